This design comes from an exercise in tuning for a short achievable clock period and few clock cycles per item on the open sky130 flow, not from production work. In this exercise RTL edits were held to simulation tests only and were not proved equivalent to the original. Order is by start time. A run may have started before the one above it ended, and the first run may already hold edits. Some runs may be left out. An edit can pass the tests and still lose a function that they never use. Power figures rest on the tool's default switching activity, not on a simulated workload.

===== flow/config.mk =====
export PLATFORM = sky130hd
export DESIGN_NAME = cpu
export DESIGN_NICKNAME = cpu
export VERILOG_FILES = /design/flow/design.v
export SDC_FILE = /design/flow/constraint.sdc
export NUM_CORES = 4
export LEC_CHECK = 0
export ABC_CLOCK_PERIOD_IN_PS = 3000
export CAP_MARGIN = 20
export CORE_MARGIN = 2
export CORE_UTILIZATION = 40
export SETUP_SLACK_MARGIN = 5
export SLEW_MARGIN = 20

===== flow/constraint.sdc =====
create_clock -name core_clock -period 9.5 [get_ports {clk}]
set_input_delay 1.9000 -clock core_clock [delete_from_list [all_inputs] [get_ports {clk}]]
set_output_delay 1.9000 -clock core_clock [all_outputs]
set_load 0.01 [all_outputs]

===== flow/design.v =====
package cpu_pkg;
    localparam logic [6:0] OPC_LOAD   = 7'b0000011;
    localparam logic [6:0] OPC_STORE  = 7'b0100011;
    localparam logic [6:0] OPC_OP_IMM = 7'b0010011;
    localparam logic [6:0] OPC_OP     = 7'b0110011;
    localparam logic [6:0] OPC_BRANCH = 7'b1100011;
    localparam logic [6:0] OPC_LUI    = 7'b0110111;
    localparam logic [6:0] OPC_AUIPC  = 7'b0010111;
    localparam logic [6:0] OPC_JAL    = 7'b1101111;
    localparam logic [6:0] OPC_JALR   = 7'b1100111;
endpackage
`timescale 1ns/1ps
import cpu_pkg::*;
module instr_decoder (
    input  logic [31:0]          instr,
    output logic                 is_load,
    output logic                 is_store,
    output logic                 is_branch,
    output logic                 is_jal,
    output logic                 is_jalr,
    output logic                 writes_rd,    
    output logic                 uses_rs1,
    output logic                 uses_rs2,
    output logic                 a_rs1,        
    output logic                 a_pc,
    output logic                 a_pc4,
    output logic                 b_rs2,        
    output logic                 sub,
    output logic                 sel_add,
    output logic                 sel_sll,
    output logic                 sel_shr,
    output logic                 sra,
    output logic                 sel_slt,
    output logic                 sel_sltu,
    output logic                 sel_xor,
    output logic                 sel_or,
    output logic                 sel_and,
    output logic [5:0]           cond,         
    output logic [32-1:0] imm,          
    output logic [32-1:0] imm_jb        
);
    logic [6:0] opc;
    logic [2:0] f3;
    logic [6:0] f7;
    logic       ok_f7;
    logic       is_op;
    logic       is_opimm;
    logic       is_lui;
    logic       is_auipc;
    logic       arith;
    logic [32-1:0] imm_i;
    logic [32-1:0] imm_s;
    logic [32-1:0] imm_u;
    logic [32-1:0] imm_b;
    logic [32-1:0] imm_j;
    assign opc = instr[6:0];
    assign f3  = instr[14:12];
    assign f7  = instr[31:25];
    assign ok_f7 = (f7 == 7'b0000000) ||
                   (f7 == 7'b0100000 && (f3 == 3'b000 || f3 == 3'b101));
    assign is_op     = (opc == OPC_OP) && ok_f7;
    assign is_opimm  = (opc == OPC_OP_IMM) && (f3[1:0] != 2'b01 || ok_f7);
    assign is_lui    = (opc == OPC_LUI);
    assign is_auipc  = (opc == OPC_AUIPC);
    assign is_jal    = (opc == OPC_JAL);
    assign is_jalr   = (opc == OPC_JALR) && (f3 == 3'b000);
    assign is_load   = (opc == OPC_LOAD) && (f3 == 3'b010);
    assign is_store  = (opc == OPC_STORE) && (f3 == 3'b010);
    assign is_branch = (opc == OPC_BRANCH) && (f3[2:1] != 2'b01);
    assign writes_rd = is_op | is_opimm | is_lui | is_auipc | is_jal | is_jalr | is_load;
    assign uses_rs1  = is_op | is_opimm | is_load | is_store | is_branch | is_jalr;
    assign uses_rs2  = is_op | is_store | is_branch;
    assign a_rs1 = is_op | is_opimm | is_load | is_store | is_branch;
    assign a_pc  = is_auipc;
    assign a_pc4 = is_jal | is_jalr;
    assign b_rs2 = is_op | is_branch;
    assign arith    = is_op | is_opimm;
    assign sub      = is_op && f3 == 3'b000 && f7[5];
    assign sel_add  = !arith || f3 == 3'b000;
    assign sel_sll  = arith && f3 == 3'b001;
    assign sel_slt  = arith && f3 == 3'b010;
    assign sel_sltu = arith && f3 == 3'b011;
    assign sel_xor  = arith && f3 == 3'b100;
    assign sel_shr  = arith && f3 == 3'b101;
    assign sra      = f7[5];
    assign sel_or   = arith && f3 == 3'b110;
    assign sel_and  = arith && f3 == 3'b111;
    assign cond = {f3 == 3'b111, f3 == 3'b110, f3 == 3'b101,
                   f3 == 3'b100, f3 == 3'b001, f3 == 3'b000};
    assign imm_i = {{20{instr[31]}}, instr[31:20]};
    assign imm_s = {{20{instr[31]}}, instr[31:25], instr[11:7]};
    assign imm_u = {instr[31:12], 12'b0};
    assign imm_b = {{20{instr[31]}}, instr[7], instr[30:25], instr[11:8], 1'b0};
    assign imm_j = {{12{instr[31]}}, instr[19:12], instr[20], instr[30:21], 1'b0};
    assign imm    = (is_lui | is_auipc) ? imm_u : (is_store ? imm_s : imm_i);
    assign imm_jb = instr[2] ? imm_j : imm_b;   
endmodule
`timescale 1ns/1ps
module register_file (
    input  logic                       clk,
    input  logic                       reset,
    input  logic [5-1:0] raddr1,
    input  logic [5-1:0] raddr2,
    output logic [32-1:0]       rdata1,
    output logic [32-1:0]       rdata2,
    input  logic                       we,
    input  logic [5-1:0] waddr,
    input  logic [32-1:0]       wdata
);
    logic [32-1:0] regs [32];
    always_ff @(posedge clk) begin
        if (reset) begin
            for (int i = 0; i < 32; i++) begin
                regs[i] <= '0;
            end
        end else if (we && waddr != '0) begin   
            regs[waddr] <= wdata;
        end
    end
    assign rdata1 = (raddr1 == '0) ? '0 : regs[raddr1];
    assign rdata2 = (raddr2 == '0) ? '0 : regs[raddr2];
endmodule
`timescale 1ns/1ps
module alu (
    input  logic [32-1:0] a,
    input  logic [32-1:0] b,       
    input  logic [32-1:0] b_add,   
    input  logic                 cin,     
    input  logic                 sel_add,
    input  logic                 sel_sll,
    input  logic                 sel_shr,
    input  logic                 sra,
    input  logic                 sel_slt,
    input  logic                 sel_sltu,
    input  logic                 sel_xor,
    input  logic                 sel_or,
    input  logic                 sel_and,
    output logic [32-1:0] sum,
    output logic [32-1:0] result,
    output logic                 eq,
    output logic                 lt_s,
    output logic                 lt_u
);
    logic [4:0]           shamt;
    logic [32-1:0] sll_r;
    logic [32-1:0] shr_r;
    logic [32:0]   shr_w;
    assign shamt = b[4:0];
    assign sum   = a + b_add + {{(32-1){1'b0}}, cin};
    assign sll_r = a << shamt;
    assign shr_w = $signed({sra & a[32-1], a}) >>> shamt;
    assign shr_r = shr_w[32-1:0];
    assign eq    = (a == b);
    assign lt_s  = $signed(a) < $signed(b);
    assign lt_u  = a < b;
    assign result = ({32{sel_add}}  & sum)
                  | ({32{sel_sll}}  & sll_r)
                  | ({32{sel_shr}}  & shr_r)
                  | ({32{sel_xor}}  & (a ^ b))
                  | ({32{sel_or}}   & (a | b))
                  | ({32{sel_and}}  & (a & b))
                  | {{(32-1){1'b0}}, (sel_slt & lt_s) | (sel_sltu & lt_u)};
endmodule
`timescale 1ns/1ps
module cpu_control (
    input  logic [5:0] cond,   
    input  logic       eq,
    input  logic       lt_s,
    input  logic       lt_u,
    output logic       taken
);
    assign taken = (cond[0] &  eq)   | (cond[1] & !eq)
                 | (cond[2] &  lt_s) | (cond[3] & !lt_s)
                 | (cond[4] &  lt_u) | (cond[5] & !lt_u);
endmodule
`timescale 1ns/1ps
import cpu_pkg::*;
module cpu (
    input  logic                 clk,
    input  logic                 reset,
    output logic [32-1:0] iaddr,
    input  logic [32-1:0] idata,
    output logic [32-1:0] daddr,
    input  logic [32-1:0] drdata,
    output logic [32-1:0] dwdata,
    output logic [3:0]           dwe
);
    logic [32-1:0] pc_f;
    logic [32-1:0] pc_f4;
    logic                 id_valid;
    logic [31:0]          id_instr;
    logic [32-1:0] id_pc;
    logic [32-1:0] id_pc4;
    logic                 ex_valid;
    logic                 ex_we;
    logic [4:0]           ex_rd;
    logic                 ex_load;
    logic                 ex_store;
    logic                 ex_branch;
    logic                 ex_jalr;
    logic                 ex_pred;
    logic [5:0]           ex_cond;
    logic [32-1:0] ex_a;
    logic [32-1:0] ex_b;
    logic [32-1:0] ex_b_add;
    logic [32-1:0] ex_c;
    logic [32-1:0] ex_imm;
    logic [32-1:0] ex_alt_pc;
    logic                 ex_sub;
    logic                 ex_sel_add;
    logic                 ex_sel_sll;
    logic                 ex_sel_shr;
    logic                 ex_sra;
    logic                 ex_sel_slt;
    logic                 ex_sel_sltu;
    logic                 ex_sel_xor;
    logic                 ex_sel_or;
    logic                 ex_sel_and;
    logic                 mem_we;
    logic [4:0]           mem_rd;
    logic                 mem_load;
    logic [32-1:0] mem_res;
    logic                 wb_we;
    logic [4:0]           wb_rd;
    logic [32-1:0] wb_val;
    assign iaddr = pc_f;
    assign pc_f4 = pc_f + 4;
    logic       d_load, d_store, d_branch, d_jal, d_jalr, d_writes;
    logic       d_uses1, d_uses2, d_a_rs1, d_a_pc, d_a_pc4, d_b_rs2;
    logic       d_sub, d_sel_add, d_sel_sll, d_sel_shr, d_sra, d_sel_slt;
    logic       d_sel_sltu, d_sel_xor, d_sel_or, d_sel_and;
    logic [5:0] d_cond;
    logic [32-1:0] d_imm;
    logic [32-1:0] d_imm_jb;
    logic [4:0] rs1;
    logic [4:0] rs2;
    logic [4:0] rd;
    instr_decoder u_decoder (
        .instr     (id_instr),
        .is_load   (d_load),
        .is_store  (d_store),
        .is_branch (d_branch),
        .is_jal    (d_jal),
        .is_jalr   (d_jalr),
        .writes_rd (d_writes),
        .uses_rs1  (d_uses1),
        .uses_rs2  (d_uses2),
        .a_rs1     (d_a_rs1),
        .a_pc      (d_a_pc),
        .a_pc4     (d_a_pc4),
        .b_rs2     (d_b_rs2),
        .sub       (d_sub),
        .sel_add   (d_sel_add),
        .sel_sll   (d_sel_sll),
        .sel_shr   (d_sel_shr),
        .sra       (d_sra),
        .sel_slt   (d_sel_slt),
        .sel_sltu  (d_sel_sltu),
        .sel_xor   (d_sel_xor),
        .sel_or    (d_sel_or),
        .sel_and   (d_sel_and),
        .cond      (d_cond),
        .imm       (d_imm),
        .imm_jb    (d_imm_jb)
    );
    assign rs1 = id_instr[19:15];
    assign rs2 = id_instr[24:20];
    assign rd  = id_instr[11:7];
    logic [32-1:0] rf_rdata1;
    logic [32-1:0] rf_rdata2;
    register_file u_regfile (
        .clk    (clk),
        .reset  (reset),
        .raddr1 (rs1),
        .raddr2 (rs2),
        .rdata1 (rf_rdata1),
        .rdata2 (rf_rdata2),
        .we     (wb_we),
        .waddr  (wb_rd),
        .wdata  (wb_val)
    );
    logic [32-1:0] ex_sum;
    logic [32-1:0] ex_res;
    logic                 ex_eq, ex_lt_s, ex_lt_u, ex_taken;
    logic [32-1:0] mem_val;
    logic                 hit1_ex, hit1_mem, hit1_wb;
    logic                 hit2_ex, hit2_mem, hit2_wb;
    logic [32-1:0] early1, early2;
    logic [32-1:0] fwd1, fwd2;
    assign mem_val = mem_load ? drdata : mem_res;
    assign hit1_ex  = ex_we  && ex_rd  == rs1;
    assign hit1_mem = mem_we && mem_rd == rs1;
    assign hit1_wb  = wb_we  && wb_rd  == rs1;
    assign hit2_ex  = ex_we  && ex_rd  == rs2;
    assign hit2_mem = mem_we && mem_rd == rs2;
    assign hit2_wb  = wb_we  && wb_rd  == rs2;
    assign early1 = hit1_mem ? mem_val : (hit1_wb ? wb_val : rf_rdata1);
    assign early2 = hit2_mem ? mem_val : (hit2_wb ? wb_val : rf_rdata2);
    assign fwd1   = hit1_ex ? ex_res : early1;
    assign fwd2   = hit2_ex ? ex_res : early2;
    logic stall;
    assign stall = id_valid && ex_load &&
                   ((d_uses1 && hit1_ex) || (d_uses2 && hit2_ex));
    logic                 d_pred;
    logic [32-1:0] d_target;
    logic                 id_redirect;
    assign d_pred      = d_jal || (d_branch && d_imm_jb[32-1]);
    assign d_target    = id_pc + d_imm_jb;
    assign id_redirect = id_valid && d_pred && !stall;
    logic [32-1:0] a_other;
    logic [32-1:0] b_imm;
    logic [32-1:0] op_a;
    logic [32-1:0] op_b;
    assign a_other = d_a_pc ? id_pc : (d_a_pc4 ? id_pc4 : '0);
    assign b_imm   = d_a_pc4 ? '0 : d_imm;
    assign op_a    = d_a_rs1 ? fwd1 : a_other;
    assign op_b    = d_b_rs2 ? fwd2 : b_imm;
    alu u_alu (
        .a        (ex_a),
        .b        (ex_b),
        .b_add    (ex_b_add),
        .cin      (ex_sub),
        .sel_add  (ex_sel_add),
        .sel_sll  (ex_sel_sll),
        .sel_shr  (ex_sel_shr),
        .sra      (ex_sra),
        .sel_slt  (ex_sel_slt),
        .sel_sltu (ex_sel_sltu),
        .sel_xor  (ex_sel_xor),
        .sel_or   (ex_sel_or),
        .sel_and  (ex_sel_and),
        .sum      (ex_sum),
        .result   (ex_res),
        .eq       (ex_eq),
        .lt_s     (ex_lt_s),
        .lt_u     (ex_lt_u)
    );
    cpu_control u_branch (
        .cond  (ex_cond),
        .eq    (ex_eq),
        .lt_s  (ex_lt_s),
        .lt_u  (ex_lt_u),
        .taken (ex_taken)
    );
    logic                 ex_redirect;
    logic [32-1:0] jalr_target;
    logic [32-1:0] ex_target;
    assign jalr_target = ex_c + ex_imm;
    assign ex_redirect = ex_valid && (ex_jalr || (ex_branch && (ex_taken != ex_pred)));
    assign ex_target   = ex_jalr ? {jalr_target[32-1:1], 1'b0} : ex_alt_pc;
    always_ff @(posedge clk) begin
        if (reset) begin
            pc_f     <= 32'h0000_0000;
            id_valid <= 1'b0;
            ex_valid <= 1'b0;
            ex_we    <= 1'b0;
            ex_load  <= 1'b0;
            mem_we   <= 1'b0;
            mem_load <= 1'b0;
            wb_we    <= 1'b0;
        end else begin
            if (ex_redirect) begin
                pc_f     <= ex_target;
                id_valid <= 1'b0;
            end else if (id_redirect) begin
                pc_f     <= d_target;
                id_valid <= 1'b0;
            end else if (!stall) begin
                pc_f     <= pc_f4;
                id_valid <= 1'b1;
            end
            if (ex_redirect || stall || !id_valid) begin
                ex_valid <= 1'b0;
                ex_we    <= 1'b0;
                ex_load  <= 1'b0;
            end else begin
                ex_valid <= 1'b1;
                ex_we    <= d_writes && rd != 5'd0;
                ex_load  <= d_load;
            end
            mem_we   <= ex_we;
            mem_load <= ex_load;
            wb_we    <= mem_we;
        end
    end
    always_ff @(posedge clk) begin
        if (!stall) begin
            id_instr <= idata;
            id_pc    <= pc_f;
            id_pc4   <= pc_f4;
        end
    end
    always_ff @(posedge clk) begin
        ex_rd       <= rd;
        ex_store    <= d_store;
        ex_branch   <= d_branch;
        ex_jalr     <= d_jalr;
        ex_pred     <= d_pred;
        ex_cond     <= d_cond;
        ex_a        <= op_a;
        ex_b        <= op_b;
        ex_b_add    <= d_sub ? ~op_b : op_b;
        ex_c        <= d_store ? fwd2 : fwd1;
        ex_imm      <= d_imm;
        ex_alt_pc   <= d_pred ? id_pc4 : d_target;
        ex_sub      <= d_sub;
        ex_sel_add  <= d_sel_add;
        ex_sel_sll  <= d_sel_sll;
        ex_sel_shr  <= d_sel_shr;
        ex_sra      <= d_sra;
        ex_sel_slt  <= d_sel_slt;
        ex_sel_sltu <= d_sel_sltu;
        ex_sel_xor  <= d_sel_xor;
        ex_sel_or   <= d_sel_or;
        ex_sel_and  <= d_sel_and;
    end
    always_ff @(posedge clk) begin
        mem_rd  <= ex_rd;
        mem_res <= ex_res;
        wb_rd   <= mem_rd;
        wb_val  <= mem_val;
    end
    always_ff @(posedge clk) begin
        if (reset) begin
            daddr <= '0;
            dwe   <= '0;
        end else begin
            dwe <= {4{ex_valid && ex_store}};
            if (ex_valid && (ex_load || ex_store)) begin
                daddr <= ex_sum;
            end
        end
    end
    always_ff @(posedge clk) begin
        if (ex_valid && ex_store) begin
            dwdata <= ex_c;
        end
    end
endmodule

===== flow/run.sh =====
#!/bin/bash
# synth_recipe.tcl (not shown) runs the flow's synth.tcl, then flattens the netlist and writes it again
# the make line also repeats each setting of config.mk as NAME=value (left out here)
make -C /OpenROAD-flow-scripts/flow DESIGN_CONFIG=/design/flow/config.mk WORK_HOME=/design/flow/orfs CLKGATE_MAP_FILE= SYNTH_SCRIPT=/design/flow/synth_recipe.tcl finish

==> results.txt, run 1 <==
# TYPE chip_impl_metric gauge
chip_impl_info{name="status",value="complete, no violations"} 1
chip_impl_info{name="busiest_layer",value="met2"} 1
chip_impl_info{name="rsz0062_at_grt",value="yes"} 1
chip_impl_metric{name="timing.final.crit_period",unit="ps"} 4470
chip_impl_metric{name="clk_latency",unit="ps"} 880
chip_impl_info{name="hold_class",value="reg2reg"} 1
chip_impl_metric{name="drc",unit=""} 0
chip_impl_info{name="clock_tree.root_cell",value="clkbuf_16"} 1
chip_impl_metric{name="first_global_vias",unit=""} 56200
chip_impl_metric{name="area_growth",unit="%"} 13.4
chip_impl_metric{name="dp.cells",unit=""} 9090
chip_impl_metric{name="drt_iter0_drc",unit=""} 7777
chip_impl_metric{name="static-leakage-power",unit="nW"} 35.3
chip_impl_metric{name="finalPower",unit="mW"} 16.5
chip_impl_metric{name="total_number_of_vias",unit=""} 58300
chip_impl_metric{name="design.portCount",unit=""} 166
chip_impl_metric{name="total_routing_resource_utilization_after_global_routing",unit=""} 0.288
chip_impl_info{name="timing.critical_path.from",value="ex_a[0]"} 1
chip_impl_metric{name="vdd_drop_max",unit="mV"} 0.168
chip_impl_metric{name="cts_buffers",unit=""} 170
chip_impl_metric{name="synth_edf_count",unit=""} 1150
chip_impl_metric{name="count_of_final_setup_violators",unit=""} 0
chip_impl_metric{name="ff2ff_path_depth",unit=""} 12
chip_impl_metric{name="mappedNetlistArea",unit="µm²"} 84300
chip_impl_metric{name="synth_seq_area_share",unit=""} 0.498
chip_impl_metric{name="gp_routability_congestion",unit=""} 1.01
chip_impl_metric{name="final.setup_skew",unit="ps"} 59.9
chip_impl_metric{name="crit_fanout",unit=""} 7
chip_impl_info{name="startpoint_type",value="flip-flop"} 1
chip_impl_metric{name="finalWorstSetupSlack",unit="ps"} 5030
chip_impl_metric{name="routed_wire_length_per_instance",unit="µm"} 33.7
chip_impl_metric{name="synthCells",unit=""} 6514
chip_impl_info{name="worst_hold_startpoint",value="mem_rd[2]"} 1
chip_impl_metric{name="maxClockFrequency",unit="GHz"} 0.224
chip_impl_metric{name="nFillCells",unit=""} 18500
chip_impl_metric{name="synth_area_per_cell",unit="µm²"} 12.9
chip_impl_metric{name="route.detailed.vias_per_inst",unit=""} 6.19
chip_impl_metric{name="globalRouteMet3Util",unit=""} 0.0558
chip_impl_info{name="crit_slowest_cell",value="a221oi_2"} 1
chip_impl_info{name="r2r_start",value="ex_a[0]"} 1
chip_impl_metric{name="fp-row-count",unit=""} 168
chip_impl_metric{name="timing.reg2reg.setup_slack",unit="ps"} 5030
chip_impl_metric{name="num-nets-final",unit=""} 6728
chip_impl_metric{name="port-buffer-count",unit=""} 165
chip_impl_info{name="timing.setup.critical_path_class",value="reg2reg"} 1
chip_impl_metric{name="synthArstFlopShare",unit=""} 0
chip_impl_metric{name="critical_path_required",unit="ps"} 10220
chip_impl_metric{name="maximum_number_of_pins_on_one_net_before_global_route_repair",unit=""} 104
chip_impl_metric{name="multi_input_area",unit="µm²"} 40200
chip_impl_metric{name="finalWirelength",unit="µm"} 317000
chip_impl_metric{name="final_design_area_no_fill",unit="µm²"} 95500
chip_impl_metric{name="cts.sinks",unit=""} 1523
chip_impl_metric{name="die_width",unit="µm"} 463
chip_impl_metric{name="dieHeight",unit="µm"} 463
chip_impl_metric{name="preCtsSetupSlack",unit="ps"} 4340
chip_impl_metric{name="drv.max_cap_violation_count",unit=""} 0
chip_impl_metric{name="hold_violations",unit=""} 0
chip_impl_metric{name="grt-ovfl-total",unit=""} 0
chip_impl_metric{name="synth_seq_cells",unit=""} 1523
chip_impl_metric{name="layout.core_utilization",unit=""} 0.456
chip_impl_metric{name="initial_utilization",unit=""} 0.402
chip_impl_info{name="timing.critical_path.cells",value="fa_1, a211oi_1, o21ai_0, a221oi_2, buf_4, o211ai_1, a21oi_1, xnor2_1, a221oi_2, o22a_1, o22ai_1, mux2_2"} 1
chip_impl_metric{name="relSlewSlack",unit=""} 0.156
chip_impl_metric{name="finalCritPeriodShare",unit=""} 0.471
chip_impl_info{name="timing.critical_path.mode_cell",value="a221oi_2"} 1
chip_impl_metric{name="setup_tns",unit="ps"} 0
chip_impl_metric{name="ys_warn_count",unit=""} 2
chip_impl_info{name="synth_ff_type",value="edfxtp_1"} 1
chip_impl_info{name="tritoncts",value="built"} 1
chip_impl_metric{name="placement.cell_area",unit="µm²"} 89300
chip_impl_info{name="critical_path.reg2reg.endpoint",value="ex_b_add[15]"} 1
chip_impl_info{name="crit_path_end_kind",value="flip-flop"} 1
chip_impl_metric{name="use_met1",unit=""} 0.362
chip_impl_metric{name="worst_setup_hold_path_clk_slew",unit="ps"} 70
chip_impl_metric{name="global_route_track_usage_on_met2",unit=""} 0.453
chip_impl_metric{name="fin_hold_ws",unit="ps"} 391
chip_impl_metric{name="worst_path_largest_cell_delay",unit="ps"} 630
chip_impl_metric{name="place_hpwl",unit="µm"} 219000
chip_impl_metric{name="drtAntennaViolNets",unit=""} 0
chip_impl_metric{name="yosys_cell_types",unit=""} 89
chip_impl_metric{name="post_route_cells_drive_above_1_share",unit=""} 0.216
chip_impl_metric{name="design.die.area",unit="µm²"} 214000
chip_impl_metric{name="grt_pass1_wl",unit="µm"} 439000
chip_impl_info{name="cp-endpoint",value="ex_b_add[15]"} 1
chip_impl_metric{name="timing.critical_path.arrival",unit="ps"} 5190
chip_impl_metric{name="sequential_cell_area",unit="µm²"} 42100
chip_impl_metric{name="antenna_found_initial",unit=""} 18
chip_impl_metric{name="placeableCoreArea",unit="µm²"} 210000
chip_impl_metric{name="clock_path_buffers",unit=""} 3
chip_impl_metric{name="power_per_cell_area",unit="nW/µm²"} 173
chip_impl_metric{name="final-max-slew-violation-count",unit=""} 0
chip_impl_metric{name="layout.cells.non_filler",unit=""} 9424
chip_impl_metric{name="worstMarginPinSlew",unit="ps"} 1270
chip_impl_metric{name="cts-htree-levels",unit=""} 4
chip_impl_metric{name="drt_first_pass_iters",unit=""} 6
where the power goes:
part,switching (mW),leakage [nW],internal (mW)
combinational,1.16,17.1,0.745
clock,2.92,2.80,4.01
sequential,0.316,15.4,7.37
total,4.39,35.3,12.1
metal layers:
layer  wire, µm  up-vias
li1           -    24600
met3      26800      707
met4      25100        6
met5         34        -
met2     147000     3252
met1     119000    29700
worst max-delay path: cells and delay by family (launching register included):
family / cells / cell delay [ps]
compound gates: 8 / 2450
fa+ha+maj: 1 / 520
flops: 1 / 410
mux: 1 / 380
xor+xnor: 1 / 300
buf+inv: 1 / 260
logic make-up after synthesis:
kind of cell             synth area share
AO/OA/AOI/OAI                      0.0812
XOR/XNOR                           0.0143
adder cells (fa/ha/maj)            0.0289
buffers and inverters              0.0360
flip-flops                          0.498
multiplexers                        0.216
other                           0.0000445
AND/OR/NAND/NOR                     0.125
area by class of cell:
cell class / count / area share
Inverter: 176 / 0.00695
Clock inverter: 91 / 0.0114
Timing Repair Buffer: 332 / 0.0350
Tap cell: 2805 / 0.0367
Clock buffer: 224 / 0.0490
Sequential cell: 1523 / 0.440
Multi-Input combinational cell: 4267 / 0.420
Antenna cell: 6 / 0.000157
what timing repair did:
action,CTS,global route
gates resized for setup,24,34
pin swaps,0,3
setup buffers,1,7
hold buffers,0,0
setup endpoints to repair,81,71
gates cloned,0,2
cell usage after synthesis (all sizes together), types with 143 or more instances:
cell type  number  area, µm²
buf           143        738
edfxtp       1150      34500
clkbuf        436       1640
nor2          283       1060
inv           173        649
o21ai         234       1170
ha            188       2350
mux4          708      15900
a21oi         290       1450
nand2         347       1310
and2         1010       6320
dfxtp         373       7470
worst min path at each step:
stage | to | slack [ps] | depth (start not counted)
after global placement | ex_alt_pc[0] | 380 | 0
final | wb_rd[2] | 390 | 0
after detailed placement | wb_rd[2] | 390 | 0
after CTS | wb_rd[2] | 390 | 0
after floorplan | mem_rd[0] | 370 | 0
after global routing | wb_rd[2] | 400 | 0
cells in the final DEF (no fill, tap or decap), types with 19 or more instances in the layout:
cell | Yosys | routed
mux4_2 | 708 | 708
dfxtp_1 | 373 | 327
mux2i_1 | 107 | 106
clkdlybuf4s50_1 | 0 | 164
nand3_1 | 52 | 50
bufinv_16 | 0 | 19
and2_1 | 1010 | 1009
nand2_1 | 346 | 345
nor2_4 | 0 | 32
edfxtp_1 | 1150 | 1150
xor2_1 | 63 | 63
clkbuf_16 | 0 | 178
conb_1 | 1 | 32
a31oi_1 | 23 | 20
a221oi_1 | 94 | 89
buf_4 | 17 | 135
xnor2_1 | 75 | 75
a22oi_1 | 28 | 28
ha_1 | 188 | 187
o21ai_0 | 228 | 195
a211oi_1 | 64 | 62
nor3_1 | 48 | 46
clkinv_2 | 0 | 28
clkinv_1 | 3 | 20
and3_1 | 31 | 26
o21ai_4 | 0 | 31
nor2b_1 | 31 | 31
a21o_1 | 68 | 68
a21oi_1 | 290 | 288
inv_1 | 172 | 172
nand4_1 | 20 | 20
nor2_1 | 282 | 250
o211ai_1 | 27 | 27
clkbuf_1 | 436 | 38
dfxtp_2 | 0 | 37
o21a_1 | 27 | 27
mux2_2 | 106 | 106
flip-flops by register name (all words and copies together) (netlist names), 5 cells and up, named ones only:
register / flops
pc_f: 32
wb_rd: 5
id_pc: 32
ex_cond: 6
wb_val: 32
mem_res: 32
dwdata: 32
id_instr: 32
ex_c: 32
u_regfile.regs: 1024
id_pc4: 30
mem_rd: 5
ex_rd: 5
ex_b_add: 32
daddr: 32
ex_b: 32
ex_a: 32
ex_imm: 32
ex_alt_pc: 32
Testbench counts, summed over its fixed seeds: cycles 89,859, instret 70,809.
==> run 2: changes to the inputs <==
--- a/flow/design.v
+++ b/flow/design.v
@@ -192,4 +192,8 @@
     logic [32-1:0] id_pc;
     logic [32-1:0] id_pc4;
+    logic                 id_hit;
+    logic [1:0]           id_ctr;
+    logic                 id_pred;
+    logic [32-1:0] id_ptgt;
     logic                 ex_valid;
     logic                 ex_we;
@@ -199,5 +203,12 @@
     logic                 ex_branch;
     logic                 ex_jalr;
-    logic                 ex_pred;
+    logic                 ex_jal;
+    logic                 ex_pred;      
+    logic [32-1:0] ex_ptgt;
+    logic                 ex_hit;
+    logic [1:0]           ex_ctr;
+    logic [32-1:0] ex_pc;
+    logic [32-1:0] ex_pc4;
+    logic [32-1:0] ex_btgt;      
     logic [5:0]           ex_cond;
     logic [32-1:0] ex_a;
@@ -206,5 +217,4 @@
     logic [32-1:0] ex_c;
     logic [32-1:0] ex_imm;
-    logic [32-1:0] ex_alt_pc;
     logic                 ex_sub;
     logic                 ex_sel_add;
@@ -226,4 +236,21 @@
     assign iaddr = pc_f;
     assign pc_f4 = pc_f + 4;
+    localparam int BTB_IDX = 4;
+    localparam int BTB_TAG = 6;
+    localparam int BTB_N   = 1 << BTB_IDX;
+    logic [BTB_N-1:0]     btb_v;
+    logic [BTB_TAG-1:0]   btb_tag [BTB_N];
+    logic [32-1:0] btb_tgt [BTB_N];
+    logic [1:0]           btb_ctr [BTB_N];
+    logic [BTB_IDX-1:0]   f_idx;
+    logic                 f_hit;
+    logic                 f_pred;
+    logic [32-1:0] f_tgt;
+    logic [1:0]           f_ctr;
+    assign f_idx  = pc_f[BTB_IDX+1:2];
+    assign f_hit  = btb_v[f_idx] && btb_tag[f_idx] == pc_f[BTB_IDX+BTB_TAG+1:BTB_IDX+2];
+    assign f_ctr  = btb_ctr[f_idx];
+    assign f_tgt  = btb_tgt[f_idx];
+    assign f_pred = f_hit && f_ctr[1];
     logic       d_load, d_store, d_branch, d_jal, d_jalr, d_writes;
     logic       d_uses1, d_uses2, d_a_rs1, d_a_pc, d_a_pc4, d_b_rs2;
@@ -289,10 +316,27 @@
     logic [32-1:0] fwd1, fwd2;
     assign mem_val = mem_load ? drdata : mem_res;
-    assign hit1_ex  = ex_we  && ex_rd  == rs1;
-    assign hit1_mem = mem_we && mem_rd == rs1;
-    assign hit1_wb  = wb_we  && wb_rd  == rs1;
-    assign hit2_ex  = ex_we  && ex_rd  == rs2;
-    assign hit2_mem = mem_we && mem_rd == rs2;
-    assign hit2_wb  = wb_we  && wb_rd  == rs2;
+    logic [4:0] n_rs1;
+    logic [4:0] n_rs2;
+    logic       n_ex_we;
+    assign n_rs1   = stall ? rs1 : idata[19:15];
+    assign n_rs2   = stall ? rs2 : idata[24:20];
+    assign n_ex_we = !stall && id_valid && d_writes && rd != 5'd0;
+    always_ff @(posedge clk) begin
+        if (reset) begin
+            hit1_ex  <= 1'b0;
+            hit1_mem <= 1'b0;
+            hit1_wb  <= 1'b0;
+            hit2_ex  <= 1'b0;
+            hit2_mem <= 1'b0;
+            hit2_wb  <= 1'b0;
+        end else begin
+            hit1_ex  <= n_ex_we && rd == n_rs1;
+            hit1_mem <= ex_we   && ex_rd == n_rs1;
+            hit1_wb  <= mem_we  && mem_rd == n_rs1;
+            hit2_ex  <= n_ex_we && rd == n_rs2;
+            hit2_mem <= ex_we   && ex_rd == n_rs2;
+            hit2_wb  <= mem_we  && mem_rd == n_rs2;
+        end
+    end
     assign early1 = hit1_mem ? mem_val : (hit1_wb ? wb_val : rf_rdata1);
     assign early2 = hit2_mem ? mem_val : (hit2_wb ? wb_val : rf_rdata2);
@@ -307,5 +351,5 @@
     assign d_pred      = d_jal || (d_branch && d_imm_jb[32-1]);
     assign d_target    = id_pc + d_imm_jb;
-    assign id_redirect = id_valid && d_pred && !stall;
+    assign id_redirect = id_valid && d_pred && !id_pred && !stall;
     logic [32-1:0] a_other;
     logic [32-1:0] b_imm;
@@ -346,7 +390,78 @@
     logic [32-1:0] jalr_target;
     logic [32-1:0] ex_target;
+    logic                 ex_act;        
+    logic                 btgt_ok;       
+    logic                 jtgt_ok;       
+    logic [32-1:0] jc;            
+    logic [32-1:0] jx;
     assign jalr_target = ex_c + ex_imm;
-    assign ex_redirect = ex_valid && (ex_jalr || (ex_branch && (ex_taken != ex_pred)));
-    assign ex_target   = ex_jalr ? {jalr_target[32-1:1], 1'b0} : ex_alt_pc;
+    assign btgt_ok     = (ex_ptgt == ex_btgt);
+    assign jc[0] = 1'b0;
+    assign jc[1] = ex_c[0] & ex_imm[0];
+    for (genvar i = 2; i < 32; i++) begin : g_jc
+        assign jc[i] = (ex_c[i-1] & ex_imm[i-1]) | ((ex_c[i-1] ^ ex_imm[i-1]) & !ex_ptgt[i-1]);
+    end
+    assign jx      = ex_c ^ ex_imm ^ jc ^ ex_ptgt;
+    assign jtgt_ok = (jx[32-1:1] == '0) && !ex_ptgt[0];
+    assign ex_act = ex_jal || ex_jalr || (ex_branch && ex_taken);
+    logic                 red_t, red_n;
+    logic [32-1:0] tgt_t, tgt_n;
+    logic [32-1:0] jalr_pc;
+    logic [32-1:0] f_next;        
+    logic                 id_valid_next;
+    logic [32-1:0] nxt_t, nxt_n;
+    assign jalr_pc = {jalr_target[32-1:1], 1'b0};
+    assign red_t = ex_valid && (ex_jalr ? !(ex_pred && jtgt_ok) :
+                                (ex_jal || ex_branch) ? !(ex_pred && btgt_ok) : ex_pred);
+    assign red_n = ex_valid && (ex_jalr ? !(ex_pred && jtgt_ok) :
+                                ex_jal ? !(ex_pred && btgt_ok) : ex_pred);
+    assign tgt_t = ex_jalr ? jalr_pc : ((ex_jal || ex_branch) ? ex_btgt : ex_pc4);
+    assign tgt_n = ex_jalr ? jalr_pc : (ex_jal ? ex_btgt : ex_pc4);
+    assign f_next        = id_redirect ? d_target : (stall ? pc_f : (f_pred ? f_tgt : pc_f4));
+    assign id_valid_next = !id_redirect && (stall ? id_valid : 1'b1);
+    assign nxt_t         = red_t ? tgt_t : f_next;
+    assign nxt_n         = red_n ? tgt_n : f_next;
+    assign ex_redirect = ex_taken ? red_t : red_n;
+    assign ex_target   = ex_taken ? tgt_t : tgt_n;
+    logic                 u_en;
+    logic                 u_ctrl;
+    logic                 u_act;
+    logic                 u_hit;
+    logic [1:0]           u_ctr;
+    logic [BTB_IDX-1:0]   u_idx;
+    logic [BTB_TAG-1:0]   u_tag;
+    logic [32-1:0] u_tgt;
+    always_ff @(posedge clk) begin
+        if (reset) begin
+            u_en <= 1'b0;
+        end else begin
+            u_en <= ex_valid && (ex_jal || ex_jalr || ex_branch || ex_hit);
+        end
+        u_ctrl <= ex_jal || ex_jalr || ex_branch;
+        u_act  <= ex_act;
+        u_hit  <= ex_hit;
+        u_ctr  <= ex_ctr;
+        u_idx  <= ex_pc[BTB_IDX+1:2];
+        u_tag  <= ex_pc[BTB_IDX+BTB_TAG+1:BTB_IDX+2];
+        u_tgt  <= ex_jalr ? jalr_pc : ex_btgt;
+    end
+    always_ff @(posedge clk) begin
+        if (reset) begin
+            btb_v <= '0;
+        end else if (u_en) begin
+            if (u_ctrl) begin
+                if (u_act) begin
+                    btb_v[u_idx]   <= 1'b1;
+                    btb_tag[u_idx] <= u_tag;
+                    btb_tgt[u_idx] <= u_tgt;
+                    btb_ctr[u_idx] <= !u_hit ? 2'b10 : (u_ctr == 2'b11 ? 2'b11 : u_ctr + 2'b01);
+                end else if (u_hit) begin
+                    btb_ctr[u_idx] <= (u_ctr == 2'b00) ? 2'b00 : u_ctr - 2'b01;
+                end
+            end else begin
+                btb_v[u_idx] <= 1'b0;   
+            end
+        end
+    end
     always_ff @(posedge clk) begin
         if (reset) begin
@@ -360,14 +475,6 @@
             wb_we    <= 1'b0;
         end else begin
-            if (ex_redirect) begin
-                pc_f     <= ex_target;
-                id_valid <= 1'b0;
-            end else if (id_redirect) begin
-                pc_f     <= d_target;
-                id_valid <= 1'b0;
-            end else if (!stall) begin
-                pc_f     <= pc_f4;
-                id_valid <= 1'b1;
-            end
+            pc_f     <= ex_taken ? nxt_t : nxt_n;
+            id_valid <= !ex_redirect && id_valid_next;
             if (ex_redirect || stall || !id_valid) begin
                 ex_valid <= 1'b0;
@@ -389,4 +496,8 @@
             id_pc    <= pc_f;
             id_pc4   <= pc_f4;
+            id_hit   <= f_hit;
+            id_ctr   <= f_ctr;
+            id_pred  <= f_pred;
+            id_ptgt  <= f_tgt;
         end
     end
@@ -396,5 +507,12 @@
         ex_branch   <= d_branch;
         ex_jalr     <= d_jalr;
-        ex_pred     <= d_pred;
+        ex_jal      <= d_jal;
+        ex_pred     <= id_pred || d_pred;
+        ex_ptgt     <= id_pred ? id_ptgt : d_target;
+        ex_hit      <= id_hit;
+        ex_ctr      <= id_ctr;
+        ex_pc       <= id_pc;
+        ex_pc4      <= id_pc4;
+        ex_btgt     <= d_target;
         ex_cond     <= d_cond;
         ex_a        <= op_a;
@@ -403,5 +521,4 @@
         ex_c        <= d_store ? fwd2 : fwd1;
         ex_imm      <= d_imm;
-        ex_alt_pc   <= d_pred ? id_pc4 : d_target;
         ex_sub      <= d_sub;
         ex_sel_add  <= d_sel_add;
==> results.txt, run 2 <==
# TYPE chip_impl_metric gauge
chip_impl_info{name="status",value="complete, no violations"} 1
chip_impl_metric{name="total_number_of_vias",unit=""} 76300
chip_impl_metric{name="ys_warn_count",unit=""} 2
chip_impl_info{name="crit_slowest_cell",value="buf_4"} 1
chip_impl_info{name="synth.top_cells.by_count",value="edfxtp_1 (1,826), and2_1 (1,038), mux4_2 (890), dfxtp_1 (520), clkbuf_1 (493)"} 1
chip_impl_info{name="most-common-layout-cells",value="edfxtp_1 (1,826), and2_1 (1,027), mux4_2 (890)"} 1
chip_impl_metric{name="drv.max_cap_violation_count",unit=""} 0
chip_impl_metric{name="relSlewSlack",unit=""} 0.0914
chip_impl_metric{name="multi_input_area",unit="µm²"} 48200
chip_impl_info{name="final_common_cell",value="edfxtp_1"} 1
chip_impl_metric{name="synthArstFlopShare",unit=""} 0
chip_impl_metric{name="power_per_cell_area",unit="nW/µm²"} 193
chip_impl_metric{name="grt-ovfl-total",unit=""} 0
chip_impl_metric{name="preCtsSetupSlack",unit="ps"} 3860
chip_impl_metric{name="final.setup_skew",unit="ps"} 96.1
chip_impl_metric{name="gp_routability_congestion",unit=""} 1.02
chip_impl_metric{name="synth_seq_area_share",unit=""} 0.562
chip_impl_metric{name="hold_violations",unit=""} 0
chip_impl_metric{name="vdd_drop_max",unit="mV"} 0.149
chip_impl_metric{name="setup_tns",unit="ps"} 0
chip_impl_metric{name="maxClockFrequency",unit="GHz"} 0.218
chip_impl_info{name="largest_register",value="u_regfile.regs"} 1
chip_impl_metric{name="holdBufCountCts",unit=""} 0
chip_impl_metric{name="worst_path_largest_cell_delay",unit="ps"} 800
chip_impl_info{name="clock_tree.root_cell",value="clkbuf_16"} 1
chip_impl_metric{name="placement.cell_area",unit="µm²"} 122000
chip_impl_metric{name="synth_area_per_cell",unit="µm²"} 14.0
chip_impl_metric{name="synth_seq_cells",unit=""} 2346
chip_impl_info{name="startpoint_type",value="flip-flop"} 1
chip_impl_metric{name="route.detailed.vias_per_inst",unit=""} 6.20
chip_impl_metric{name="design.portCount",unit=""} 166
chip_impl_metric{name="place_hpwl",unit="µm"} 276000
chip_impl_metric{name="post_route_cells_drive_above_1_share",unit=""} 0.219
chip_impl_metric{name="crit_fanout",unit=""} 99
chip_impl_metric{name="first_global_vias",unit=""} 75300
chip_impl_info{name="synth_ff_type",value="edfxtp_1"} 1
chip_impl_metric{name="total_routing_resource_utilization_after_global_routing",unit=""} 0.280
chip_impl_metric{name="final_design_area_no_fill",unit="µm²"} 132000
chip_impl_info{name="tritoncts",value="built"} 1
chip_impl_metric{name="clock_path_buffers",unit=""} 4
chip_impl_info{name="yosysMostFrequentCell",value="edfxtp_1"} 1
chip_impl_metric{name="grt_pass1_wl",unit="µm"} 584000
chip_impl_info{name="synth.top_cells.by_area",value="edfxtp_1 (47%), mux4_2 (17%), dfxtp_1 (9.0%)"} 1
chip_impl_metric{name="nFillCells",unit=""} 25300
chip_impl_metric{name="design.die.area",unit="µm²"} 295000
chip_impl_metric{name="timing.critical_path.arrival",unit="ps"} 5260
chip_impl_metric{name="timing.final.crit_period",unit="ps"} 4580
chip_impl_info{name="timing.critical_path.mode_cell",value="mux4_2"} 1
chip_impl_info{name="crit_path_end_kind",value="flip-flop"} 1
chip_impl_metric{name="port-buffer-count",unit=""} 165
chip_impl_metric{name="timing.reg2reg.setup_slack",unit="ps"} 4920
chip_impl_info{name="synth_largest_area_cell",value="edfxtp_1"} 1
chip_impl_metric{name="finalCritPeriodShare",unit=""} 0.483
chip_impl_metric{name="critical_path_required",unit="ps"} 10170
chip_impl_metric{name="initial_utilization",unit=""} 0.403
chip_impl_metric{name="timing.critical_path.depth",unit=""} 9
chip_impl_info{name="largest_registers",value="u_regfile.regs (1024), btb_tgt (512), btb_tag (96)"} 1
chip_impl_metric{name="timing.hold.worst_path_depth",unit=""} 0
chip_impl_metric{name="worstMarginPinSlew",unit="ps"} 1360
chip_impl_metric{name="maximum_number_of_pins_on_one_net_before_global_route_repair",unit=""} 100
chip_impl_metric{name="netlist.area_leader.share",unit=""} 0.472
chip_impl_metric{name="ff2ff_path_depth",unit=""} 9
chip_impl_metric{name="synthCells",unit=""} 8277
chip_impl_metric{name="worst-path-buf-inv",unit=""} 2
chip_impl_metric{name="drc",unit=""} 0
chip_impl_info{name="worstHoldEndpoint",value="u_tag[2]"} 1
chip_impl_info{name="crit_family",value="multiplexers"} 1
chip_impl_metric{name="synth_edf_count",unit=""} 1826
chip_impl_metric{name="placeableCoreArea",unit="µm²"} 288000
chip_impl_info{name="hold_class",value="reg2reg"} 1
chip_impl_metric{name="dp.cells",unit=""} 11800
chip_impl_metric{name="largest_register_ffs",unit=""} 1024
chip_impl_metric{name="cts_buffers",unit=""} 265
chip_impl_metric{name="clk_latency",unit="ps"} 910
chip_impl_info{name="timing.setup.critical_path_class",value="reg2reg"} 1
chip_impl_metric{name="worst_setup_hold_path_clk_slew",unit="ps"} 60
chip_impl_metric{name="drt_iter0_drc",unit=""} 10800
chip_impl_metric{name="sequential_cell_area",unit="µm²"} 65300
chip_impl_metric{name="static-leakage-power",unit="nW"} 47.1
chip_impl_metric{name="finalWirelength",unit="µm"} 419000
chip_impl_metric{name="cts.sinks",unit=""} 2346
chip_impl_metric{name="antenna_found_initial",unit=""} 36
chip_impl_metric{name="count_of_final_setup_violators",unit=""} 0
chip_impl_metric{name="finalWorstSetupSlack",unit="ps"} 4920
chip_impl_info{name="critical_path.reg2reg.endpoint",value="ex_a[1]"} 1
chip_impl_metric{name="drt_first_pass_iters",unit=""} 9
chip_impl_metric{name="die_width",unit="µm"} 543
chip_impl_metric{name="fp-row-count",unit=""} 197
chip_impl_metric{name="yosys_cell_types",unit=""} 101
chip_impl_info{name="worst_hold_startpoint",value="ex_pc[8]"} 1
chip_impl_metric{name="final-max-slew-violation-count",unit=""} 0
chip_impl_metric{name="area_growth",unit="%"} 13.4
chip_impl_metric{name="mappedNetlistArea",unit="µm²"} 116000
chip_impl_metric{name="routed_wire_length_per_instance",unit="µm"} 34.0
chip_impl_metric{name="cts-htree-levels",unit=""} 5
chip_impl_metric{name="dieHeight",unit="µm"} 543
chip_impl_metric{name="drtAntennaViolNets",unit=""} 0
chip_impl_metric{name="num-nets-final",unit=""} 8568
chip_impl_metric{name="layout.core_utilization",unit=""} 0.457
chip_impl_metric{name="layout.cells.non_filler",unit=""} 12300
chip_impl_info{name="timing.critical_path.cells",value="buf_12, buf_4, mux4_2, mux4_2, mux2_2, a221oi_1, a211oi_1, a21oi_1, o21ai_0"} 1
chip_impl_info{name="rsz0062_at_grt",value="yes"} 1
==> run 2: changes by cell type after synthesis, moves of 28 or more <==
| cell | change |
|---|---|
| nor2_1 | +148 |
| a21oi_1 | +54 |
| nand2_1 | +29 |
| nand3_1 | +28 |
| and2_1 | +28 |
| clkbuf_1 | +57 |
| mux4_2 | +182 |
| xnor2_1 | +70 |
| xor2_1 | +40 |
| edfxtp_1 | +676 |
| mux2i_1 | +37 |
| dfxtp_1 | +147 |
| inv_1 | +77 |
==> run 2: stage by stage <==
stage | hold slack [ps] | total power, mW
final | 328 | 25.4
after floorplan | 310 | 13.9
after detailed placement | 314 | 15.3
after global placement | 315 | 15.2
after global routing | 331 | 26.0
after CTS | 326 | 25.4
==> run 2: kinds of logic (layout without fill, tap and decap cells) <==
kind of cell	after synthesis	after routing	share of synthesized area
other cells	1	43	0.0000323
xor+xnor	248	248	0.0187
mux	1160	1160	0.197
buf+inv	919	1125	0.0316
compound gates	1178	1179	0.0665
fa+ha+maj	196	196	0.0214
flops	2346	2346	0.562
simple gates	2229	2229	0.103
==> run 2: layout make-up <==
| type | instances | area share |
|---|---|---|
| inverters | 253 | 0.00730 |
| well taps | 3781 | 0.0359 |
| flip-flops and latches | 2346 | 0.496 |
| repair buffers | 396 | 0.0290 |
| diodes | 11 | 0.000209 |
| clock buffers | 364 | 0.0576 |
| clock inverters | 112 | 0.00738 |
| multi-input cells | 5044 | 0.366 |
==> run 2: metal layers <==
layer  global-route usage  up-vias  wire, µm
met5                    0        -        59
met4                0.140       10     24500
met3               0.0509      910     38200
met2                0.435     4285    191000
met1                0.377    39600    165000
li1                     -    31500         -
==> run 2: timing repair <==
| item | 4_1_cts | 5_1_grt |
|---|---|---|
| pin swaps | 5 | 2 |
| setup buffers | 17 | 3 |
| gates resized for setup | 63 | 36 |
| endpoints found under the hold margin | 0 | 0 |
| gates cloned | 3 | 1 |
| setup endpoints to repair | 121 | 67 |
==> run 2: power by group <==
part	total [mW]	internal, mW	switching (mW)
Combinational	3.08	1.21	1.87
Sequential	12.1	11.5	0.590
Clock	10.2	5.87	4.33
Total	25.4	18.6	6.78
==> run 2: worst max path at each step <==
stage                     startpoint                     to  slack (ps)
after floorplan                reset  u_regfile.regs[15][0]        4050
after global placement       ex_b[1]               pc_f[21]        3800
after detailed placement     ex_b[1]               pc_f[13]        3860
after CTS                    ex_a[0]               ex_b[29]        4990
after global routing         ex_a[0]           ex_b_add[30]        4960
final                      flip-flop                ex_a[1]        4920
Testbench counts for the RTL of run 2, summed over its fixed seeds: cycles 78,381, instret 70,809.
==> run 3: changes to the inputs <==
--- a/flow/design.v
+++ b/flow/design.v
@@ -124,8 +124,7 @@
 module alu (
     input  logic [32-1:0] a,
-    input  logic [32-1:0] b,       
-    input  logic [32-1:0] b_add,   
-    input  logic                 cin,     
+    input  logic [32-1:0] b,
     input  logic                 sel_add,
+    input  logic                 sel_sub,
     input  logic                 sel_sll,
     input  logic                 sel_shr,
@@ -147,5 +146,7 @@
     logic [32:0]   shr_w;
     assign shamt = b[4:0];
-    assign sum   = a + b_add + {{(32-1){1'b0}}, cin};
+    logic [32-1:0] diff;
+    assign sum   = a + b;
+    assign diff  = a - b;
     assign sll_r = a << shamt;
     assign shr_w = $signed({sra & a[32-1], a}) >>> shamt;
@@ -155,4 +156,5 @@
     assign lt_u  = a < b;
     assign result = ({32{sel_add}}  & sum)
+                  | ({32{sel_sub}}  & diff)
                   | ({32{sel_sll}}  & sll_r)
                   | ({32{sel_shr}}  & shr_r)
@@ -214,5 +216,4 @@
     logic [32-1:0] ex_a;
     logic [32-1:0] ex_b;
-    logic [32-1:0] ex_b_add;
     logic [32-1:0] ex_c;
     logic [32-1:0] ex_imm;
@@ -241,5 +242,5 @@
     logic [BTB_N-1:0]     btb_v;
     logic [BTB_TAG-1:0]   btb_tag [BTB_N];
-    logic [32-1:0] btb_tgt [BTB_N];
+    logic [11:1]          btb_tgt [BTB_N];
     logic [1:0]           btb_ctr [BTB_N];
     logic [BTB_IDX-1:0]   f_idx;
@@ -251,5 +252,5 @@
     assign f_hit  = btb_v[f_idx] && btb_tag[f_idx] == pc_f[BTB_IDX+BTB_TAG+1:BTB_IDX+2];
     assign f_ctr  = btb_ctr[f_idx];
-    assign f_tgt  = btb_tgt[f_idx];
+    assign f_tgt  = {pc_f[32-1:12], btb_tgt[f_idx], 1'b0};
     assign f_pred = f_hit && f_ctr[1];
     logic       d_load, d_store, d_branch, d_jal, d_jalr, d_writes;
@@ -314,5 +315,4 @@
     logic                 hit2_ex, hit2_mem, hit2_wb;
     logic [32-1:0] early1, early2;
-    logic [32-1:0] fwd1, fwd2;
     assign mem_val = mem_load ? drdata : mem_res;
     logic [4:0] n_rs1;
@@ -341,6 +341,4 @@
     assign early1 = hit1_mem ? mem_val : (hit1_wb ? wb_val : rf_rdata1);
     assign early2 = hit2_mem ? mem_val : (hit2_wb ? wb_val : rf_rdata2);
-    assign fwd1   = hit1_ex ? ex_res : early1;
-    assign fwd2   = hit2_ex ? ex_res : early2;
     logic stall;
     assign stall = id_valid && ex_load &&
@@ -358,12 +356,11 @@
     assign a_other = d_a_pc ? id_pc : (d_a_pc4 ? id_pc4 : '0);
     assign b_imm   = d_a_pc4 ? '0 : d_imm;
-    assign op_a    = d_a_rs1 ? fwd1 : a_other;
-    assign op_b    = d_b_rs2 ? fwd2 : b_imm;
+    assign op_a    = (d_a_rs1 && hit1_ex) ? ex_res : (d_a_rs1 ? early1 : a_other);
+    assign op_b    = (d_b_rs2 && hit2_ex) ? ex_res : (d_b_rs2 ? early2 : b_imm);
     alu u_alu (
         .a        (ex_a),
         .b        (ex_b),
-        .b_add    (ex_b_add),
-        .cin      (ex_sub),
         .sel_add  (ex_sel_add),
+        .sel_sub  (ex_sub),
         .sel_sll  (ex_sel_sll),
         .sel_shr  (ex_sel_shr),
@@ -431,5 +428,5 @@
     logic [BTB_IDX-1:0]   u_idx;
     logic [BTB_TAG-1:0]   u_tag;
-    logic [32-1:0] u_tgt;
+    logic [11:1]          u_tgt;
     always_ff @(posedge clk) begin
         if (reset) begin
@@ -444,5 +441,5 @@
         u_idx  <= ex_pc[BTB_IDX+1:2];
         u_tag  <= ex_pc[BTB_IDX+BTB_TAG+1:BTB_IDX+2];
-        u_tgt  <= ex_jalr ? jalr_pc : ex_btgt;
+        u_tgt  <= ex_jalr ? jalr_pc[11:1] : ex_btgt[11:1];
     end
     always_ff @(posedge clk) begin
@@ -518,9 +515,8 @@
         ex_a        <= op_a;
         ex_b        <= op_b;
-        ex_b_add    <= d_sub ? ~op_b : op_b;
-        ex_c        <= d_store ? fwd2 : fwd1;
+        ex_c        <= (d_store ? hit2_ex : hit1_ex) ? ex_res : (d_store ? early2 : early1);
         ex_imm      <= d_imm;
         ex_sub      <= d_sub;
-        ex_sel_add  <= d_sel_add;
+        ex_sel_add  <= d_sel_add && !d_sub;
         ex_sel_sll  <= d_sel_sll;
         ex_sel_shr  <= d_sel_shr;
==> flow/flow/run.sh (new file) <==
#!/bin/bash
set -euo pipefail
bash standard.sh SETUP_SLACK_MARGIN=6.2 finish > standard.log 2>&1
==> flow/standard.sh (new file) <==
#!/bin/bash
# synth_recipe.tcl (not shown) runs the flow's synth.tcl, then flattens the netlist and writes it again
# the make line also repeats each setting of config.mk as NAME=value (left out here)
make -C /OpenROAD-flow-scripts/flow DESIGN_CONFIG=/design/flow/config.mk WORK_HOME=/design/flow/orfs CLKGATE_MAP_FILE= SYNTH_SCRIPT=/design/flow/synth_recipe.tcl "${@:-finish}"
removed: flow/run.sh
==> results.txt, run 3 <==
# TYPE chip_impl_metric gauge
chip_impl_info{name="highest_layer",value="met5"} 1
chip_impl_info{name="status",value="complete, no violations"} 1
chip_impl_metric{name="worst_setup_hold_path_clk_slew",unit="ps"} 60
chip_impl_metric{name="synthCells",unit=""} 7848
chip_impl_metric{name="grt_pass1_wl",unit="µm"} 589000
chip_impl_info{name="synth.top_cells.by_area",value="edfxtp_1 (43%), mux4_2 (17%), dfxtp_1 (9.1%)"} 1
chip_impl_metric{name="drtAntennaViolNets",unit=""} 0
chip_impl_metric{name="timing.hold.worst_path_depth",unit=""} 0
chip_impl_metric{name="route.detailed.vias_per_inst",unit=""} 6.40
chip_impl_metric{name="drt_iter0_drc",unit=""} 11500
chip_impl_metric{name="timing.critical_path.arrival",unit="ps"} 4690
chip_impl_metric{name="dieHeight",unit="µm"} 510
chip_impl_metric{name="static-leakage-power",unit="nW"} 47.3
chip_impl_metric{name="routed_wire_length_per_instance",unit="µm"} 36.0
chip_impl_metric{name="maxClockFrequency",unit="GHz"} 0.262
chip_impl_info{name="hold_class",value="reg2reg"} 1
chip_impl_metric{name="synthArstFlopShare",unit=""} 0
chip_impl_metric{name="fin_hold_ws",unit="ps"} 327
chip_impl_metric{name="layout.cells.non_filler",unit=""} 12000
chip_impl_metric{name="post_route_cells_drive_above_1_share",unit=""} 0.352
chip_impl_metric{name="place_hpwl",unit="µm"} 265000
chip_impl_metric{name="design.portCount",unit=""} 166
chip_impl_metric{name="clk_latency",unit="ps"} 930
chip_impl_metric{name="port-buffer-count",unit=""} 165
chip_impl_info{name="critical_path.reg2reg.endpoint",value="pc_f[13]"} 1
chip_impl_info{name="most-common-layout-cells",value="edfxtp_1 (1,469), and2_1 (1,016), mux4_2 (779)"} 1
chip_impl_info{name="worstHoldEndpoint",value="u_tag[3]"} 1
chip_impl_metric{name="preCtsSetupSlack",unit="ps"} 4200
chip_impl_info{name="synth_largest_area_cell",value="edfxtp_1"} 1
chip_impl_info{name="tritoncts",value="built"} 1
chip_impl_metric{name="first_global_vias",unit=""} 74200
chip_impl_metric{name="ys_warn_count",unit=""} 2
chip_impl_metric{name="synth_area_per_cell",unit="µm²"} 13.0
chip_impl_metric{name="synth_edf_count",unit=""} 1469
chip_impl_metric{name="synth_seq_area_share",unit=""} 0.523
chip_impl_metric{name="total_number_of_vias",unit=""} 76800
chip_impl_metric{name="relSlewSlack",unit=""} 0.0932
chip_impl_metric{name="cts.sinks",unit=""} 1936
chip_impl_metric{name="die_width",unit="µm"} 510
chip_impl_metric{name="largest_register_ffs",unit=""} 1024
chip_impl_metric{name="detail_route.wirelength.met1",unit="µm"} 157000
chip_impl_info{name="synth_ff_type",value="edfxtp_1"} 1
chip_impl_metric{name="placeableCoreArea",unit="µm²"} 254000
chip_impl_metric{name="sequential_cell_area",unit="µm²"} 53800
chip_impl_metric{name="vdd_drop_max",unit="mV"} 0.168
chip_impl_metric{name="worstMarginPinSlew",unit="ps"} 1360
chip_impl_metric{name="met2_length",unit="µm"} 189000
chip_impl_metric{name="drt_first_pass_iters",unit=""} 7
chip_impl_metric{name="netlist.area_leader.share",unit=""} 0.431
chip_impl_metric{name="hold_violations",unit=""} 0
chip_impl_metric{name="timing.final.crit_period",unit="ps"} 3820
chip_impl_metric{name="cts_buffers",unit=""} 208
chip_impl_info{name="largest_register",value="u_regfile.regs"} 1
chip_impl_metric{name="area_growth",unit="%"} 25.7
chip_impl_metric{name="final.setup_skew",unit="ps"} 84.3
chip_impl_metric{name="finalCritPeriodShare",unit=""} 0.402
chip_impl_metric{name="detailroute.wirelength.met3",unit="µm"} 52900
chip_impl_metric{name="fp-row-count",unit=""} 185
chip_impl_metric{name="synth_seq_cells",unit=""} 1936
chip_impl_metric{name="count_of_final_setup_violators",unit=""} 0
chip_impl_metric{name="cellInternalPower",unit="mW"} 15.5
chip_impl_metric{name="ff2ff_path_depth",unit=""} 13
chip_impl_metric{name="yosys_cell_types",unit=""} 108
chip_impl_metric{name="clock_power_share",unit=""} 0.397
chip_impl_metric{name="finalWorstSetupSlack",unit="ps"} 5680
chip_impl_metric{name="p_sw",unit="mW"} 5.96
chip_impl_metric{name="cts-htree-levels",unit=""} 4
chip_impl_info{name="r2r_start",value="ex_c[12]"} 1
chip_impl_metric{name="multi_input_area",unit="µm²"} 50600
chip_impl_info{name="crit_path_end_kind",value="flip-flop"} 1
chip_impl_metric{name="final-max-slew-violation-count",unit=""} 0
chip_impl_metric{name="maximum_number_of_pins_on_one_net_before_global_route_repair",unit=""} 64
chip_impl_metric{name="power.combinational.fraction",unit=""} 0.148
chip_impl_info{name="final_common_cell",value="edfxtp_1"} 1
chip_impl_metric{name="mappedNetlistArea",unit="µm²"} 102000
chip_impl_info{name="worst_hold_startpoint",value="ex_pc[9]"} 1
chip_impl_metric{name="worst_path_largest_cell_delay",unit="ps"} 600
chip_impl_info{name="clock_tree.root_cell",value="clkbuf_16"} 1
chip_impl_metric{name="design.die.area",unit="µm²"} 260000
chip_impl_metric{name="initial_utilization",unit=""} 0.402
chip_impl_metric{name="layout.core_utilization",unit=""} 0.506
chip_impl_metric{name="power_per_cell_area",unit="nW/µm²"} 167
chip_impl_metric{name="num-nets-final",unit=""} 8676
chip_impl_info{name="timing.critical_path.cells",value="ha_1, xnor2_1, xnor2_1, nand4_1, or4_4, o31ai_4, a211o_4, nor2_4, buf_6, buf_12, buf_16, a221oi_1, o311a_1"} 1
chip_impl_info{name="largest_registers",value="u_regfile.regs (1024), btb_tgt (176), btb_tag (96)"} 1
chip_impl_info{name="rsz0062_at_grt",value="yes"} 1
chip_impl_metric{name="antenna_found_initial",unit=""} 46
chip_impl_metric{name="dp.cells",unit=""} 10900
chip_impl_info{name="crit_slowest_cell",value="dfxtp_1"} 1
chip_impl_info{name="timing.setup.critical_path_class",value="reg2reg"} 1
chip_impl_metric{name="drv.max_cap_violation_count",unit=""} 0
chip_impl_metric{name="netSwitchingFraction",unit=""} 0.277
chip_impl_metric{name="crit_fanout",unit=""} 7
chip_impl_info{name="timing.critical_path.mode_cell",value="xnor2_1"} 1
chip_impl_metric{name="seqPwrFrac",unit=""} 0.455
chip_impl_info{name="yosysMostFrequentCell",value="edfxtp_1"} 1
chip_impl_info{name="synth.top_cells.by_count",value="edfxtp_1 (1,469), and2_1 (1,033), mux4_2 (779), clkbuf_1 (503), dfxtp_1 (467)"} 1
chip_impl_metric{name="finalWirelength",unit="µm"} 433000
chip_impl_metric{name="gp_routability_congestion",unit=""} 1.00
chip_impl_metric{name="timing.reg2reg.setup_slack",unit="ps"} 5680
chip_impl_metric{name="setup_tns",unit="ps"} 0
chip_impl_metric{name="nFillCells",unit=""} 21400
chip_impl_metric{name="critical_path_required",unit="ps"} 10370
chip_impl_metric{name="grt-ovfl-total",unit=""} 0
chip_impl_metric{name="clock_path_buffers",unit=""} 3
chip_impl_info{name="startpoint_type",value="flip-flop"} 1
chip_impl_metric{name="drc",unit=""} 0
chip_impl_metric{name="total_routing_resource_utilization_after_global_routing",unit=""} 0.325
run 3: changes by cell type after synthesis, moves of 33 or more:
cell | previous run | this run
buf_2 | 77 | 44
dfxtp_1 | 520 | 467
edfxtp_1 | 1826 | 1469
mux2_2 | 125 | 92
mux4_2 | 890 | 779
nor2_1 | 430 | 343
nor3_1 | 72 | 112
nand2_1 | 375 | 427
a221oi_1 | 100 | 67
run 3: power by group through the flow:
| stage | Sequential (mW) | Combinational (mW) | Clock (mW) |
|---|---|---|---|
| 5_1_grt | 9.81 | 3.24 | 8.89 |
| 3_5_place_dp | 9.99 | 2.38 | 0 |
| 3_3_place_gp | 9.97 | 2.37 | 0 |
| 4_1_cts | 9.76 | 2.89 | 8.58 |
| 6_report | 9.79 | 3.17 | 8.53 |
| 2_1_floorplan | 9.70 | 1.59 | 0 |
run 3: final cells by class:
class / instances / area share
antenna: 16 / 0.000311
clock buffer: 265 / 0.0444
clock inverter: 128 / 0.0117
inverter: 273 / 0.00912
multi-input combinational: 5006 / 0.394
sequential: 1936 / 0.418
tap: 3366 / 0.0327
timing repair buffer: 1012 / 0.0893
timing repair inverter: 7 / 0.000710
run 3: stage by stage:
| step | cell area [µm²] | power (mW) |
|---|---|---|
| global route | 129000 | 21.9 |
| floorplan | 103000 | 11.3 |
| finish | 129000 | 21.5 |
| CTS | 125000 | 21.2 |
| global placement | 108000 | 12.3 |
| detailed placement | 108000 | 12.4 |
run 3: cells by family (layout without fill, tap and decap cells):
logic type	after synthesis	after routing	synth area share
AOI/OAI and AO/OA	1236	1236	0.0806
xor gates and xnor gates	254	254	0.0217
adders and majority gates	166	166	0.0206
buffers and inverters	945	1685	0.0369
DFF	1936	1936	0.523
muxes	1040	1040	0.198
other	1	48	0.0000367
and+or+nand+nor	2270	2278	0.119
run 3: worst max path at each step:
stage | from | endpoint | slack [ps] | cells after the start
global route | ex_a[22] | pc_f[22] | 5670 | 16
finish | ex_c[12] | pc_f[13] | 5680 | 13
global placement | ex_c[0] | pc_f[31] | 3800 | 11
floorplan | ex_b[2] | pc_f[26] | 5810 | 18
detailed placement | ex_b[4] | pc_f[4] | 4200 | 12
CTS | ex_a[22] | pc_f[9] | 5720 | 14
run 3: worst max-delay path: cells and delay by family, from the launching register on:
family / cells / cell delay (ps)
compound gates: 4 / 1100
simple gates: 3 / 820
flops: 1 / 600
fa+ha+maj: 1 / 440
xor+xnor: 2 / 430
buf+inv: 3 / 420
run 3: metal layers:
layer  global-route usage  vias to the layer above
li1                     -                    30800
met1                0.418                    39100
met2                0.486                     5574
met3               0.0873                     1272
met4                0.208                       20
met5                    0                        -
run 3: what timing repair did:
action                                   CTS  global route
endpoints found under the setup margin  1546           731
gates cloned                              71            12
pin swaps                                256           232
setup buffers                            407           190
gates resized for setup                 1521           427
hold buffers                               0             0
Testbench counts for the RTL of run 3, summed over its fixed seeds: cycles 78,381, instret 70,809.
==> run 4: changes to the inputs <==
--- a/flow/design.v
+++ b/flow/design.v
@@ -207,5 +207,7 @@
     logic                 ex_jal;
     logic                 ex_pred;      
-    logic [32-1:0] ex_ptgt;
+    logic                 ex_btgt_ok;   
+    logic [32-1:0] ex_k;         
+    logic [32-1:0] ex_k1;        
     logic                 ex_hit;
     logic [1:0]           ex_ctr;
@@ -390,15 +392,7 @@
     logic                 btgt_ok;       
     logic                 jtgt_ok;       
-    logic [32-1:0] jc;            
-    logic [32-1:0] jx;
     assign jalr_target = ex_c + ex_imm;
-    assign btgt_ok     = (ex_ptgt == ex_btgt);
-    assign jc[0] = 1'b0;
-    assign jc[1] = ex_c[0] & ex_imm[0];
-    for (genvar i = 2; i < 32; i++) begin : g_jc
-        assign jc[i] = (ex_c[i-1] & ex_imm[i-1]) | ((ex_c[i-1] ^ ex_imm[i-1]) & !ex_ptgt[i-1]);
-    end
-    assign jx      = ex_c ^ ex_imm ^ jc ^ ex_ptgt;
-    assign jtgt_ok = (jx[32-1:1] == '0) && !ex_ptgt[0];
+    assign btgt_ok = ex_btgt_ok;
+    assign jtgt_ok = (ex_c == ex_k) || (ex_c == ex_k1);
     assign ex_act = ex_jal || ex_jalr || (ex_branch && ex_taken);
     logic                 red_t, red_n;
@@ -506,5 +500,7 @@
         ex_jal      <= d_jal;
         ex_pred     <= id_pred || d_pred;
-        ex_ptgt     <= id_pred ? id_ptgt : d_target;
+        ex_btgt_ok  <= !id_pred || id_ptgt == d_target;
+        ex_k        <= {id_ptgt[32-1:1], 1'b0} - d_imm;
+        ex_k1       <= {id_ptgt[32-1:1], 1'b1} - d_imm;
         ex_hit      <= id_hit;
         ex_ctr      <= id_ctr;
==> results.txt, run 4 <==
# TYPE chip_impl_metric gauge
chip_impl_info{name="status",value="complete, no violations"} 1
chip_impl_metric{name="total_routing_resource_utilization_after_global_routing",unit=""} 0.316
chip_impl_metric{name="hold_violations",unit=""} 0
chip_impl_metric{name="worst_setup_hold_path_clk_slew",unit="ps"} 60
chip_impl_info{name="largest_registers",value="u_regfile.regs (1024), btb_tgt (176), btb_tag (96)"} 1
chip_impl_metric{name="seqPwrFrac",unit=""} 0.458
chip_impl_metric{name="timing.hold.worst_path_depth",unit=""} 0
chip_impl_metric{name="fp-row-count",unit=""} 187
chip_impl_metric{name="antenna_found_initial",unit=""} 32
chip_impl_metric{name="vdd_drop_max",unit="mV"} 0.197
chip_impl_info{name="yosysMostFrequentCell",value="edfxtp_1"} 1
chip_impl_metric{name="sequential_cell_area",unit="µm²"} 54400
chip_impl_metric{name="grt-ovfl-total",unit=""} 0
chip_impl_metric{name="maximum_number_of_pins_on_one_net_before_global_route_repair",unit=""} 65
chip_impl_metric{name="layout.core_utilization",unit=""} 0.506
chip_impl_metric{name="area_growth",unit="%"} 25.5
chip_impl_metric{name="gp_routability_congestion",unit=""} 1.00
chip_impl_metric{name="placeableCoreArea",unit="µm²"} 260000
chip_impl_metric{name="mappedNetlistArea",unit="µm²"} 105000
chip_impl_info{name="startpoint_type",value="flip-flop"} 1
chip_impl_metric{name="drt_iter0_drc",unit=""} 10800
chip_impl_info{name="timing.setup.critical_path_class",value="reg2reg"} 1
chip_impl_metric{name="nFillCells",unit=""} 22000
chip_impl_metric{name="route.detailed.vias_per_inst",unit=""} 6.19
chip_impl_info{name="r2r_start",value="id_instr[2]"} 1
chip_impl_metric{name="design.die.area",unit="µm²"} 266000
chip_impl_metric{name="synth_edf_count",unit=""} 1469
chip_impl_metric{name="finalWirelength",unit="µm"} 431000
chip_impl_metric{name="synth_seq_cells",unit=""} 1968
chip_impl_info{name="synth.top_cells.by_count",value="edfxtp_1 (1,469), and2_1 (1,032), mux4_2 (749), nand2_1 (543), clkbuf_1 (535)"} 1
chip_impl_metric{name="die_width",unit="µm"} 516
chip_impl_metric{name="clk_latency",unit="ps"} 930
chip_impl_metric{name="final.setup_skew",unit="ps"} 99.7
chip_impl_info{name="synth_largest_area_cell",value="edfxtp_1"} 1
chip_impl_metric{name="final_design_area_no_fill",unit="µm²"} 131000
chip_impl_metric{name="cts.sinks",unit=""} 1968
chip_impl_metric{name="netlist.area_leader.share",unit=""} 0.421
chip_impl_metric{name="fin_hold_ws",unit="ps"} 296
chip_impl_metric{name="clock_path_buffers",unit=""} 3
chip_impl_metric{name="initial_utilization",unit=""} 0.403
chip_impl_metric{name="first_global_vias",unit=""} 74800
chip_impl_metric{name="p_sw",unit="mW"} 6.17
chip_impl_info{name="tritoncts",value="built"} 1
chip_impl_metric{name="count_of_final_setup_violators",unit=""} 0
chip_impl_metric{name="port-buffer-count",unit=""} 165
chip_impl_info{name="worstHoldEndpoint",value="u_ctr[1]"} 1
chip_impl_metric{name="timing.final.crit_period",unit="ps"} 4230
chip_impl_metric{name="power_per_cell_area",unit="nW/µm²"} 166
chip_impl_metric{name="ys_warn_count",unit=""} 2
chip_impl_info{name="synth.top_cells.by_area",value="edfxtp_1 (42%), mux4_2 (16%), dfxtp_1 (9.5%)"} 1
chip_impl_info{name="most-common-layout-cells",value="edfxtp_1 (1,469), and2_1 (1,017), mux4_2 (749)"} 1
chip_impl_metric{name="static-leakage-power",unit="nW"} 48.4
chip_impl_metric{name="finalCritPeriodShare",unit=""} 0.445
chip_impl_metric{name="drtAntennaViolNets",unit=""} 0
chip_impl_info{name="clock_tree.root_cell",value="clkbuf_16"} 1
chip_impl_metric{name="yosys_cell_types",unit=""} 98
chip_impl_metric{name="num-nets-final",unit=""} 9216
chip_impl_metric{name="drc",unit=""} 0
chip_impl_metric{name="maxClockFrequency",unit="GHz"} 0.236
chip_impl_metric{name="clock_power_share",unit=""} 0.383
chip_impl_metric{name="critical_path_required",unit="ps"} 10320
chip_impl_metric{name="setup_tns",unit="ps"} 0
chip_impl_metric{name="cellInternalPower",unit="mW"} 15.6
chip_impl_metric{name="timing.critical_path.arrival",unit="ps"} 5060
chip_impl_metric{name="preCtsSetupSlack",unit="ps"} 4210
chip_impl_metric{name="largest_register_ffs",unit=""} 1024
chip_impl_metric{name="post_route_cells_drive_above_1_share",unit=""} 0.337
chip_impl_info{name="largest_register",value="u_regfile.regs"} 1
chip_impl_metric{name="design.portCount",unit=""} 166
chip_impl_metric{name="relSlewSlack",unit=""} 0.0462
chip_impl_metric{name="synth_area_per_cell",unit="µm²"} 12.5
chip_impl_metric{name="cts_buffers",unit=""} 213
chip_impl_metric{name="power.combinational.fraction",unit=""} 0.159
chip_impl_metric{name="layout.cells.non_filler",unit=""} 12600
chip_impl_metric{name="worstMarginPinSlew",unit="ps"} 1430
chip_impl_metric{name="crit_fanout",unit=""} 5
chip_impl_info{name="synth_ff_type",value="edfxtp_1"} 1
chip_impl_metric{name="routed_wire_length_per_instance",unit="µm"} 34.1
chip_impl_metric{name="cts-htree-levels",unit=""} 4
chip_impl_metric{name="placement.cell_area",unit="µm²"} 111000
chip_impl_metric{name="place_hpwl",unit="µm"} 273000
chip_impl_metric{name="ff2ff_path_depth",unit=""} 18
chip_impl_metric{name="drt_first_pass_iters",unit=""} 6
chip_impl_metric{name="synthArstFlopShare",unit=""} 0
chip_impl_metric{name="final-max-slew-violation-count",unit=""} 0
chip_impl_metric{name="timing.reg2reg.setup_slack",unit="ps"} 5270
chip_impl_info{name="hold_class",value="reg2reg"} 1
chip_impl_metric{name="total_number_of_vias",unit=""} 78200
chip_impl_metric{name="finalPower",unit="mW"} 21.8
chip_impl_metric{name="dp.cells",unit=""} 11500
chip_impl_metric{name="grt_pass1_wl",unit="µm"} 590000
chip_impl_metric{name="multi_input_area",unit="µm²"} 53300
chip_impl_info{name="critical_path.reg2reg.endpoint",value="ex_btgt_ok"} 1
chip_impl_info{name="worst_hold_startpoint",value="ex_ctr[1]"} 1
chip_impl_info{name="final_common_cell",value="edfxtp_1"} 1
chip_impl_metric{name="synth_seq_area_share",unit=""} 0.516
chip_impl_metric{name="finalWorstSetupSlack",unit="ps"} 5270
chip_impl_info{name="crit_path_end_kind",value="flip-flop"} 1
chip_impl_metric{name="drv.max_cap_violation_count",unit=""} 0
chip_impl_info{name="rsz0062_at_grt",value="yes"} 1
chip_impl_metric{name="synthCells",unit=""} 8348
chip_impl_metric{name="netSwitchingFraction",unit=""} 0.283
chip_impl_metric{name="dieHeight",unit="µm"} 516
## run 4: worst max-delay path, cell delays in order (launching register included)
cell	delay, ps
edfxtp_1	400
buf_6	170
mux2_4	330
ha_4	170
inv_2	50
fa_2	230
nor2b_4	50
o2111a_2	270
a211oi_4	320
buf_4	170
buf_4	110
o21ba_4	170
xnor2_4	130
xnor2_1	130
nand4_1	190
nor4_2	370
nand4_1	190
or4b_4	570
o31ai_2	170
## run 4: worst max path at each step
| stage | start | end |
|---|---|---|
| 6_report | id_instr[2] | ex_btgt_ok |
| 5_1_grt | id_instr[25] | ex_btgt_ok |
| 4_1_cts | id_pc[21] | ex_btgt_ok |
| 3_5_place_dp | ex_b[1] | pc_f[30] |
| 3_3_place_gp | ex_b[1] | pc_f[15] |
| 2_1_floorplan | reset | u_regfile.regs[30][0] |
## run 4: metal layers
layer  GRT usage  up-vias  part of all wire
met4       0.194        4             0.074
met1       0.416    40000              0.38
met5           0        -          0.000058
met2       0.475     4827              0.44
met3      0.0701     1036              0.10
li1            -    32400                 -
## run 4: logic make-up (layout without fill, tap and decap cells)
| group | after synthesis | in the layout | share of synthesized area |
|---|---|---|---|
| XOR/XNOR | 330 | 330 | 0.0277 |
| other | 1 | 44 | 0.0000358 |
| AO/OA/AOI/OAI | 1373 | 1374 | 0.0831 |
| AND/OR/NAND/NOR | 2498 | 2507 | 0.124 |
| flip-flops | 1968 | 1968 | 0.516 |
| buffers and inverters | 946 | 1691 | 0.0355 |
| adder cells (fa/ha/maj) | 200 | 200 | 0.0243 |
| multiplexers | 1032 | 1032 | 0.189 |
## run 4: timing repair
item / CTS / global route
gates resized for setup: 1555 / 572
gates cloned: 64 / 9
pin swaps: 216 / 299
hold buffers: 0 / 0
setup buffers: 408 / 212
endpoints found under the setup margin: 2297 / 736
## run 4: power by group through the flow
| stage | combinational [mW] | sequential (mW) | clock [mW] |
|---|---|---|---|
| floorplan | 1.66 | 9.90 | 0 |
| global placement | 2.58 | 10.2 | 0 |
| detailed placement | 2.58 | 10.2 | 0 |
| CTS | 3.14 | 9.95 | 8.41 |
| global route | 3.56 | 9.99 | 8.72 |
| finish | 3.46 | 9.98 | 8.34 |
## run 4: final cells by class
class                   instances  area share
inverters                     264     0.00876
flip-flops and latches       1968       0.414
well taps                    3496      0.0333
repair inverters                7    0.000438
multi-input cells            5475       0.405
diodes                         12    0.000228
repair buffers               1021      0.0852
clock inverters               109     0.00873
clock buffers                 290      0.0444
Testbench counts for the RTL of run 4, summed over its fixed seeds: cycles 78,381, instret 70,809.
==> run 5: changes to the inputs <==
--- a/flow/design.v
+++ b/flow/design.v
@@ -207,5 +207,5 @@
     logic                 ex_jal;
     logic                 ex_pred;      
-    logic                 ex_btgt_ok;   
+    logic [32-1:0] ex_ptgt;
     logic [32-1:0] ex_k;         
     logic [32-1:0] ex_k1;        
@@ -393,5 +393,5 @@
     logic                 jtgt_ok;       
     assign jalr_target = ex_c + ex_imm;
-    assign btgt_ok = ex_btgt_ok;
+    assign btgt_ok = (ex_ptgt == ex_btgt);
     assign jtgt_ok = (ex_c == ex_k) || (ex_c == ex_k1);
     assign ex_act = ex_jal || ex_jalr || (ex_branch && ex_taken);
@@ -500,5 +500,5 @@
         ex_jal      <= d_jal;
         ex_pred     <= id_pred || d_pred;
-        ex_btgt_ok  <= !id_pred || id_ptgt == d_target;
+        ex_ptgt     <= id_pred ? id_ptgt : d_target;
         ex_k        <= {id_ptgt[32-1:1], 1'b0} - d_imm;
         ex_k1       <= {id_ptgt[32-1:1], 1'b1} - d_imm;
==> results.txt, run 5 <==
# TYPE chip_impl_metric gauge
chip_impl_info{name="yosysMostFrequentCell",value="edfxtp_1"} 1
chip_impl_metric{name="timing.reg2reg.setup_slack",unit="ps"} 5720
chip_impl_metric{name="power_per_cell_area",unit="nW/µm²"} 166
chip_impl_metric{name="hold_violations",unit=""} 0
chip_impl_metric{name="initial_utilization",unit=""} 0.401
chip_impl_metric{name="grt-ovfl-total",unit=""} 0
chip_impl_metric{name="holdBufCountCts",unit=""} 0
chip_impl_metric{name="relSlewSlack",unit=""} 0.0159
chip_impl_metric{name="synth_seq_cells",unit=""} 1999
chip_impl_info{name="rsz0062_at_grt",value="yes"} 1
chip_impl_metric{name="fp-row-count",unit=""} 188
chip_impl_metric{name="design.die.area",unit="µm²"} 267000
chip_impl_metric{name="timing.critical_path.arrival",unit="ps"} 4520
chip_impl_metric{name="synthCells",unit=""} 8248
chip_impl_info{name="timing.setup.critical_path_class",value="reg2reg"} 1
chip_impl_metric{name="synth-adder-area-share",unit=""} 0.0242
chip_impl_info{name="critical_path.reg2reg.endpoint",value="ex_b[16]"} 1
chip_impl_info{name="largest_register",value="u_regfile.regs"} 1
chip_impl_metric{name="largest_register_ffs",unit=""} 1024
chip_impl_metric{name="mappedNetlistArea",unit="µm²"} 105000
chip_impl_metric{name="worst-path-buf-inv",unit=""} 3
chip_impl_info{name="synth_ff_type",value="edfxtp_1"} 1
chip_impl_metric{name="cts_buffers",unit=""} 213
chip_impl_info{name="hold_class",value="reg2reg"} 1
chip_impl_metric{name="placement.cell_area",unit="µm²"} 111000
chip_impl_metric{name="static-leakage-power",unit="nW"} 49.3
chip_impl_metric{name="dieHeight",unit="µm"} 517
chip_impl_metric{name="timing.hold.worst_path_depth",unit=""} 0
chip_impl_info{name="tritoncts",value="built"} 1
chip_impl_info{name="synth.top_cells.by_count",value="edfxtp_1 (1,469), and2_1 (1,024), mux4_2 (743), dfxtp_1 (530), clkbuf_1 (495)"} 1
chip_impl_metric{name="seqPwrFrac",unit=""} 0.459
chip_impl_metric{name="port-buffer-count",unit=""} 165
chip_impl_metric{name="maxClockFrequency",unit="GHz"} 0.265
chip_impl_metric{name="power.combinational.fraction",unit=""} 0.156
chip_impl_metric{name="worst_setup_hold_path_clk_slew",unit="ps"} 70
chip_impl_metric{name="cts.sinks",unit=""} 1999
chip_impl_metric{name="ff2ff_path_depth",unit=""} 15
chip_impl_metric{name="timing.final.crit_period",unit="ps"} 3780
chip_impl_metric{name="synth.mux.area_fraction",unit=""} 0.189
chip_impl_metric{name="die_width",unit="µm"} 517
chip_impl_info{name="timing.critical_path.cells",value="buf_12, clkinvlp_4, buf_4, fa_2, nor2b_2, o21ai_2, a21boi_2, o211ai_1, o31ai_2, nand3_1, o311ai_2, xor2_1, a221o_2, mux2i_1, o21ai_0"} 1
chip_impl_metric{name="yosys.area_share.simple",unit=""} 0.120
chip_impl_metric{name="post_route_cells_drive_above_1_share",unit=""} 0.346
chip_impl_metric{name="routed_wire_length_per_instance",unit="µm"} 35.0
chip_impl_info{name="worstHoldEndpoint",value="u_ctr[0]"} 1
chip_impl_metric{name="antenna_found_initial",unit=""} 32
chip_impl_info{name="main_combinational_cell_family_by_area_after_synthesis",value="multiplexers"} 1
chip_impl_metric{name="final-max-slew-violation-count",unit=""} 0
chip_impl_metric{name="final_design_area_no_fill",unit="µm²"} 133000
chip_impl_metric{name="netlist.area_leader.share",unit=""} 0.419
chip_impl_metric{name="area_growth",unit="%"} 26.3
chip_impl_metric{name="synth_xor_xnor_area_share",unit=""} 0.0276
chip_impl_metric{name="placeableCoreArea",unit="µm²"} 262000
chip_impl_metric{name="vdd_drop_max",unit="mV"} 0.166
chip_impl_info{name="most-common-layout-cells",value="edfxtp_1 (1,469), and2_1 (1,012), mux4_2 (744)"} 1
chip_impl_info{name="synth.top_cells.by_area",value="edfxtp_1 (42%), mux4_2 (16%), dfxtp_1 (10%)"} 1
chip_impl_metric{name="drt_iter0_drc",unit=""} 12100
chip_impl_metric{name="synth_area_per_cell",unit="µm²"} 12.8
chip_impl_metric{name="total_number_of_vias",unit=""} 79500
chip_impl_info{name="largest_registers",value="u_regfile.regs (1024), btb_tgt (176), btb_tag (96)"} 1
chip_impl_metric{name="drc",unit=""} 0
chip_impl_metric{name="cellInternalPower",unit="mW"} 15.9
chip_impl_metric{name="share_of_the_synthesized_area_in_compound_gates_ao_oa_aoi_oai",unit=""} 0.0818
chip_impl_metric{name="ys_warn_count",unit=""} 2
chip_impl_metric{name="critical_path_required",unit="ps"} 10240
chip_impl_metric{name="worst_path_largest_cell_delay",unit="ps"} 470
chip_impl_metric{name="clk_latency",unit="ps"} 920
chip_impl_info{name="crit_path_end_kind",value="flip-flop"} 1
chip_impl_metric{name="p_sw",unit="mW"} 6.13
chip_impl_metric{name="clock_path_buffers",unit=""} 3
chip_impl_metric{name="place_hpwl",unit="µm"} 264000
chip_impl_metric{name="yosys_cell_types",unit=""} 107
chip_impl_metric{name="gp_routability_congestion",unit=""} 1.03
chip_impl_metric{name="drt_first_pass_iters",unit=""} 11
chip_impl_info{name="clock_tree.root_cell",value="clkbuf_16"} 1
chip_impl_metric{name="worstMarginPinSlew",unit="ps"} 1480
chip_impl_metric{name="cts-htree-levels",unit=""} 4
chip_impl_metric{name="first_global_vias",unit=""} 75900
chip_impl_metric{name="num-nets-final",unit=""} 9164
chip_impl_metric{name="finalCritPeriodShare",unit=""} 0.398
chip_impl_info{name="r2r_start",value="ex_b[1]"} 1
chip_impl_metric{name="setup_tns",unit="ps"} 0
chip_impl_info{name="crit_family",value="compound AO/OA/AOI/OAI gates"} 1
chip_impl_metric{name="final.setup_skew",unit="ps"} 113
chip_impl_metric{name="grt_pass1_wl",unit="µm"} 599000
chip_impl_info{name="crit_slowest_cell",value="a221o_2"} 1
chip_impl_info{name="startpoint_type",value="flip-flop"} 1
chip_impl_metric{name="total_routing_resource_utilization_after_global_routing",unit=""} 0.320
chip_impl_metric{name="maximum_number_of_pins_on_one_net_before_global_route_repair",unit=""} 71
chip_impl_metric{name="crit_fanout",unit=""} 5
chip_impl_metric{name="count_of_final_setup_violators",unit=""} 0
chip_impl_metric{name="synth_edf_count",unit=""} 1469
chip_impl_info{name="worst_hold_startpoint",value="ex_ctr[0]"} 1
chip_impl_metric{name="design.portCount",unit=""} 166
chip_impl_metric{name="netSwitchingFraction",unit=""} 0.278
chip_impl_metric{name="synthArstFlopShare",unit=""} 0
chip_impl_metric{name="drtAntennaViolNets",unit=""} 0
chip_impl_metric{name="finalWirelength",unit="µm"} 441000
chip_impl_info{name="status",value="complete, no violations"} 1
chip_impl_metric{name="clock_power_share",unit=""} 0.386
chip_impl_info{name="final_common_cell",value="edfxtp_1"} 1
chip_impl_metric{name="route.detailed.vias_per_inst",unit=""} 6.30
chip_impl_metric{name="synth_seq_area_share",unit=""} 0.520
chip_impl_metric{name="drv.max_cap_violation_count",unit=""} 0
chip_impl_info{name="synth_largest_area_cell",value="edfxtp_1"} 1
[run 5: cell types whose count changed in the layout (fill, tap and decap cells not counted), moves of 24 or more]
| cell | delta |
|---|---|
| o21ai_2 | -30 |
| or2_4 | +54 |
| buf_12 | +79 |
| buf_6 | -36 |
| a222oi_1 | +28 |
| inv_1 | +32 |
| a21oi_1 | +60 |
| o21ai_1 | -44 |
| nand2_1 | -98 |
| o21ai_4 | -33 |
| a221oi_2 | +24 |
| mux2_2 | +41 |
[run 5: cells by family after synthesis]
logic type                 after synthesis
other                                    1
xor gates and xnor gates               331
buffers and inverters                  962
adders and majority gates              200
DFF                                   1999
and+or+nand+nor                       2378
muxes                                 1042
AOI/OAI and AO/OA                     1335
[run 5: through the flow]
step                      power, mW  std cells  setup WS [ps]  utilization  hold slack [ps]
after CTS                      21.7      12400           5780        0.492              328
after global routing           22.5      12600           5680        0.507              340
after floorplan                11.7       8279           5990            -              310
after detailed placement       12.8      11400           4250        0.423              314
final                          22.0      12600           5720        0.507              328
after global placement         12.8      11400           4370        0.423              313
[run 5: layout make-up]
cell class / instances / area (µm²)
multi-input cells: 5349 / 52700
flip-flops and latches: 1999 / 55100
clock inverters: 119 / 1220
well taps: 3515 / 4400
inverters: 287 / 1150
repair inverters: 4 / 42.5
clock buffers: 281 / 5840
diodes: 13 / 32.5
repair buffers: 1044 / 12500
fillers: 22000 / 129000
[run 5: per-layer routing]
layer  wire length [µm]  part of all wire  vias up  track usage
li1                   -                 -    32300            -
met1             159000              0.36    40200        0.408
met2             194000              0.44     5722        0.484
met3              52100              0.12     1275       0.0837
met4              35700             0.081       12        0.207
met5                 80           0.00018        -            0
[run 5: worst max-delay path by stage]
stage | start | to | depth (start not counted)
4_1_cts | ex_b[1] | ex_b[27] | 14
3_5_place_dp | ex_b[0] | pc_f[5] | 15
3_3_place_gp | ex_b[0] | pc_f[5] | 15
2_1_floorplan | reset | btb_tag[0][0] | 4
5_1_grt | ex_b[0] | pc_f[16] | 18
6_report | ex_b[1] | ex_b[16] | 15
[run 5: power by group through the flow]
stage          sequential, mW  combinational [mW]  clock (mW)
5_1_grt                  10.1                3.51        8.87
3_3_place_gp             10.3                2.47           0
2_1_floorplan            10.0                1.62           0
3_5_place_dp             10.3                2.48           0
6_report                 10.1                3.43        8.50
4_1_cts                  10.1                3.09        8.54
[run 5: what timing repair did]
action | in CTS | in global routing
pin swaps | 231 | 236
resized for setup | 1543 | 456
gates cloned | 94 | 10
setup buffers | 447 | 197
setup endpoints to repair | 1574 | 817
Testbench counts for the RTL of run 5, summed over its fixed seeds: cycles 78,381, instret 70,809.
==> run 6: changes to the inputs <==
--- a/flow/design.v
+++ b/flow/design.v
@@ -316,5 +316,4 @@
     logic                 hit1_ex, hit1_mem, hit1_wb;
     logic                 hit2_ex, hit2_mem, hit2_wb;
-    logic [32-1:0] early1, early2;
     assign mem_val = mem_load ? drdata : mem_res;
     logic [4:0] n_rs1;
@@ -333,14 +332,81 @@
             hit2_wb  <= 1'b0;
         end else begin
-            hit1_ex  <= n_ex_we && rd == n_rs1;
-            hit1_mem <= ex_we   && ex_rd == n_rs1;
-            hit1_wb  <= mem_we  && mem_rd == n_rs1;
-            hit2_ex  <= n_ex_we && rd == n_rs2;
-            hit2_mem <= ex_we   && ex_rd == n_rs2;
-            hit2_wb  <= mem_we  && mem_rd == n_rs2;
+            hit1_ex  <= n_h1_ex;
+            hit1_mem <= n_h1_mem;
+            hit1_wb  <= n_h1_wb;
+            hit2_ex  <= n_h2_ex;
+            hit2_mem <= n_h2_mem;
+            hit2_wb  <= n_h2_wb;
         end
     end
-    assign early1 = hit1_mem ? mem_val : (hit1_wb ? wb_val : rf_rdata1);
-    assign early2 = hit2_mem ? mem_val : (hit2_wb ? wb_val : rf_rdata2);
+    logic [31:0] n_instr;
+    logic        n_a_rs1, n_a_pc, n_a_pc4, n_b_rs2, n_store;
+    logic        n_h1_ex, n_h1_mem, n_h1_wb, n_h2_ex, n_h2_mem, n_h2_wb;
+    logic        n_c_rs2, n_hc_ex, n_hc_mem, n_hc_wb;
+    assign n_instr = stall ? id_instr : idata;
+    instr_decoder u_next_decoder (
+        .instr     (n_instr),
+        .is_load   (),
+        .is_store  (n_store),
+        .is_branch (),
+        .is_jal    (),
+        .is_jalr   (),
+        .writes_rd (),
+        .uses_rs1  (),
+        .uses_rs2  (),
+        .a_rs1     (n_a_rs1),
+        .a_pc      (n_a_pc),
+        .a_pc4     (n_a_pc4),
+        .b_rs2     (n_b_rs2),
+        .sub       (),
+        .sel_add   (),
+        .sel_sll   (),
+        .sel_shr   (),
+        .sra       (),
+        .sel_slt   (),
+        .sel_sltu  (),
+        .sel_xor   (),
+        .sel_or    (),
+        .sel_and   (),
+        .cond      (),
+        .imm       (),
+        .imm_jb    ()
+    );
+    assign n_h1_ex  = n_ex_we && rd == n_rs1;
+    assign n_h1_mem = ex_we   && ex_rd == n_rs1;
+    assign n_h1_wb  = mem_we  && mem_rd == n_rs1;
+    assign n_h2_ex  = n_ex_we && rd == n_rs2;
+    assign n_h2_mem = ex_we   && ex_rd == n_rs2;
+    assign n_h2_wb  = mem_we  && mem_rd == n_rs2;
+    assign n_c_rs2  = n_store;
+    assign n_hc_ex  = n_c_rs2 ? n_h2_ex  : n_h1_ex;
+    assign n_hc_mem = n_c_rs2 ? n_h2_mem : n_h1_mem;
+    assign n_hc_wb  = n_c_rs2 ? n_h2_wb  : n_h1_wb;
+    logic [6:0] sa;
+    logic [5:0] sb;
+    logic [5:0] sc;
+    always_ff @(posedge clk) begin
+        sa <= {n_a_pc4, n_a_pc,
+               n_a_rs1 && !n_h1_ex && !n_h1_mem && !n_h1_wb,
+               n_a_rs1 && !n_h1_ex && !n_h1_mem && n_h1_wb,
+               n_a_rs1 && !n_h1_ex && n_h1_mem && !ex_load,
+               n_a_rs1 && !n_h1_ex && n_h1_mem && ex_load,
+               n_a_rs1 && n_h1_ex};
+        sb <= {!n_b_rs2 && !n_a_pc4,
+               n_b_rs2 && !n_h2_ex && !n_h2_mem && !n_h2_wb,
+               n_b_rs2 && !n_h2_ex && !n_h2_mem && n_h2_wb,
+               n_b_rs2 && !n_h2_ex && n_h2_mem && !ex_load,
+               n_b_rs2 && !n_h2_ex && n_h2_mem && ex_load,
+               n_b_rs2 && n_h2_ex};
+        sc <= {n_c_rs2 && !n_hc_ex && !n_hc_mem && !n_hc_wb,
+               !n_c_rs2 && !n_hc_ex && !n_hc_mem && !n_hc_wb,
+               !n_hc_ex && !n_hc_mem && n_hc_wb,
+               !n_hc_ex && n_hc_mem && !ex_load,
+               !n_hc_ex && n_hc_mem && ex_load,
+               n_hc_ex};
+    end
+    function automatic logic [32-1:0] pick(input logic s, input logic [32-1:0] v);
+        pick = {32{s}} & v;
+    endfunction
     logic stall;
     assign stall = id_valid && ex_load &&
@@ -352,12 +418,11 @@
     assign d_target    = id_pc + d_imm_jb;
     assign id_redirect = id_valid && d_pred && !id_pred && !stall;
-    logic [32-1:0] a_other;
-    logic [32-1:0] b_imm;
     logic [32-1:0] op_a;
     logic [32-1:0] op_b;
-    assign a_other = d_a_pc ? id_pc : (d_a_pc4 ? id_pc4 : '0);
-    assign b_imm   = d_a_pc4 ? '0 : d_imm;
-    assign op_a    = (d_a_rs1 && hit1_ex) ? ex_res : (d_a_rs1 ? early1 : a_other);
-    assign op_b    = (d_b_rs2 && hit2_ex) ? ex_res : (d_b_rs2 ? early2 : b_imm);
+    assign op_a = pick(sa[0], ex_res) | pick(sa[1], drdata) | pick(sa[2], mem_res)
+                | pick(sa[3], wb_val) | pick(sa[4], rf_rdata1) | pick(sa[5], id_pc)
+                | pick(sa[6], id_pc4);
+    assign op_b = pick(sb[0], ex_res) | pick(sb[1], drdata) | pick(sb[2], mem_res)
+                | pick(sb[3], wb_val) | pick(sb[4], rf_rdata2) | pick(sb[5], d_imm);
     alu u_alu (
         .a        (ex_a),
@@ -396,23 +461,23 @@
     assign jtgt_ok = (ex_c == ex_k) || (ex_c == ex_k1);
     assign ex_act = ex_jal || ex_jalr || (ex_branch && ex_taken);
-    logic                 red_t, red_n;
-    logic [32-1:0] tgt_t, tgt_n;
+    logic                 s_jalr, s_btgt, s_pc4, s_keep;
     logic [32-1:0] jalr_pc;
     logic [32-1:0] f_next;        
     logic                 id_valid_next;
-    logic [32-1:0] nxt_t, nxt_n;
-    assign jalr_pc = {jalr_target[32-1:1], 1'b0};
-    assign red_t = ex_valid && (ex_jalr ? !(ex_pred && jtgt_ok) :
-                                (ex_jal || ex_branch) ? !(ex_pred && btgt_ok) : ex_pred);
-    assign red_n = ex_valid && (ex_jalr ? !(ex_pred && jtgt_ok) :
-                                ex_jal ? !(ex_pred && btgt_ok) : ex_pred);
-    assign tgt_t = ex_jalr ? jalr_pc : ((ex_jal || ex_branch) ? ex_btgt : ex_pc4);
-    assign tgt_n = ex_jalr ? jalr_pc : (ex_jal ? ex_btgt : ex_pc4);
+    logic                 ex_plain;
+    assign jalr_pc  = {jalr_target[32-1:1], 1'b0};
+    assign ex_plain = !(ex_jal || ex_jalr || ex_branch);
+    assign s_jalr = ex_valid && ex_jalr && !(ex_pred && jtgt_ok);
+    assign s_btgt = ex_valid && (ex_jal || (ex_branch && ex_taken)) && !(ex_pred && btgt_ok);
+    assign s_pc4  = ex_valid && ex_pred && (ex_plain || (ex_branch && !ex_taken));
+    assign s_keep = !ex_valid || (ex_jalr && ex_pred && jtgt_ok)
+                  || ((ex_jal || (ex_branch && ex_taken)) && ex_pred && btgt_ok)
+                  || (!ex_pred && (ex_plain || (ex_branch && !ex_taken)));
     assign f_next        = id_redirect ? d_target : (stall ? pc_f : (f_pred ? f_tgt : pc_f4));
     assign id_valid_next = !id_redirect && (stall ? id_valid : 1'b1);
-    assign nxt_t         = red_t ? tgt_t : f_next;
-    assign nxt_n         = red_n ? tgt_n : f_next;
-    assign ex_redirect = ex_taken ? red_t : red_n;
-    assign ex_target   = ex_taken ? tgt_t : tgt_n;
+    assign ex_redirect = !s_keep;
+    assign ex_target   = ({32{s_jalr}} & jalr_pc)
+                       | ({32{s_btgt}} & ex_btgt)
+                       | ({32{s_pc4}}  & ex_pc4);
     logic                 u_en;
     logic                 u_ctrl;
@@ -466,6 +531,6 @@
             wb_we    <= 1'b0;
         end else begin
-            pc_f     <= ex_taken ? nxt_t : nxt_n;
-            id_valid <= !ex_redirect && id_valid_next;
+            pc_f     <= ex_target | ({32{s_keep}} & f_next);
+            id_valid <= s_keep && id_valid_next;
             if (ex_redirect || stall || !id_valid) begin
                 ex_valid <= 1'b0;
@@ -511,5 +576,6 @@
         ex_a        <= op_a;
         ex_b        <= op_b;
-        ex_c        <= (d_store ? hit2_ex : hit1_ex) ? ex_res : (d_store ? early2 : early1);
+        ex_c        <= pick(sc[0], ex_res) | pick(sc[1], drdata) | pick(sc[2], mem_res)
+                     | pick(sc[3], wb_val) | pick(sc[4], rf_rdata1) | pick(sc[5], rf_rdata2);
         ex_imm      <= d_imm;
         ex_sub      <= d_sub;
==> results.txt, run 6 <==
# TYPE chip_impl_metric gauge
chip_impl_info{name="status",value="complete, no violations"} 1
chip_impl_metric{name="area_growth",unit="%"} 22.4
chip_impl_metric{name="dieHeight",unit="µm"} 519
chip_impl_info{name="r2r_start",value="ex_b[8]"} 1
chip_impl_info{name="timing.setup.critical_path_class",value="reg2reg"} 1
chip_impl_metric{name="drv.max_cap_violation_count",unit=""} 0
chip_impl_metric{name="relSlewSlack",unit=""} 0.176
chip_impl_metric{name="post_route_cells_drive_above_1_share",unit=""} 0.318
chip_impl_metric{name="final_design_area_no_fill",unit="µm²"} 130000
chip_impl_metric{name="finalCritPeriodShare",unit=""} 0.393
chip_impl_info{name="largest_register",value="u_regfile.regs"} 1
chip_impl_metric{name="seqPwrFrac",unit=""} 0.467
chip_impl_metric{name="static-leakage-power",unit="nW"} 47.6
chip_impl_metric{name="synthArstFlopShare",unit=""} 0
chip_impl_metric{name="clock_path_buffers",unit=""} 3
chip_impl_metric{name="nFillCells",unit=""} 22600
chip_impl_metric{name="antenna_found_initial",unit=""} 43
chip_impl_info{name="crit_family",value="compound AO/OA/AOI/OAI gates"} 1
chip_impl_metric{name="maximum_number_of_pins_on_one_net_before_global_route_repair",unit=""} 68
chip_impl_metric{name="finalWirelength",unit="µm"} 442000
chip_impl_metric{name="design.die.area",unit="µm²"} 270000
chip_impl_metric{name="total_routing_resource_utilization_after_global_routing",unit=""} 0.316
chip_impl_metric{name="hold_violations",unit=""} 0
chip_impl_metric{name="synth_seq_area_share",unit=""} 0.516
chip_impl_metric{name="placeableCoreArea",unit="µm²"} 265000
chip_impl_info{name="synth.top_cells.by_area",value="edfxtp_1 (41%), mux4_2 (16%), dfxtp_1 (11%)"} 1
chip_impl_info{name="startpoint_type",value="flip-flop"} 1
chip_impl_metric{name="drc",unit=""} 0
chip_impl_metric{name="final-max-slew-violation-count",unit=""} 0
chip_impl_metric{name="clock_power_share",unit=""} 0.386
chip_impl_metric{name="sequential_cell_area",unit="µm²"} 55200
chip_impl_metric{name="vdd_drop_max",unit="mV"} 0.203
chip_impl_metric{name="drtAntennaViolNets",unit=""} 0
chip_impl_metric{name="grt_pass1_wl",unit="µm"} 602000
chip_impl_metric{name="initial_utilization",unit=""} 0.401
chip_impl_info{name="synth.top_cells.by_count",value="edfxtp_1 (1,452), and2_1 (1,015), mux4_2 (747), dfxtp_1 (562), clkbuf_1 (531)"} 1
chip_impl_metric{name="synth_area_per_cell",unit="µm²"} 12.7
chip_impl_metric{name="critical_path_required",unit="ps"} 10270
chip_impl_metric{name="timing.critical_path.arrival",unit="ps"} 4500
chip_impl_metric{name="worst-path-buf-inv",unit=""} 2
chip_impl_metric{name="cts.sinks",unit=""} 2014
chip_impl_info{name="tritoncts",value="built"} 1
chip_impl_metric{name="design.portCount",unit=""} 166
chip_impl_metric{name="mappedNetlistArea",unit="µm²"} 106000
chip_impl_metric{name="placement.cell_area",unit="µm²"} 112000
chip_impl_info{name="largest_registers",value="u_regfile.regs (1024), btb_tgt (176), btb_tag (96)"} 1
chip_impl_metric{name="worst_setup_hold_path_clk_slew",unit="ps"} 60
chip_impl_metric{name="gp_routability_congestion",unit=""} 0.988
chip_impl_metric{name="worstMarginPinSlew",unit="ps"} 1230
chip_impl_info{name="clock_tree.root_cell",value="clkbuf_16"} 1
chip_impl_metric{name="fin_hold_ws",unit="ps"} 328
chip_impl_info{name="rsz0062_at_grt",value="yes"} 1
chip_impl_metric{name="grt-ovfl-total",unit=""} 0
chip_impl_info{name="crit_path_end_kind",value="flip-flop"} 1
chip_impl_info{name="hold_class",value="reg2reg"} 1
chip_impl_metric{name="cellInternalPower",unit="mW"} 15.6
chip_impl_metric{name="synth_seq_cells",unit=""} 2014
chip_impl_info{name="worst_hold_startpoint",value="ex_pc[6]"} 1
chip_impl_metric{name="synthCells",unit=""} 8345
chip_impl_metric{name="ys_warn_count",unit=""} 2
chip_impl_metric{name="fp-row-count",unit=""} 189
chip_impl_metric{name="largest_register_ffs",unit=""} 1024
chip_impl_info{name="yosysMostFrequentCell",value="edfxtp_1"} 1
chip_impl_metric{name="drt_first_pass_iters",unit=""} 12
chip_impl_metric{name="die_width",unit="µm"} 519
chip_impl_metric{name="worst_path_largest_cell_delay",unit="ps"} 570
chip_impl_metric{name="synth_edf_count",unit=""} 1452
chip_impl_metric{name="routed_wire_length_per_instance",unit="µm"} 35.3
chip_impl_metric{name="crit_fanout",unit=""} 4
chip_impl_metric{name="yosys_cell_types",unit=""} 98
chip_impl_metric{name="maxClockFrequency",unit="GHz"} 0.268
chip_impl_metric{name="place_hpwl",unit="µm"} 276000
chip_impl_metric{name="power.combinational.fraction",unit=""} 0.147
chip_impl_metric{name="final.setup_skew",unit="ps"} 56.7
chip_impl_metric{name="route.detailed.vias_per_inst",unit=""} 6.38
chip_impl_metric{name="timing.final.crit_period",unit="ps"} 3730
chip_impl_metric{name="netlist.area_leader.share",unit=""} 0.411
chip_impl_info{name="synth_ff_type",value="edfxtp_1"} 1
chip_impl_info{name="timing.critical_path.cells",value="inv_1, ha_1, or4_4, nor4_4, buf_4, o2111ai_4, a211o_4, a31oi_1, nor2_1, o211ai_1, nand3_1, a22o_1"} 1
chip_impl_metric{name="cts_buffers",unit=""} 211
chip_impl_metric{name="cts-htree-levels",unit=""} 4
chip_impl_info{name="final_common_cell",value="edfxtp_1"} 1
chip_impl_metric{name="first_global_vias",unit=""} 76700
chip_impl_metric{name="count_of_final_setup_violators",unit=""} 0
chip_impl_metric{name="power_per_cell_area",unit="nW/µm²"} 167
chip_impl_metric{name="clk_latency",unit="ps"} 930
chip_impl_info{name="timing.critical_path.from",value="ex_b[8]"} 1
chip_impl_metric{name="total_number_of_vias",unit=""} 79700
chip_impl_info{name="synth_largest_area_cell",value="edfxtp_1"} 1
chip_impl_metric{name="setup_tns",unit="ps"} 0
chip_impl_metric{name="num-nets-final",unit=""} 9034
chip_impl_metric{name="port-buffer-count",unit=""} 165
chip_impl_metric{name="finalPower",unit="mW"} 21.7
chip_impl_metric{name="netSwitchingFraction",unit=""} 0.279
chip_impl_metric{name="p_sw",unit="mW"} 6.05
chip_impl_metric{name="drt_iter0_drc",unit=""} 11600
chip_impl_info{name="most-common-layout-cells",value="edfxtp_1 (1,452), and2_1 (1,011), mux4_2 (747)"} 1
chip_impl_metric{name="layout.core_utilization",unit=""} 0.491
chip_impl_info{name="crit_slowest_cell",value="or4_4"} 1
chip_impl_metric{name="holdBufCountCts",unit=""} 0
chip_impl_metric{name="multi_input_area",unit="µm²"} 53400
-- run 6: cell types whose count changed after synthesis, sizes merged, moves of 26 or more --
cell | previous run | this run
nor2 | 412 | 462
nand2 | 448 | 480
dfxtp | 530 | 562
inv | 285 | 219
clkbuf | 495 | 531
a22oi | 53 | 79
or2 | 44 | 16
a221oi | 86 | 53
nor3 | 82 | 108
a222oi | 32 | 109
a21oi | 418 | 316
a221o | 21 | 92
-- run 6: logic make-up after synthesis --
group	count (synthesis)	share of synthesized area
xor gates and xnor gates	326	0.0269
DFF	2014	0.516
buffers and inverters	922	0.0347
adders and majority gates	200	0.0240
other	1	0.0000353
and+or+nand+nor	2469	0.122
AOI/OAI and AO/OA	1398	0.0910
muxes	1015	0.185
-- run 6: power by group through the flow --
stage | clock network, mW | registers, mW | logic (mW)
4_1_cts | 8.41 | 10.1 | 2.88
6_report | 8.36 | 10.1 | 3.19
3_5_place_dp | 0 | 10.3 | 2.51
5_1_grt | 8.76 | 10.2 | 3.28
3_3_place_gp | 0 | 10.3 | 2.50
2_1_floorplan | 0 | 10.1 | 1.60
-- run 6: area by class of cell --
cell class                      instances  share of cell area
Multi-Input combinational cell       5446               0.411
Sequential cell                      2014               0.425
Clock buffer                          287              0.0439
Inverter                              221             0.00720
Timing Repair Buffer                  872              0.0697
Timing Repair inverter                  2            0.000250
Antenna cell                           21            0.000404
Clock inverter                        112             0.00881
Tap cell                             3533              0.0340
-- run 6: worst paths after layout --
| check | endpoint | slack, ps | depth (start not counted) |
|---|---|---|---|
| worst max register to register | pc_f[28] | 5770 | 12 |
| worst max-delay path | pc_f[28] | 5770 | 12 |
| worst min-delay path | u_tag[0] | 330 | 0 |
| worst min register to register | u_tag[0] | 330 | 0 |
-- run 6: stage by stage --
| step | instances | setup WS (ps) |
|---|---|---|
| after detailed placement | 11600 | 4340 |
| after floorplan | 8376 | 6060 |
| after global routing | 12500 | 5730 |
| after global placement | 11600 | 4200 |
| final | 12500 | 5770 |
| after CTS | 12300 | 5780 |
-- run 6: repair_timing --
item,4_1_cts,5_1_grt
setup endpoints to repair,841,1035
setup buffers,270,193
pin swaps,160,238
gates cloned,32,14
resized for setup,1334,516
-- run 6: routing by layer --
metal / part of all wire / routed length [µm] / global-route usage / up-vias
met2: 0.45 / 199000 / 0.488 / 5126
met4: 0.073 / 32300 / 0.193 / 12
met5: 0.00016 / 71 / 0 / -
li1: - / - / - / 32600
met3: 0.10 / 45800 / 0.0694 / 1215
met1: 0.37 / 165000 / 0.406 / 40800
Testbench counts for the RTL of run 6, summed over its fixed seeds: cycles 78,381, instret 70,809.
==> run 7: changes to the inputs <==
--- a/flow/design.v
+++ b/flow/design.v
@@ -461,23 +461,34 @@
     assign jtgt_ok = (ex_c == ex_k) || (ex_c == ex_k1);
     assign ex_act = ex_jal || ex_jalr || (ex_branch && ex_taken);
-    logic                 s_jalr, s_btgt, s_pc4, s_keep;
+    logic                 s_btgt, s_pc4, s_keep;
     logic [32-1:0] jalr_pc;
     logic [32-1:0] f_next;        
     logic                 id_valid_next;
     logic                 ex_plain;
+    logic                 ex_v;          
+    logic                 mem_jmiss;     
+    logic [32-1:0] mem_jpc;
     assign jalr_pc  = {jalr_target[32-1:1], 1'b0};
     assign ex_plain = !(ex_jal || ex_jalr || ex_branch);
-    assign s_jalr = ex_valid && ex_jalr && !(ex_pred && jtgt_ok);
-    assign s_btgt = ex_valid && (ex_jal || (ex_branch && ex_taken)) && !(ex_pred && btgt_ok);
-    assign s_pc4  = ex_valid && ex_pred && (ex_plain || (ex_branch && !ex_taken));
-    assign s_keep = !ex_valid || (ex_jalr && ex_pred && jtgt_ok)
+    assign ex_v     = ex_valid && !mem_jmiss;
+    assign s_btgt = ex_v && (ex_jal || (ex_branch && ex_taken)) && !(ex_pred && btgt_ok);
+    assign s_pc4  = ex_v && ex_pred && (ex_plain || (ex_branch && !ex_taken));
+    assign s_keep = !ex_v || ex_jalr
                   || ((ex_jal || (ex_branch && ex_taken)) && ex_pred && btgt_ok)
                   || (!ex_pred && (ex_plain || (ex_branch && !ex_taken)));
-    assign f_next        = id_redirect ? d_target : (stall ? pc_f : (f_pred ? f_tgt : pc_f4));
-    assign id_valid_next = !id_redirect && (stall ? id_valid : 1'b1);
+    assign f_next        = mem_jmiss ? mem_jpc :
+                           (id_redirect ? d_target : (stall ? pc_f : (f_pred ? f_tgt : pc_f4)));
+    assign id_valid_next = !mem_jmiss && !id_redirect && (stall ? id_valid : 1'b1);
     assign ex_redirect = !s_keep;
-    assign ex_target   = ({32{s_jalr}} & jalr_pc)
-                       | ({32{s_btgt}} & ex_btgt)
+    assign ex_target   = ({32{s_btgt}} & ex_btgt)
                        | ({32{s_pc4}}  & ex_pc4);
+    always_ff @(posedge clk) begin
+        if (reset) begin
+            mem_jmiss <= 1'b0;
+        end else begin
+            mem_jmiss <= ex_v && ex_jalr && !(ex_pred && jtgt_ok);
+        end
+        mem_jpc <= jalr_pc;
+    end
     logic                 u_en;
     logic                 u_ctrl;
@@ -492,5 +503,5 @@
             u_en <= 1'b0;
         end else begin
-            u_en <= ex_valid && (ex_jal || ex_jalr || ex_branch || ex_hit);
+            u_en <= ex_v && (ex_jal || ex_jalr || ex_branch || ex_hit);
         end
         u_ctrl <= ex_jal || ex_jalr || ex_branch;
@@ -533,5 +544,5 @@
             pc_f     <= ex_target | ({32{s_keep}} & f_next);
             id_valid <= s_keep && id_valid_next;
-            if (ex_redirect || stall || !id_valid) begin
+            if (ex_redirect || mem_jmiss || stall || !id_valid) begin
                 ex_valid <= 1'b0;
                 ex_we    <= 1'b0;
@@ -542,6 +553,6 @@
                 ex_load  <= d_load;
             end
-            mem_we   <= ex_we;
-            mem_load <= ex_load;
+            mem_we   <= ex_we && !mem_jmiss;
+            mem_load <= ex_load && !mem_jmiss;
             wb_we    <= mem_we;
         end
@@ -601,6 +612,6 @@
             dwe   <= '0;
         end else begin
-            dwe <= {4{ex_valid && ex_store}};
-            if (ex_valid && (ex_load || ex_store)) begin
+            dwe <= {4{ex_v && ex_store}};
+            if (ex_v && (ex_load || ex_store)) begin
                 daddr <= ex_sum;
             end
@@ -608,5 +619,5 @@
     end
     always_ff @(posedge clk) begin
-        if (ex_valid && ex_store) begin
+        if (ex_v && ex_store) begin
             dwdata <= ex_c;
         end
==> results.txt, run 7 <==
# TYPE chip_impl_metric gauge
chip_impl_metric{name="initial_utilization",unit=""} 0.403
chip_impl_metric{name="finalCritPeriodShare",unit=""} 0.417
chip_impl_metric{name="power_per_cell_area",unit="nW/µm²"} 173
chip_impl_metric{name="worst_path_largest_cell_delay",unit="ps"} 480
chip_impl_info{name="rsz0062_at_grt",value="yes"} 1
chip_impl_metric{name="dieHeight",unit="µm"} 521
chip_impl_metric{name="cts_buffers",unit=""} 221
chip_impl_metric{name="final.setup_skew",unit="ps"} 87.8
chip_impl_metric{name="netlist.area_leader.share",unit=""} 0.408
chip_impl_metric{name="vdd_drop_max",unit="mV"} 0.169
chip_impl_metric{name="total_number_of_vias",unit=""} 80600
chip_impl_metric{name="seqPwrFrac",unit=""} 0.468
chip_impl_metric{name="synth-adder-area-share",unit=""} 0.0238
chip_impl_info{name="startpoint_type",value="flip-flop"} 1
chip_impl_info{name="timing.critical_path.cells",value="buf_4, inv_1, ha_4, a221oi_1, or4_4, a2111o_1, o211ai_1, nand2_1, mux2i_2, a221oi_2, o211ai_1, a221o_1"} 1
chip_impl_info{name="largest_registers",value="u_regfile.regs (1024), btb_tgt (176), btb_tag (96)"} 1
chip_impl_info{name="yosysMostFrequentCell",value="edfxtp_1"} 1
chip_impl_metric{name="largest_register_ffs",unit=""} 1024
chip_impl_info{name="synth_ff_type",value="edfxtp_1"} 1
chip_impl_metric{name="maximum_number_of_pins_on_one_net_before_global_route_repair",unit=""} 65
chip_impl_info{name="timing.critical_path.mode_cell",value="o211ai_1"} 1
chip_impl_metric{name="timing.critical_path.arrival",unit="ps"} 4770
chip_impl_metric{name="gp_routability_congestion",unit=""} 1.04
chip_impl_metric{name="count_of_final_setup_violators",unit=""} 0
chip_impl_info{name="largest_register",value="u_regfile.regs"} 1
chip_impl_metric{name="yosys.area_share.simple",unit=""} 0.126
chip_impl_metric{name="synth_area_per_cell",unit="µm²"} 12.8
chip_impl_info{name="synth_largest_area_cell",value="edfxtp_1"} 1
chip_impl_metric{name="cellInternalPower",unit="mW"} 16.1
chip_impl_metric{name="clock_path_buffers",unit=""} 4
chip_impl_metric{name="mappedNetlistArea",unit="µm²"} 107000
chip_impl_metric{name="fp-row-count",unit=""} 189
chip_impl_info{name="final_common_cell",value="edfxtp_1"} 1
chip_impl_metric{name="static-leakage-power",unit="nW"} 47.8
chip_impl_metric{name="num-nets-final",unit=""} 9055
chip_impl_metric{name="synth_seq_cells",unit=""} 2046
chip_impl_metric{name="share_of_the_synthesized_area_in_compound_gates_ao_oa_aoi_oai",unit=""} 0.0866
chip_impl_metric{name="grt-ovfl-total",unit=""} 0
chip_impl_info{name="status",value="complete, no violations"} 1
chip_impl_metric{name="cts-htree-levels",unit=""} 4
chip_impl_info{name="crit_path_end_kind",value="flip-flop"} 1
chip_impl_metric{name="post_route_cells_drive_above_1_share",unit=""} 0.306
chip_impl_metric{name="placeableCoreArea",unit="µm²"} 266000
chip_impl_metric{name="critical_path_required",unit="ps"} 10310
chip_impl_metric{name="hold_violations",unit=""} 0
chip_impl_metric{name="port-buffer-count",unit=""} 165
chip_impl_metric{name="clock_power_share",unit=""} 0.390
chip_impl_metric{name="synthArstFlopShare",unit=""} 0
chip_impl_metric{name="drv.max_cap_violation_count",unit=""} 0
chip_impl_metric{name="crit_fanout",unit=""} 11
chip_impl_metric{name="synth_edf_count",unit=""} 1452
chip_impl_metric{name="synthCells",unit=""} 8386
chip_impl_metric{name="timing.final.crit_period",unit="ps"} 3960
chip_impl_metric{name="grt_pass1_wl",unit="µm"} 599000
chip_impl_metric{name="die_width",unit="µm"} 521
chip_impl_info{name="synth.top_cells.by_count",value="edfxtp_1 (1,452), and2_1 (1,032), mux4_2 (743), dfxtp_1 (594), nand2_1 (563)"} 1
chip_impl_metric{name="timing.critical_path.depth",unit=""} 12
chip_impl_info{name="timing.setup.critical_path_class",value="reg2reg"} 1
chip_impl_metric{name="drc",unit=""} 0
chip_impl_metric{name="setup_tns",unit="ps"} 0
chip_impl_metric{name="worstMarginPinSlew",unit="ps"} 1240
chip_impl_metric{name="clk_latency",unit="ps"} 980
chip_impl_metric{name="drt_iter0_drc",unit=""} 13300
chip_impl_metric{name="worst-path-buf-inv",unit=""} 2
chip_impl_info{name="clock_tree.root_cell",value="clkbuf_16"} 1
chip_impl_metric{name="drtAntennaViolNets",unit=""} 0
chip_impl_metric{name="yosys_cell_types",unit=""} 105
chip_impl_metric{name="synth_xor_xnor_area_share",unit=""} 0.0260
chip_impl_metric{name="detailroute.wirelength.met3",unit="µm"} 60400
chip_impl_info{name="crit_slowest_cell",value="or4_4"} 1
chip_impl_metric{name="relSlewSlack",unit=""} 0.170
chip_impl_metric{name="place_hpwl",unit="µm"} 282000
chip_impl_metric{name="maxClockFrequency",unit="GHz"} 0.253
chip_impl_metric{name="first_global_vias",unit=""} 75400
chip_impl_metric{name="area_growth",unit="%"} 20.4
chip_impl_metric{name="worst_setup_hold_path_clk_slew",unit="ps"} 60
chip_impl_metric{name="route.detailed.vias_per_inst",unit=""} 6.44
chip_impl_info{name="highest_layer",value="met5"} 1
chip_impl_info{name="tritoncts",value="built"} 1
chip_impl_info{name="hold_class",value="reg2reg"} 1
chip_impl_metric{name="p_sw",unit="mW"} 6.19
chip_impl_metric{name="detail_route.wirelength.met1",unit="µm"} 159000
chip_impl_metric{name="drt_first_pass_iters",unit=""} 14
chip_impl_metric{name="cts.sinks",unit=""} 2046
chip_impl_metric{name="met2_length",unit="µm"} 186000
chip_impl_metric{name="synth_seq_area_share",unit=""} 0.519
chip_impl_metric{name="netSwitchingFraction",unit=""} 0.277
chip_impl_metric{name="power.combinational.fraction",unit=""} 0.141
chip_impl_metric{name="routed_wire_length_per_instance",unit="µm"} 35.2
chip_impl_info{name="most-common-layout-cells",value="edfxtp_1 (1,452), and2_1 (1,022), mux4_2 (743)"} 1
chip_impl_metric{name="ys_warn_count",unit=""} 2
chip_impl_metric{name="design.die.area",unit="µm²"} 272000
chip_impl_metric{name="antenna_found_initial",unit=""} 51
chip_impl_metric{name="total_routing_resource_utilization_after_global_routing",unit=""} 0.312
chip_impl_info{name="main_combinational_cell_family_by_area_after_synthesis",value="multiplexers"} 1
chip_impl_metric{name="synth.mux.area_fraction",unit=""} 0.185
chip_impl_info{name="crit_family",value="compound AO/OA/AOI/OAI gates"} 1
chip_impl_info{name="synth.top_cells.by_area",value="edfxtp_1 (41%), mux4_2 (16%), dfxtp_1 (11%)"} 1
chip_impl_metric{name="fin_hold_ws",unit="ps"} 255
chip_impl_metric{name="ff2ff_path_depth",unit=""} 12
chip_impl_metric{name="design.portCount",unit=""} 166
chip_impl_metric{name="timing.hold.worst_path_depth",unit=""} 0
chip_impl_metric{name="final-max-slew-violation-count",unit=""} 0
chip_impl_metric{name="finalWirelength",unit="µm"} 440000
[run 7: final cells by class]
class	count	area, µm²
fillers	22800	137000
well taps	3533	4420
multi-input cells	5508	52300
flip-flops and latches	2046	55900
clock inverters	118	1150
repair buffers	778	8010
clock buffers	284	5980
inverters	230	985
diodes	15	37.5
repair inverters	4	33.8
[run 7: timing repair]
item                       in CTS  in global routing
pin swaps                     172                202
setup buffers                 267                179
setup endpoints to repair    1898                569
gates cloned                   77                 12
hold buffers                    0                  0
resized for setup            1124                446
[run 7: power by group through the flow]
stage | sequential (mW) | combinational (mW) | clock (mW)
4_1_cts | 10.4 | 2.84 | 8.75
3_5_place_dp | 10.7 | 2.50 | 0
2_1_floorplan | 10.3 | 1.60 | 0
3_3_place_gp | 10.6 | 2.49 | 0
6_report | 10.5 | 3.16 | 8.72
5_1_grt | 10.5 | 3.22 | 9.08
[run 7: kinds of logic (layout without fill, tap and decap cells)]
family,after synthesis,count (layout)
buffers and inverters,914,1414
adder cells (fa/ha/maj),200,200
other,1,47
AO/OA/AOI/OAI,1320,1321
flip-flops,2046,2046
AND/OR/NAND/NOR,2549,2599
multiplexers,1039,1039
XOR/XNOR,317,317
[run 7: final timing paths]
check                 start  slack (ps)        to
hold / removal    ex_ctr[0]         250  u_ctr[0]
hold reg to reg   ex_ctr[0]         250  u_ctr[0]
setup reg to reg   ex_a[12]        5540  ex_b[30]
setup / recovery   ex_a[12]        5540  ex_b[30]
[run 7: metrics by stage]
stage          cell area, µm²  std cells  utilization  setup slack [ps]  total power, mW
6_report               129000      12500        0.485              5540             22.3
2_1_floorplan          108000       8417            -              5620             11.9
4_1_cts                125000      12300        0.472              5530             22.0
3_3_place_gp           112000      11600        0.423              4250             13.1
3_5_place_dp           112000      11600        0.423              4190             13.2
5_1_grt                129000      12500        0.485              5500             22.8
[run 7: routing by layer]
metal | vias up | GRT usage
met5 | - | 0
met4 | 8 | 0.201
met3 | 1283 | 0.0946
met2 | 6023 | 0.450
met1 | 40700 | 0.409
li1 | 32600 | -
Testbench counts for the RTL of run 7, summed over its fixed seeds: cycles 78,786, instret 70,809.
==> run 8: changes to the inputs <==
==> flow/design.v: back to that of run 6 <==
==> flow/flow/run.sh (replaced) <==
#!/bin/bash
set -euo pipefail
bash standard.sh SETUP_SLACK_MARGIN=6.0 finish > standard.log 2>&1
==> results.txt, run 8 <==
# TYPE chip_impl_metric gauge
chip_impl_metric{name="placement.cell_area",unit="µm²"} 112000
chip_impl_metric{name="finalWorstSetupSlack",unit="ps"} 5640
chip_impl_metric{name="timing.final.crit_period",unit="ps"} 3860
chip_impl_metric{name="finalPower",unit="mW"} 21.6
chip_impl_metric{name="final.setup_skew",unit="ps"} 54.0
chip_impl_info{name="startpoint_type",value="flip-flop"} 1
chip_impl_metric{name="preCtsSetupSlack",unit="ps"} 4050
chip_impl_metric{name="final_design_area_no_fill",unit="µm²"} 127000
chip_impl_metric{name="seqPwrFrac",unit=""} 0.470
chip_impl_metric{name="setup_tns",unit="ps"} 0
chip_impl_metric{name="relSlewSlack",unit=""} 0.147
chip_impl_metric{name="static-leakage-power",unit="nW"} 46.7
chip_impl_info{name="synth.top_cells.by_count",value="edfxtp_1 (1,452), and2_1 (1,015), mux4_2 (747), dfxtp_1 (562), clkbuf_1 (531)"} 1
chip_impl_metric{name="final-max-slew-violation-count",unit=""} 0
chip_impl_metric{name="cts.sinks",unit=""} 2014
chip_impl_metric{name="cts-htree-levels",unit=""} 4
chip_impl_metric{name="worst-path-buf-inv",unit=""} 3
chip_impl_info{name="worstHoldEndpoint",value="u_idx[1]"} 1
chip_impl_metric{name="synth_edf_count",unit=""} 1452
chip_impl_metric{name="yosys_cell_types",unit=""} 98
chip_impl_metric{name="first_global_vias",unit=""} 75800
chip_impl_metric{name="netlist.area_leader.share",unit=""} 0.411
chip_impl_metric{name="finalCritPeriodShare",unit=""} 0.406
chip_impl_info{name="clock_tree.root_cell",value="clkbuf_16"} 1
chip_impl_metric{name="clock_power_share",unit=""} 0.393
chip_impl_metric{name="drt_first_pass_iters",unit=""} 14
chip_impl_metric{name="dp.cells",unit=""} 11600
chip_impl_metric{name="clk_latency",unit="ps"} 900
chip_impl_metric{name="place_hpwl",unit="µm"} 274000
chip_impl_metric{name="layout.core_utilization",unit=""} 0.480
chip_impl_metric{name="power_per_cell_area",unit="nW/µm²"} 170
chip_impl_info{name="critical_path.reg2reg.endpoint",value="pc_f[6]"} 1
chip_impl_metric{name="holdBufCountCts",unit=""} 0
chip_impl_metric{name="power.combinational.fraction",unit=""} 0.137
chip_impl_metric{name="ff2ff_path_depth",unit=""} 13
chip_impl_metric{name="drv.max_cap_violation_count",unit=""} 0
chip_impl_metric{name="gp_routability_congestion",unit=""} 1.01
chip_impl_metric{name="post_route_cells_drive_above_1_share",unit=""} 0.279
chip_impl_metric{name="total_routing_resource_utilization_after_global_routing",unit=""} 0.306
chip_impl_metric{name="fin_hold_ws",unit="ps"} 327
chip_impl_info{name="timing.setup.critical_path_class",value="reg2reg"} 1
chip_impl_info{name="final_common_cell",value="edfxtp_1"} 1
chip_impl_info{name="hold_class",value="reg2reg"} 1
chip_impl_metric{name="layout.cells.non_filler",unit=""} 12400
chip_impl_metric{name="design.die.area",unit="µm²"} 270000
chip_impl_metric{name="cts_buffers",unit=""} 213
chip_impl_metric{name="timing.critical_path.arrival",unit="ps"} 4580
chip_impl_metric{name="count_of_final_setup_violators",unit=""} 0
chip_impl_metric{name="design.portCount",unit=""} 166
chip_impl_info{name="synth.top_cells.by_area",value="edfxtp_1 (41%), mux4_2 (16%), dfxtp_1 (11%)"} 1
chip_impl_metric{name="sequential_cell_area",unit="µm²"} 55200
chip_impl_metric{name="drc",unit=""} 0
chip_impl_info{name="timing.critical_path.mode_cell",value="buf_12"} 1
chip_impl_metric{name="worst_setup_hold_path_clk_slew",unit="ps"} 60
chip_impl_metric{name="die_width",unit="µm"} 519
chip_impl_metric{name="netSwitchingFraction",unit=""} 0.272
chip_impl_info{name="synth_ff_type",value="edfxtp_1"} 1
chip_impl_info{name="yosysMostFrequentCell",value="edfxtp_1"} 1
chip_impl_metric{name="initial_utilization",unit=""} 0.401
chip_impl_metric{name="p_sw",unit="mW"} 5.89
chip_impl_metric{name="clock_path_buffers",unit=""} 3
chip_impl_metric{name="mappedNetlistArea",unit="µm²"} 106000
chip_impl_metric{name="antenna_found_initial",unit=""} 32
chip_impl_info{name="crit_path_end_kind",value="flip-flop"} 1
chip_impl_metric{name="multi_input_area",unit="µm²"} 51700
chip_impl_info{name="largest_register",value="u_regfile.regs"} 1
chip_impl_metric{name="dieHeight",unit="µm"} 519
chip_impl_metric{name="critical_path_required",unit="ps"} 10220
chip_impl_metric{name="worstMarginPinSlew",unit="ps"} 1270
chip_impl_metric{name="crit_fanout",unit=""} 7
chip_impl_metric{name="grt_pass1_wl",unit="µm"} 588000
chip_impl_metric{name="area_growth",unit="%"} 19.7
chip_impl_info{name="r2r_start",value="ex_a[27]"} 1
chip_impl_info{name="most-common-layout-cells",value="edfxtp_1 (1,452), and2_1 (1,011), mux4_2 (747)"} 1
chip_impl_info{name="tritoncts",value="built"} 1
chip_impl_info{name="synth_largest_area_cell",value="edfxtp_1"} 1
chip_impl_info{name="crit_family",value="simple AND/OR/NAND/NOR gates"} 1
chip_impl_info{name="crit_slowest_cell",value="or4_4"} 1
chip_impl_metric{name="ys_warn_count",unit=""} 2
chip_impl_metric{name="drt_iter0_drc",unit=""} 10900
chip_impl_metric{name="synthArstFlopShare",unit=""} 0
chip_impl_info{name="rsz0062_at_grt",value="yes"} 1
chip_impl_info{name="worst_hold_startpoint",value="ex_pc[3]"} 1
chip_impl_metric{name="grt-ovfl-total",unit=""} 0
chip_impl_metric{name="timing.reg2reg.setup_slack",unit="ps"} 5640
chip_impl_info{name="timing.critical_path.cells",value="inv_4, ha_4, or4_4, or3_4, nor3_4, mux2_4, a21o_1, a41o_4, a211o_4, buf_12, buf_12, nand2_8, o22ai_2"} 1
chip_impl_metric{name="route.detailed.vias_per_inst",unit=""} 6.36
chip_impl_metric{name="largest_register_ffs",unit=""} 1024
chip_impl_metric{name="vdd_drop_max",unit="mV"} 0.228
chip_impl_metric{name="routed_wire_length_per_instance",unit="µm"} 34.6
chip_impl_metric{name="finalWirelength",unit="µm"} 429000
chip_impl_metric{name="cellInternalPower",unit="mW"} 15.8
chip_impl_metric{name="num-nets-final",unit=""} 8940
chip_impl_metric{name="synthCells",unit=""} 8345
chip_impl_info{name="status",value="complete, no violations"} 1
chip_impl_metric{name="synth_seq_cells",unit=""} 2014
chip_impl_info{name="largest_registers",value="u_regfile.regs (1024), btb_tgt (176), btb_tag (96)"} 1
chip_impl_metric{name="synth_seq_area_share",unit=""} 0.516
chip_impl_metric{name="total_number_of_vias",unit=""} 79000
chip_impl_metric{name="worst_path_largest_cell_delay",unit="ps"} 540
chip_impl_metric{name="nFillCells",unit=""} 22900
chip_impl_metric{name="placeableCoreArea",unit="µm²"} 265000
chip_impl_metric{name="timing.hold.worst_path_depth",unit=""} 0
chip_impl_metric{name="hold_violations",unit=""} 0
chip_impl_metric{name="synth_area_per_cell",unit="µm²"} 12.7
chip_impl_metric{name="maximum_number_of_pins_on_one_net_before_global_route_repair",unit=""} 77
chip_impl_metric{name="port-buffer-count",unit=""} 165
chip_impl_metric{name="fp-row-count",unit=""} 189
chip_impl_metric{name="drtAntennaViolNets",unit=""} 0
chip_impl_metric{name="maxClockFrequency",unit="GHz"} 0.259
run 8: repair_timing:
action,4_1_cts,5_1_grt
resized for setup,792,342
setup buffers,177,197
pin swaps,120,152
setup endpoints to repair,877,284
gates cloned,23,11
run 8: layout make-up:
| cell class | instances | area share |
|---|---|---|
| repair buffers | 772 | 0.0609 |
| repair inverters | 3 | 0.000315 |
| clock buffers | 288 | 0.0469 |
| multi-input cells | 5449 | 0.407 |
| well taps | 3533 | 0.0348 |
| flip-flops and latches | 2014 | 0.434 |
| diodes | 20 | 0.000394 |
| inverters | 221 | 0.00726 |
| clock inverters | 111 | 0.00829 |
run 8: power by group through the flow:
stage | clock network [mW] | registers, mW | logic [mW]
floorplan | 0 | 10.1 | 1.59
global placement | 0 | 10.4 | 2.46
detailed placement | 0 | 10.4 | 2.46
CTS | 8.56 | 10.2 | 2.71
global route | 8.89 | 10.2 | 3.05
finish | 8.52 | 10.2 | 2.96
run 8: worst max-delay path by stage:
stage,startpoint,end,cells past startpoint
floorplan,reset,btb_tag[10][0],4
global placement,ex_b[0],pc_f[10],12
detailed placement,ex_b[0],pc_f[6],12
CTS,ex_b[25],pc_f[5],14
global route,ex_a[27],pc_f[22],13
finish,ex_a[27],pc_f[6],13
run 8: cell families (layout without fill, tap and decap cells):
group	Yosys count	count (layout)	synth area share
flip-flops	2014	2014	0.516
XOR/XNOR	326	326	0.0269
AO/OA/AOI/OAI	1398	1398	0.0910
multiplexers	1015	1015	0.185
buffers and inverters	922	1395	0.0347
other	1	52	0.0000353
adder cells (fa/ha/maj)	200	200	0.0240
AND/OR/NAND/NOR	2469	2478	0.122
run 8: routing by layer:
metal	vias up	global-route usage	share of wire
li1	32400	-	-
met1	40300	0.386	0.37
met2	5089	0.477	0.45
met3	1199	0.0702	0.10
met4	15	0.191	0.076
met5	-	0	0.00023
Testbench counts for the RTL of run 8, summed over its fixed seeds: cycles 78,381, instret 70,809.

-- port drivers added, routing unchanged --
Ports are ideal in the flow. The routed layouts listed here were re-timed in OpenROAD.
Step 1 sets driving cells, clkbuf_16 on the clock port and buf_2 on the other inputs (assumed; they add their load-dependent delay and slew).
Step 2 also shifts input and output timing later by t, the mid clock arrival at the registers, as if the neighbouring blocks saw the same clock.
Slacks: no drivers / after step 1 / after step 2; pairs: no drivers / after step 1.
run | t, ns | setup slack, ns | hold slack, ns | pins driven straight from the clock port
run 1 | 0.929 | 5.027 / 5.027 / 4.379 | 0.391 / 0.391 / 0.391 | 1
run 2 | 0.963 | 4.915 / 4.915 / 4.308 | 0.328 / 0.328 / 0.328 | 1
run 3 | 0.996 | 5.680 / 5.680 / 4.886 | 0.327 / 0.327 / 0.327 | 1
run 4 | 0.962 | 5.268 / 5.268 / 5.063 | 0.296 / 0.296 / 0.296 | 1
run 5 | 0.976 | 5.723 / 5.723 / 5.151 | 0.328 / 0.328 / 0.328 | 1
run 6 | 1.014 | 5.769 / 5.769 / 5.033 | 0.328 / 0.328 / 0.328 | 1
run 7 | 1.014 | 5.541 / 5.541 / 5.166 | 0.255 / 0.255 / 0.255 | 1
run 8 | 0.966 | 5.639 / 5.639 / 4.905 | 0.327 / 0.327 / 0.327 | 1
After both steps setup and hold are still met in every run listed. The setup slack of run 3, which loses most, moves by 0.000 ns with the drivers and by -0.794 ns with both steps.
